Source: an optimization exercise on an open RTL-to-GDS flow (aim: a short achievable clock period and few clock cycles per item). Production flows keep margins and buffers that such runs may drop. Only simulation tests tie the RTL to the original design; equivalence was not proved. Order is by start time. A run may have started before the one above it ended, and the first run may already hold edits. Not every run is shown, and edits may drop behaviour that the tests do not exercise. No activity file was given, so power comes from the tool's default toggle rates.

--- design.v ---
`default_nettype none
package mem_wb_pkg;
        localparam int DATA_W    = 32;
        localparam int REG_AW    = 5;
        localparam int IMM_W     = 16;
        localparam int RAM_WORDS = 64;
        localparam int RAM_AW    = $clog2(RAM_WORDS);
        localparam int DMEM_WAIT = 2;
        localparam int WAIT_CW   = $clog2(DMEM_WAIT + 1);
        typedef logic [WAIT_CW-1:0] wait_cnt_t;
        localparam wait_cnt_t WAIT_LOAD = wait_cnt_t'(DMEM_WAIT);
        localparam logic [REG_AW-1:0] RA_REG = 5'd31;
        typedef struct packed {
                logic [DATA_W-RAM_AW-3:0] upper;
                logic [RAM_AW-1:0]        word;
                logic [1:0]               offset;
        } dmem_addr_t;
        typedef union packed {
                logic [DATA_W-1:0] raw;
                dmem_addr_t        addr;
        } alu_word_u;
        typedef struct packed {
                logic              RegWr;
                logic              MemtoReg;
                logic              MemRead;
                logic              MemWrite;
                logic              jal;
                logic              RegDst;
                logic              LUI;
                logic              halt;
                logic [DATA_W-1:0] NPC;
                logic [REG_AW-1:0] Rd;
                logic [REG_AW-1:0] Rt;
                alu_word_u         port_o;
                logic [DATA_W-1:0] store_data;
                logic [IMM_W-1:0]  imm;
        } ex_mem_t;
        typedef struct packed {
                logic              RegWr;
                logic              MemtoReg;
                logic              jal;
                logic              RegDst;
                logic              LUI;
                logic              halt;
                logic [DATA_W-1:0] NPC;
                logic [REG_AW-1:0] Rd;
                logic [REG_AW-1:0] Rt;
                alu_word_u         port_o;
                logic [DATA_W-1:0] dmemload;
                logic [IMM_W-1:0]  imm;
        } mem_wb_t;
        typedef struct packed {
                logic              en;
                logic [REG_AW-1:0] addr;
                logic [DATA_W-1:0] data;
        } reg_write_t;
        typedef enum logic [1:0] {
                IDLE,
                ACCESS,
                DONE
        } ctrl_state_e;
endpackage
`default_nettype wire
`default_nettype none
module mem_wb_top (
        input  logic                          CLK,
        input  logic                          nRST,
        input  mem_wb_pkg::ex_mem_t           ex_pkt,
        input  logic                          ihit,
        input  logic [mem_wb_pkg::REG_AW-1:0] rd_sel,
        output logic                          stall,
        output mem_wb_pkg::reg_write_t        rf_wr,
        output logic [mem_wb_pkg::DATA_W-1:0] rd_data,
        output logic                          halt
);
        localparam int DW    = mem_wb_pkg::DATA_W;
        localparam int AW    = mem_wb_pkg::REG_AW;
        localparam int NREG  = 2**AW;
        localparam int WORDS = mem_wb_pkg::RAM_WORDS;
        localparam int MAW   = mem_wb_pkg::RAM_AW;
        logic [AW-1:0]  in_dest;
        logic           in_wen;
        logic           in_ld;
        logic [DW-1:0]  in_val;
        logic [MAW-1:0] in_maddr;
        logic           in_st;
        always_comb begin
                if (ex_pkt.jal) begin
                        in_dest = mem_wb_pkg::RA_REG;
                end else if (ex_pkt.RegDst) begin
                        in_dest = ex_pkt.Rd;
                end else begin
                        in_dest = ex_pkt.Rt;
                end
        end
        always_comb begin
                if (ex_pkt.jal) begin
                        in_val = ex_pkt.NPC;
                end else if (ex_pkt.LUI) begin
                        in_val = {ex_pkt.imm, {(DW - mem_wb_pkg::IMM_W){1'b0}}};
                end else begin
                        in_val = ex_pkt.port_o.raw;
                end
        end
        assign in_wen   = ihit & ex_pkt.RegWr & (in_dest != '0);
        assign in_ld    = ~ex_pkt.jal & ex_pkt.MemtoReg;
        assign in_maddr = ex_pkt.port_o.addr.word;
        assign in_st    = ihit & ex_pkt.MemWrite;
        logic             a_wen;
        logic [WORDS-1:0] a_st_oh;
        logic [AW-1:0]    a_dest;
        logic             a_ld;
        logic [DW-1:0]    a_val;
        logic [MAW-1:0]   a_maddr;
        logic [DW-1:0]    a_sdata;
        logic             halt_r;
        always_ff @(posedge CLK, negedge nRST) begin
                if (!nRST) begin
                        a_wen   <= 1'b0;
                        a_st_oh <= '0;
                        halt_r  <= 1'b0;
                end else begin
                        a_wen <= in_wen;
                        for (int i = 0; i < WORDS; i++) begin
                                a_st_oh[i] <= in_st & (in_maddr == MAW'(i));
                        end
                        halt_r <= halt_r | (ihit & ex_pkt.halt);
                end
        end
        always_ff @(posedge CLK) begin
                a_dest  <= in_dest;
                a_ld    <= in_ld;
                a_val   <= in_val;
                a_maddr <= in_maddr;
                a_sdata <= ex_pkt.store_data;
        end
        logic [DW-1:0] mem [WORDS];
        logic [DW-1:0] a_ldata;
        always_ff @(posedge CLK) begin
                for (int i = 0; i < WORDS; i++) begin
                        if (a_st_oh[i]) begin
                                mem[i] <= a_sdata;
                        end
                end
        end
        assign a_ldata = mem[a_maddr];
        logic            b_en;
        logic [NREG-1:0] b_we_oh;
        logic [AW-1:0]   b_addr;
        logic [DW-1:0]   b_data;
        always_ff @(posedge CLK, negedge nRST) begin
                if (!nRST) begin
                        b_en    <= 1'b0;
                        b_we_oh <= '0;
                end else begin
                        b_en <= a_wen;
                        for (int j = 0; j < NREG; j++) begin
                                b_we_oh[j] <= a_wen & (a_dest == AW'(j));
                        end
                end
        end
        always_ff @(posedge CLK) begin
                b_addr <= a_dest;
                b_data <= a_ld ? a_ldata : a_val;
        end
        assign rf_wr.en   = b_en;
        assign rf_wr.addr = b_addr;
        assign rf_wr.data = b_data;
        logic [DW-1:0] regs [NREG];
        always_ff @(posedge CLK, negedge nRST) begin
                if (!nRST) begin
                        for (int j = 0; j < NREG; j++) begin
                                regs[j] <= '0;
                        end
                end else begin
                        for (int j = 0; j < NREG; j++) begin
                                if (b_we_oh[j]) begin
                                        regs[j] <= b_data;
                                end
                        end
                end
        end
        assign rd_data = regs[rd_sel];
        assign halt    = halt_r;
        assign stall   = 1'b0;
endmodule
`default_nettype wire
--- constraint.sdc ---
create_clock -name core_clock -period 7.0 [get_ports {CLK}]
set_input_delay 1.4000 -clock core_clock [delete_from_list [all_inputs] [get_ports {CLK}]]
set_output_delay 1.4000 -clock core_clock [all_outputs]
set_load 0.01 [all_outputs]
--- run.sh ---
#!/bin/bash
# synth_recipe.tcl (not shown) runs the flow's synth.tcl, then flattens the netlist and writes it again
# the make line also repeats each setting of config.mk as NAME=value (left out here)
make -C /OpenROAD-flow-scripts/flow DESIGN_CONFIG=/design/flow/config.mk WORK_HOME=/design/flow/orfs CLKGATE_MAP_FILE= SYNTH_SCRIPT=/design/flow/synth_recipe.tcl finish
--- config.mk ---
export PLATFORM = sky130hd
export DESIGN_NAME = mem_wb_top
export DESIGN_NICKNAME = mem_wb_top
export VERILOG_FILES = /design/flow/design.v
export SDC_FILE = /design/flow/constraint.sdc
export NUM_CORES = 4
export LEC_CHECK = 0
export CAP_MARGIN = 20
export CORE_MARGIN = 2
export CORE_UTILIZATION = 40
export SLEW_MARGIN = 20
export SYNTH_MEMORY_MAX_BITS = 16384
==> run summary, run 1 <==
- Clock latency (worst-skew pair): 0.94 ns
- Sum Neg Setup Slack: 0 ns
- Ys flop type: edfxtp_1
- Synth Area per Inst: 16.0 um^2
- Hold Path Class: reg2reg
- Vias in the first global route: 80500
- Leak: 54.7 nW
- Vias: 85600
- Outcome: complete, no violations
- Worst-margin pin slew: 1.41 ns
- Initial DRT Pass Iterations: 6
- Final Hold Viols: 0
- Post-synthesis register bit count: 3284
- # resized after CTS: 0
- Critical-path maximum fanout: 20
- Share of cells above drive strength 1: 26.1%
- Num Clock Sinks: 3284
- Area of the die: 0.317 mm^2
- GP Congestion: 0.901
- Initial antenna violation count: 47
- Final worst slack: 0.456 ns
- H-Tree Depth: 5
- Final wirelength: 528000 um
- Nets: 8316
- Hpwl dp: 284000 um
- Port buffer count: 207
- Maximum VDD drop: 209 uV
- Row cnt: 205
- Setup violators final: 0
- Gr ovfl total: 0
- Max-cap viol count: 0
- Most frequent cells in the layout: edfxtp_1 (2048), a22oi_1 (1176), mux2_2 (1050)
- Period minus WS final: 6.54 ns
- CP Launch Point: rd_sel[2]
- Crit path DAT: 5.14 ns
- Post-synthesis cell count: 7826
- Footprint of the multi-input gates: 0.0315 mm^2
- Clock transition at path regs: 0.06 ns
- Final Skew: 0.0824 ns
- Area contributors post-synth: edfxtp_1 (49%), dfrtp_1 (22%), mux2_2 (9.5%), a22oi_1 (7.1%), dfxtp_1 (1.8%)
- Critical path class: in2out
- Drt drc: 0
- Via density: 6.77
- Placed cell area: 0.134 mm^2
- Routed len/inst: 41.8 um
- Initial Utilization: 40.1%
- Hold path startpoint: a_dest[0]
- Placed Cells: 12000
- Most Used Layer, Global Route: met2
- Asr flop ratio synth: 34.2%
- Area grow syn2layout: 16.2%
- Reg-to-Reg Start: a_maddr[3]
- Yosys top cell by area: edfxtp_1
- I/O pins: 210
- Relative slew slack: 5.91%
- Most common cell after layout, fill and taps aside: edfxtp_1
- Worst EP required: 5.60 ns
- Post-Layout Inst Area: 0.145 mm^2
- Met2 Usage GRT: 48.6%
- Post-route ant nets: 0
- Power density cells: 292 mW/mm^2
- CTS tree: done
- Clock buffer depth: 4
- Post-CTS setup buffer count: 0
- Fillers: 26800
- Worst setup SP type: input pin
- Period utilization: 93.5%
- Critical path endpoint category: output pin
- Core area: 0.311 mm^2
- Die Y: 563 um
- Register area share after synthesis: 73.5%
- Routing usage on met3: 10.4%
- Root Driver: clkbuf_16
- Post-Syn Area: 0.125 mm^2
- DR iter-0 viols: 15800
- Post-Layout Cell Count: 12600
- Yosys warnings: 3
- Pins Over Slew Limit: 0
- Fmax achieved: 0.153 GHz
- First-pass GRT wire length: 701000 um
- Num CTS Buffers: 331
- Register area: 0.0921 mm^2
- Met1 usage: 41.4%
- Post-synth EDFFs: 2048
- Share of the synthesized area in the top cell type: 49.2%
- Count of different cell masters after synthesis: 63
- Syn Nets: 7964
- Largest net degree at the start of global routing: 172
- Reg2reg setup slack: 1.79 ns
- All-Layer GR Usage: 32.6%
- Pre-CTS setup slack: 0.598 ns
- Hold buffers post-CTS: 0
- Die width: 563 um
- RSZ-0062 raised after global routing: no
## kinds of logic after synthesis
group | count (synthesis) | share of synthesized area [%]
AO/OA/AOI/OAI | 1574 | 9.30
buffers and inverters | 597 | 1.91
AND/OR/NAND/NOR | 1268 | 5.35
other | 1 | 0.00300
flip-flops | 3284 | 73.5
multiplexers | 1102 | 9.90
## state kept, by name, indices dropped and copies added (netlist names), 6 cells and up
register and count:
a_st_oh 64, mem 2048, b_we_oh 32, b_data 32, regs 1024, a_maddr 6
a_val 32, a_sdata 32
## worst paths after layout
kind | depth (start not counted) | end
worst max-delay path | 8 | rd_data[16]
worst min-delay path | 0 | b_addr[0]
worst max register to register | 8 | b_data[19]
worst min register to register | 0 | b_addr[0]
max in group asynchronous | 2 | a_st_oh[14]
min in group asynchronous | 1 | regs[26][9]
## critical path, cell delays in order
cell             delay, ns
clkdlybuf4s50_1       0.52
or3_1                 0.60
nor2_4                0.96
a22oi_1               0.20
nand4_1               0.22
nor3_1                0.07
a21oi_1               0.50
clkdlybuf4s50_1       0.66
## cell usage after synthesis, types with 4 or more instances
| cell | instances |
|---|---|
| nand2b_1 | 9 |
| nor2b_1 | 19 |
| and4_1 | 5 |
| a222oi_1 | 9 |
| a22o_1 | 75 |
| nor4bb_1 | 6 |
| buf_1 | 105 |
| nor4b_1 | 5 |
| a32oi_1 | 18 |
| nor3_1 | 54 |
| a21oi_1 | 141 |
| mux2_2 | 1050 |
| nor2_1 | 209 |
| a31oi_1 | 4 |
| a22oi_1 | 1176 |
| nand4_1 | 169 |
| buf_4 | 13 |
| nand3_1 | 149 |
| nand3b_1 | 4 |
| mux2i_1 | 50 |
| nor2_2 | 7 |
| edfxtp_1 | 2048 |
| dfxtp_1 | 113 |
| nor4_1 | 102 |
| or2_2 | 4 |
| buf_2 | 74 |
| o22ai_1 | 36 |
| a2111oi_0 | 70 |
| o211ai_1 | 4 |
| nand4b_1 | 5 |
| or4_1 | 4 |
| o21ai_0 | 19 |
| clkbuf_1 | 403 |
| nor3_2 | 9 |
| dfrtp_1 | 1123 |
| nand2_1 | 261 |
| and4b_1 | 5 |
| and2_1 | 9 |
| and3_1 | 213 |
| a211o_1 | 6 |
## final cells by class
cell class	count	share of cell area [%]
clock inverters	107	0.742
multi-input cells	3945	21.7
inverters	2	0.00517
diodes	59	0.102
clock buffers	486	6.54
well taps	4140	3.57
flip-flops and latches	3284	63.5
repair buffers	614	3.87
## power breakdown
group	internal (mW)	leakage [nW]	total, mW	switching [mW]
Clock	9.98	5.17	17.6	7.64
Combinational	1.07	15.2	2.48	1.41
Sequential	21.6	34.4	22.3	0.745
Total	32.6	54.7	42.4	9.80
## per-layer routing
layer	wire, um	vias to the layer above	part of all wire, %
met5	281	-	0.053
met1	181000	44300	34
met2	228000	7699	43
met4	40800	40	7.7
met3	77300	2026	15
li1	-	31600	-
## stage by stage
stage          hold slack [ns]  total power [mW]  utilization [%]
2_1_floorplan            0.367              23.7                -
3_3_place_gp             0.398              25.0             43.1
3_5_place_dp             0.403              25.1             43.1
4_1_cts                  0.412              42.3             46.5
5_1_grt                  0.434              43.4             46.6
6_report                 0.406              42.4             46.6
Testbench counts, summed over its fixed seeds: cycles 16,064, items 16,032.
==> run 2, diff against run 1 <==
--- a/design.v
+++ b/design.v
@@ -145,7 +145,7 @@
         end
         assign a_ldata = mem[a_maddr];
         logic            b_en;
-        logic [NREG-1:0] b_we_oh;
+        logic [NREG-1:1] b_we_oh;
         logic [AW-1:0]   b_addr;
         logic [DW-1:0]   b_data;
         always_ff @(posedge CLK, negedge nRST) begin
@@ -154,7 +154,7 @@
                         b_we_oh <= '0;
                 end else begin
                         b_en <= a_wen;
-                        for (int j = 0; j < NREG; j++) begin
+                        for (int j = 1; j < NREG; j++) begin
                                 b_we_oh[j] <= a_wen & (a_dest == AW'(j));
                         end
                 end
@@ -166,21 +166,32 @@
         assign rf_wr.en   = b_en;
         assign rf_wr.addr = b_addr;
         assign rf_wr.data = b_data;
-        logic [DW-1:0] regs [NREG];
+        logic [DW-1:0] regs [1:NREG-1];
         always_ff @(posedge CLK, negedge nRST) begin
                 if (!nRST) begin
-                        for (int j = 0; j < NREG; j++) begin
+                        for (int j = 1; j < NREG; j++) begin
                                 regs[j] <= '0;
                         end
                 end else begin
-                        for (int j = 0; j < NREG; j++) begin
+                        for (int j = 1; j < NREG; j++) begin
                                 if (b_we_oh[j]) begin
                                         regs[j] <= b_data;
                                 end
                         end
                 end
         end
-        assign rd_data = regs[rd_sel];
+        logic [NREG-1:1] rd_oh;
+        always_comb begin
+                for (int j = 1; j < NREG; j++) begin
+                        rd_oh[j] = (rd_sel == AW'(j));
+                end
+        end
+        always_comb begin
+                rd_data = '0;
+                for (int j = 1; j < NREG; j++) begin
+                        rd_data = rd_data | ({DW{rd_oh[j]}} & regs[j]);
+                end
+        end
         assign halt    = halt_r;
         assign stall   = 1'b0;
 endmodule
--- a/config.mk
+++ b/config.mk
@@ -5,8 +5,10 @@
 export SDC_FILE = /design/flow/constraint.sdc
 export NUM_CORES = 4
 export LEC_CHECK = 0
+export ABC_CLOCK_PERIOD_IN_PS = 3500
 export CAP_MARGIN = 20
 export CORE_MARGIN = 2
 export CORE_UTILIZATION = 40
+export SETUP_SLACK_MARGIN = 3.5
 export SLEW_MARGIN = 20
 export SYNTH_MEMORY_MAX_BITS = 16384
==> run 2 against run 1 <==
  * Combinational power grew about 10%
  * Utilization rose by 1.9 points
  * Via count up 0.84%
  * Area after synthesis fell by 1.1%
  * Clock power is 5% higher
  * Sequential power barely moved
  * Still clean on timing, DRC and antenna
  * Routed wire length up 3.5%
  * Clock skew is 0.057 ns higher
  * Design area is 2.9% higher
==> run summary, run 2 <==
- First-pass GRT wire length: 719000 um
- Initial antenna violation count: 57
- Reg2reg setup slack: 3.26 ns
- Clock group share of total power: 42.5%
- Num Clock Sinks: 3251
- Share of cells above drive strength 1: 32.1%
- Num CTS Buffers: 343
- Synth Area per Inst: 16.2 um^2
- Reg-to-Reg Start: a_maddr[3]
- Area grow syn2layout: 20.9%
- Critical-path maximum fanout: 7
- Drt drc: 0
- Relative slew slack: 9.77%
- Footprint of the multi-input gates: 0.0318 mm^2
- I/O pins: 210
- Clock buffer depth: 4
- Port buffer count: 207
- Asr flop ratio synth: 33.5%
- Post-synth EDFFs: 2048
- Row cnt: 204
- Largest register by flop count: mem
- Register area share after synthesis: 73.7%
- Initial Utilization: 40.1%
- P_sw: 10.3 mW
- Root Driver: clkbuf_16
- Sum Neg Setup Slack: 0 ns
- Ys flop type: edfxtp_1
- Initial DRT Pass Iterations: 6
- Most common cell after layout, fill and taps aside: edfxtp_1
- Post-route ant nets: 0
- GP Congestion: 0.887
- Hold path startpoint: halt_r
- Crit path DAT: 3.31 ns
- CP Launch Point: rd_sel[4]
- End point of the critical path: rd_data[30]
- Die width: 560 um
- Logic pwr share: 6.3%
- Post-Syn Area: 0.124 mm^2
- Register area: 0.0913 mm^2
- Final Hold Viols: 0
- List of most frequent post-synthesis cells: edfxtp_1 (2048), a22oi_1 (1154), dfrtp_1 (1090)
- Vias in the first global route: 80400
- All-Layer GR Usage: 33.8%
- Outcome: complete, no violations
- Post-synthesis cell count: 7612
- Worst-margin pin slew: 1.35 ns
- Clock latency (worst-skew pair): 1.00 ns
- Hpwl dp: 292000 um
- Crit-path most repeated cell: buf_12
- Reg2reg path depth: 7
- DR iter-0 viols: 16400
- Leak: 56.3 nW
- Setup violators final: 0
- Internal power: 33.0 mW
- Pins Over Slew Limit: 0
- CTS tree: done
- Gr ovfl total: 0
- CP peak stage delay: 0.36 ns
- Critical path endpoint category: output pin
- Critical path class: in2out
- Most frequent cells in the layout: edfxtp_1 (2048), a22oi_1 (1088), mux2_2 (1025)
- Yosys top cell by area: edfxtp_1
- Sequential Power Share: 51.2%
- Via density: 6.78
- H-Tree Depth: 5
- FF-to-FF End: b_data[28]
- Most frequent cell after synthesis: edfxtp_1
- Max-cap viol count: 0
- Max FFs per register: 2048
- Die Y: 560 um
- Area of the die: 0.313 mm^2
- Yosys warnings: 3
- Power density cells: 289 mW/mm^2
- Syn Nets: 7750
- Clock transition at path regs: 0.06 ns
- Slowest-stage cell, CP: a222oi_1
- Share of the synthesized area in the top cell type: 49.8%
- Hold Path Class: reg2reg
- Largest net degree at the start of global routing: 189
- Worst setup SP type: input pin
- Routed len/inst: 43.0 um
- Period utilization: 67.2%
- Post-synthesis register bit count: 3251
- Final wirelength: 547000 um
- Count of different cell masters after synthesis: 76
- Cell chain of the critical path: buf_12 > or3b_4 > buf_4 > nor2_4 > buf_12 > buf_12 > buf_8 > a222oi_1 > nand3_1 > nor3_1 > nand2_1 > buf_6
- Largest regs: mem x2048, regs x992, a_st_oh x64
- Vias: 86300
- Fillers: 25700
- Period minus WS final: 4.71 ns
- Total power: 43.2 mW
- Fmax achieved: 0.213 GHz
- Area contributors post-synth: edfxtp_1 (50%), dfrtp_1 (22%), mux2_2 (9.3%), a22oi_1 (7.0%), dfxtp_1 (1.8%)
- Maximum VDD drop: 281 uV
- RSZ-0062 raised after global routing: yes
- Nets: 8416
- Net Sw Frac: 23.8%
- Core area: 0.308 mm^2
- Worst EP required: 5.60 ns
- Final Skew: 0.139 ns
- Final core utilization: 48.5%
[run 2: changes by cell type after synthesis, sizes merged, moves of 17 or more]
cell / previous run / this run
clkbuf: 403 / 367
nor4: 103 / 65
nand4: 169 / 195
nand3: 149 / 166
a22o: 75 / 50
a22oi: 1176 / 1154
a21oi: 141 / 72
buf: 192 / 222
dfrtp: 1123 / 1090
mux2: 1050 / 1026
nand2: 261 / 177
a222oi: 9 / 46
[run 2: worst min-delay path by stage]
stage | endpoint | slack [ns] | depth (start not counted)
3_3_place_gp | halt_r | 0.44 | 1
6_report | halt_r | 0.46 | 1
5_1_grt | b_addr[1] | 0.46 | 0
4_1_cts | halt_r | 0.46 | 1
2_1_floorplan | b_addr[0] | 0.37 | 0
3_5_place_dp | halt_r | 0.44 | 1
[run 2: final cells by class]
type / instances / area share, %
Timing Repair Buffer: 910 / 6.50
Antenna cell: 47 / 0.0788
Clock inverter: 142 / 0.984
Sequential cell: 3251 / 61.1
Multi-Input combinational cell: 3771 / 21.3
Inverter: 1 / 0.00251
Clock buffer: 485 / 6.55
Tap cell: 4120 / 3.45
[run 2: layer usage]
metal  vias to the layer above  wire (um)  global-route usage, %
li1                      31500          -                      -
met1                     44600     186000                   42.8
met2                      8031     236000                   49.9
met3                      2196      81100                   11.0
met4                        28      43600                   21.5
met5                         -        208                      0
[run 2: per-stage QoR]
step / setup slack, ns / area, um^2 / instances / hold WS [ns]
CTS: 2.31 / 148000 / 12600 / 0.458
global placement: 0.788 / 132000 / 11700 / 0.438
floorplan: 3.10 / 124000 / 7612 / 0.367
detailed placement: 0.760 / 133000 / 11700 / 0.444
finish: 2.29 / 149000 / 12700 / 0.455
global route: 2.24 / 149000 / 12700 / 0.465
[run 2: cell families (layout without fill, tap and decap cells)]
family | count (synthesis) | count (layout) | synth area share, %
DFF | 3251 | 3251 | 73.7
AOI/OAI and AO/OA | 1514 | 1514 | 9.31
and+or+nand+nor | 1184 | 1184 | 5.21
muxes | 1072 | 1072 | 9.75
buffers and inverters | 590 | 1538 | 2.02
other | 1 | 48 | 0.00304
[run 2: repair_timing]
action,in CTS,in global routing
pin swaps,167,104
endpoints found under the setup margin,96,61
setup buffers,263,47
resized for setup,518,113
hold buffers,0,0
gates cloned,14,4
[run 2: critical path, delay by kind of cell]
family | cells | cell delay [ns]
buf+inv | 6 | 0.76
compound gates | 1 | 0.36
simple gates | 5 | 0.75
[run 2: power groups by stage]
stage / Sequential (mW) / Combinational, mW / Clock, mW
2_1_floorplan: 22.2 / 1.33 / 0
3_3_place_gp: 22.4 / 2.38 / 0
3_5_place_dp: 22.5 / 2.46 / 0
4_1_cts: 22.1 / 2.63 / 18.3
5_1_grt: 22.2 / 2.84 / 19.1
6_report: 22.1 / 2.74 / 18.4
Testbench counts for the RTL of run 2, summed over its fixed seeds: cycles 16,064, items 16,032.
==> run 3, diff against run 2 <==
==> flow/run.sh (new file) <==
#!/bin/bash
# The standard layout (standard.sh), with one addition: before global
# placement, flow/rdmux.tcl rebuilds the register file read port
# (rd_sel -> rd_data) as a predecoded and-or. ORFS's logs are under orfs/logs;
# make's own output goes to standard.log.
set -euo pipefail
work="$PWD"
bash standard.sh PRE_GLOBAL_PLACE_TCL="$work/flow/rdmux.tcl" finish > "$work/standard.log" 2>&1
==> flow/rdmux.tcl (new file) <==
# Rebuild the register file read port (rd_sel -> rd_data) as a shallow
# predecoded and-or: rd_data[b] = OR_j (rd_sel == j) & regs[j][b], j = 1..31.
# Runs before global placement, so port buffering, placement and the resizer
# treat the new cells like any others.

set ::rdm_block [ord::get_db_block]
set ::rdm_db [ord::get_db]
set rdm_block $::rdm_block
set rdm_nbits 32
set rdm_nregs 32

proc rdm_master { name } {
  set m [$::rdm_db findMaster "sky130_fd_sc_hd__$name"]
  if { $m == "NULL" || $m == "" } { error "rdmux: no master $name" }
  return $m
}

proc rdm_drv { net } {
  foreach it [$net getITerms] {
    if { [$it isOutputSignal] } { return $it }
  }
  return ""
}

# the logic cone that drives rd_data, back to flip-flops and ports
set cone [dict create]
set front {}
for { set b 0 } { $b < $rdm_nbits } { incr b } {
  set bt [$rdm_block findBTerm "rd_data\[$b\]"]
  lappend front [$bt getNet]
}
while { [llength $front] > 0 } {
  set net [lindex $front 0]
  set front [lrange $front 1 end]
  set d [rdm_drv $net]
  if { $d == "" } { continue }
  set inst [$d getInst]
  if { [[$inst getMaster] isSequential] } { continue }
  set n [$inst getName]
  if { [dict exists $cone $n] } { continue }
  dict set cone $n $inst
  foreach it [$inst getITerms] {
    if { [$it isInputSignal] && [$it getNet] != "NULL" } {
      lappend front [$it getNet]
    }
  }
}

# every net the cone drives must feed only the cone or rd_data
set ok 1
set cone_nets {}
dict for {n inst} $cone {
  foreach it [$inst getITerms] {
    if { ![$it isOutputSignal] } { continue }
    set net [$it getNet]
    if { $net == "NULL" } { continue }
    lappend cone_nets $net
    foreach l [$net getITerms] {
      if { [$l isInputSignal] && ![dict exists $cone [[$l getInst] getName]] } {
        puts "rdmux: cone net [$net getName] also feeds [[$l getInst] getName]"
        set ok 0
      }
    }
    foreach l [$net getBTerms] {
      if { ![string match "rd_data*" [$l getName]] } {
        puts "rdmux: cone net [$net getName] also drives port [$l getName]"
        set ok 0
      }
    }
  }
}

# register outputs
set qnet [dict create]
foreach inst [$rdm_block getInsts] {
  if { [regexp {^regs\\?\[([0-9]+)\\?\]\\?\[([0-9]+)\\?\]} [$inst getName] -> j b] } {
    if { ![[$inst getMaster] isSequential] } { continue }
    dict set qnet "$j,$b" [[$inst findITerm Q] getNet]
  }
}
for { set j 1 } { $j < $rdm_nregs } { incr j } {
  for { set b 0 } { $b < $rdm_nbits } { incr b } {
    if { ![dict exists $qnet "$j,$b"] } {
      puts "rdmux: no register regs\[$j\]\[$b\]"
      set ok 0
    }
  }
}

if { !$ok } {
  error "rdmux: read port not rebuilt"
}

puts "rdmux: removing [dict size $cone] cells"
set rd_nets {}
for { set b 0 } { $b < $rdm_nbits } { incr b } {
  lappend rd_nets [[$rdm_block findBTerm "rd_data\[$b\]"] getNet]
}
dict for {n inst} $cone { odb::dbInst_destroy $inst }
foreach net $cone_nets {
  if { [lsearch -exact $rd_nets $net] < 0 } { odb::dbNet_destroy $net }
}

# centre of the core, as a start location for new cells
set core [$rdm_block getCoreArea]
set ::cx [expr { ([$core xMin] + [$core xMax]) / 2 }]
set ::cy [expr { ([$core yMin] + [$core yMax]) / 2 }]

set ::rdm_count 0
proc rdm_cell { master pins } {
  # pins: list of pin net pairs
  set name "rdm_[incr ::rdm_count]"
  set inst [odb::dbInst_create $::rdm_block [rdm_master $master] $name]
  foreach {p net} $pins {
    set it [$inst findITerm $p]
    if { $it == "NULL" } { error "rdmux: $master has no pin $p" }
    $it connect $net
  }
  $inst setLocation $::cx $::cy
  $inst setPlacementStatus PLACED
  return $inst
}
proc rdm_net { name } {
  return [odb::dbNet_create $::rdm_block "rdm_$name"]
}

# select literals
for { set k 0 } { $k < 5 } { incr k } {
  set s($k,1) [[$rdm_block findBTerm "rd_sel\[$k\]"] getNet]
  set s($k,0) [rdm_net "sn$k"]
  rdm_cell inv_2 [list A $s($k,1) Y $s($k,0)]
}
# predecode, active low
for { set m 0 } { $m < 4 } { incr m } {
  set pa($m) [rdm_net "pa$m"]
  rdm_cell nand2_2 [list A $s(0,[expr {$m & 1}]) B $s(1,[expr {($m >> 1) & 1}]) Y $pa($m)]
  set pb($m) [rdm_net "pb$m"]
  rdm_cell nand2_2 [list A $s(2,[expr {$m & 1}]) B $s(3,[expr {($m >> 1) & 1}]) Y $pb($m)]
}
# rd_sel[4] == v is low on the complement literal
set pc(0) $s(4,1)
set pc(1) $s(4,0)
# one-hot select lines
for { set j 1 } { $j < $rdm_nregs } { incr j } {
  set dec($j) [rdm_net "dec$j"]
  rdm_cell nor3_2 [list A $pa([expr {$j & 3}]) B $pb([expr {($j >> 2) & 3}]) C $pc([expr {$j >> 4}]) Y $dec($j)]
}
# per bit and-or: 15 a22oi + 1 nand2, 4 nand4, 2 nor2, 1 nand2
for { set b 0 } { $b < $rdm_nbits } { incr b } {
  set l1 {}
  for { set j 1 } { $j < 31 } { incr j 2 } {
    set n [rdm_net "t${b}_$j"]
    rdm_cell a22oi_1 [list A1 $dec($j) A2 [dict get $qnet "$j,$b"] \
      B1 $dec([expr {$j + 1}]) B2 [dict get $qnet "[expr {$j + 1}],$b"] Y $n]
    lappend l1 $n
  }
  set n [rdm_net "t${b}_31"]
  rdm_cell nand2_1 [list A $dec(31) B [dict get $qnet "31,$b"] Y $n]
  lappend l1 $n
  set l2 {}
  for { set g 0 } { $g < 4 } { incr g } {
    set n [rdm_net "u${b}_$g"]
    rdm_cell nand4_1 [list A [lindex $l1 [expr {4 * $g}]] B [lindex $l1 [expr {4 * $g + 1}]] \
      C [lindex $l1 [expr {4 * $g + 2}]] D [lindex $l1 [expr {4 * $g + 3}]] Y $n]
    lappend l2 $n
  }
  set l3 {}
  for { set g 0 } { $g < 2 } { incr g } {
    set n [rdm_net "v${b}_$g"]
    rdm_cell nor2_1 [list A [lindex $l2 [expr {2 * $g}]] B [lindex $l2 [expr {2 * $g + 1}]] Y $n]
    lappend l3 $n
  }
  rdm_cell nand2_2 [list A [lindex $l3 0] B [lindex $l3 1] Y [lindex $rd_nets $b]]
}
puts "rdmux: added $::rdm_count cells"
global_connect
==> standard.sh (new file) <==
#!/bin/bash
# synth_recipe.tcl (not shown) runs the flow's synth.tcl, then flattens the netlist and writes it again
# the make line also repeats each setting of config.mk as NAME=value (left out here)
make -C /OpenROAD-flow-scripts/flow DESIGN_CONFIG=/design/flow/config.mk WORK_HOME=/design/flow/orfs CLKGATE_MAP_FILE= SYNTH_SCRIPT=/design/flow/synth_recipe.tcl "${@:-finish}"
removed: run.sh
==> run 3 against run 2 <==
  * Clock skew decreased by 0.020 ns
  * Register-to-register slack improved by 0.07 ns
  * Sequential power about the same
  * Hold slack got worse by 0.049 ns
  * Area after synthesis unchanged
  * Flip-flop and latch count unchanged
  * Total power rose by 0.98%
  * Global-route usage decreased by 1.4 points
  * Design area shrank 0.21%
  * Die area is the same
  * Routed wire length decreased by 4.7%
  * Combinational power up 3%
==> run summary, run 3 <==
- Pins Over Slew Limit: 0
- Ys flop type: edfxtp_1
- Post-Layout Cell Count: 12600
- Post-synthesis cell count: 7612
- Synth Area per Inst: 16.2 um^2
- Final Skew: 0.120 ns
- Largest register by flop count: mem
- Setup violators final: 0
- Clock group share of total power: 42.7%
- Drt drc: 0
- Num CTS Buffers: 345
- Period minus WS final: 4.62 ns
- CTS tree: done
- Area share of xor/xnor cells in the synthesized design: 0%
- RSZ-0062 raised after global routing: yes
- Post-Syn Area: 0.124 mm^2
- Total power: 43.6 mW
- Yosys warnings: 3
- Sequential Power Share: 50.8%
- First-pass GRT wire length: 694000 um
- Logic pwr share: 6.5%
- Share of the synthesized area in the top cell type: 49.8%
- Vias: 83800
- Bufs and invs on worst path: 7
- Largest regs: mem x2048, regs x992, a_st_oh x64
- GP Congestion: 0.877
- Top cell family by delay on the critical path: buffers and inverters
- Critical path endpoint category: output pin
- Share of cells above drive strength 1: 31.8%
- Yosys top cell by area: edfxtp_1
- Adder-cell share of the synthesized area: 0%
- Placed Cells: 11700
- Final Hold Viols: 0
- Gr ovfl total: 0
- Die Y: 560 um
- Core area: 0.308 mm^2
- Row cnt: 204
- Hpwl dp: 278000 um
- Clock latency (worst-skew pair): 0.97 ns
- Post-synthesis compound-gate area fraction: 9.31%
- I/O pins: 210
- Worst setup SP type: input pin
- Power density cells: 293 mW/mm^2
- Syn Nets: 7750
- Max FFs per register: 2048
- Critical path class: in2out
- Root Driver: clkbuf_16
- DR iter-0 viols: 14900
- Clock buffer depth: 4
- Dominant combinational cell family by area after synthesis: multiplexers
- Nets: 8269
- Critical-path maximum fanout: 15
- Cell chain of the critical path: buf_12 > inv_8 > nand2_8 > buf_4 > nor3_4 > buf_4 > buf_12 > buf_4 > a22oi_1 > nand4_1 > nor2_4 > nand2_4 > buf_6
- Worst-margin pin slew: 1.35 ns
- Worst EP required: 5.60 ns
- Initial Utilization: 40.1%
- Port buffer count: 207
- Post-synthesis register bit count: 3251
- Initial antenna violation count: 56
- Outcome: complete, no violations
- All-Layer GR Usage: 32.4%
- Net Sw Frac: 23.6%
- Count of different cell masters after synthesis: 76
- Internal power: 33.4 mW
- Initial DRT Pass Iterations: 8
- Register area share after synthesis: 73.7%
- Max-cap viol count: 0
- Most frequent cells in the layout: edfxtp_1 (2048), a22oi_1 (1080), mux2_2 (1025)
- Largest net degree at the start of global routing: 197
- Slowest-stage cell, CP: nor2_4
- Relative slew slack: 9.90%
- Final core utilization: 48.4%
- Area grow syn2layout: 20.6%
- Final worst slack: 2.38 ns
- List of most frequent post-synthesis cells: edfxtp_1 (2048), a22oi_1 (1154), dfrtp_1 (1090)
- Most frequent cell after synthesis: edfxtp_1
- Clock transition at path regs: 0.06 ns
- H-Tree Depth: 5
- CP peak stage delay: 0.29 ns
- Post-synthesis mux area share: 9.75%
- Period utilization: 66.0%
- P_sw: 10.3 mW
- Most common cell after layout, fill and taps aside: edfxtp_1
- Area of the die: 0.313 mm^2
- Num Clock Sinks: 3251
- Vias in the first global route: 79100
- Die width: 560 um
- Via density: 6.65
- Hold Path Class: reg2reg
- Crit path DAT: 3.22 ns
- Leak: 55.5 nW
- Post-route ant nets: 0
- Sum Neg Setup Slack: 0 ns
- Asr flop ratio synth: 33.5%
- Post-synth EDFFs: 2048
- Final wirelength: 521000 um
- Simple-gate share of the synthesized area: 5.21%
- Fmax achieved: 0.216 GHz
- Pre-CTS setup slack: 0.999 ns
- Routed len/inst: 41.4 um
- Area contributors post-synth: edfxtp_1 (50%), dfrtp_1 (22%), mux2_2 (9.3%), a22oi_1 (7.0%), dfxtp_1 (1.8%)
- Crit-path most repeated cell: buf_4
- Hold buffers post-CTS: 0
- Maximum VDD drop: 228 uV
-- run 3: cell counts after synthesis --
No cell type changed its count.
-- run 3: cell families after synthesis --
logic type	count (synthesis)
and+or+nand+nor	1184
DFF	3251
muxes	1072
buffers and inverters	590
other	1
AOI/OAI and AO/OA	1514
-- run 3: worst paths after layout --
kind / start / end / slack [ns] / cells after the start
setup / recovery: rd_sel[2] / rd_data[14] / 2.38 / 13
hold / removal: a_dest[1] / b_addr[1] / 0.41 / 0
setup reg to reg: a_maddr[3] / b_data[16] / 3.33 / 9
hold reg to reg: a_dest[1] / b_addr[1] / 0.41 / 0
max in group asynchronous: nRST / regs[25][10] / 4.90 / 3
min in group asynchronous: nRST / regs[4][0] / 0.49 / 1
-- run 3: final cells by class --
cell class / count / area, um^2
timing repair buffer: 765 / 8600
sequential: 3251 / 91300
inverter: 6 / 66.3
clock buffer: 490 / 9730
clock inverter: 141 / 1750
tap: 4120 / 5150
multi-input combinational: 3762 / 32300
antenna: 50 / 125
fill: 25700 / 159000
-- run 3: metrics by stage --
stage / hold WS, ns / area (um^2)
6_report: 0.406 / 149000
5_1_grt: 0.424 / 149000
4_1_cts: 0.409 / 148000
3_5_place_dp: 0.403 / 132000
3_3_place_gp: 0.402 / 132000
2_1_floorplan: 0.367 / 124000
-- run 3: repair_timing --
action / 4_1_cts / 5_1_grt
pin swaps: 171 / 91
gates cloned: 36 / 2
endpoints found under the setup margin: 96 / 50
setup buffers: 163 / 26
resized for setup: 685 / 81
-- run 3: power groups by stage --
stage / Clock (mW) / Sequential, mW / Combinational, mW
after floorplan: 0 / 22.2 / 1.33
after global placement: 0 / 22.4 / 2.38
after detailed placement: 0 / 22.5 / 2.46
after CTS: 18.7 / 22.2 / 2.76
after global routing: 19.5 / 22.3 / 2.94
final: 18.6 / 22.2 / 2.83
-- run 3: worst register-to-register path, delay by kind of cell, from the launching register on --
family	cells	cell delay (ns)
flops	1	0.65
buf+inv	3	0.94
simple gates	4	1.35
compound gates	2	0.55
-- run 3: per-layer routing --
metal  vias to the layer above  routed length [um]  global-route usage, %  part of all wire, %
met3                      1999               72800                   10.5                   14
met1                     43300              177000                   40.3                   34
met5                         -                 291                      0                0.056
met4                        34               42900                   22.0                  8.2
li1                      31300                   -                      -                    -
met2                      7137              228000                   48.2                   44
==> run 4, diff against run 3 <==
==> flow/run.sh (replaced) <==
#!/bin/bash
# The standard layout (standard.sh), with two additions: before global
# placement, flow/rdmux.tcl rebuilds the register file read port
# (rd_sel -> rd_data) as a predecoded and-or, and global placement weights
# timing-critical nets more. ORFS's logs are under orfs/logs; make's own
# output goes to standard.log.
set -euo pipefail
work="$PWD"
bash standard.sh PRE_GLOBAL_PLACE_TCL="$work/flow/rdmux.tcl" \
  GLOBAL_PLACEMENT_ARGS="-timing_driven_net_weight_max 8 -timing_driven_nets_percentage 20" \
  finish > "$work/standard.log" 2>&1
--- a/flow/rdmux.tcl
+++ b/flow/rdmux.tcl
@@ -140,34 +140,38 @@
 # rd_sel[4] == v is low on the complement literal
 set pc(0) $s(4,1)
 set pc(1) $s(4,0)
-# one-hot select lines
-for { set j 1 } { $j < $rdm_nregs } { incr j } {
-  set dec($j) [rdm_net "dec$j"]
-  rdm_cell nor3_2 [list A $pa([expr {$j & 3}]) B $pb([expr {($j >> 2) & 3}]) C $pc([expr {$j >> 4}]) Y $dec($j)]
+# one-hot select lines, one set for each group of bits
+set rdm_groups 2
+for { set g 0 } { $g < $rdm_groups } { incr g } {
+  for { set j 1 } { $j < $rdm_nregs } { incr j } {
+    set dec($g,$j) [rdm_net "dec${g}_$j"]
+    rdm_cell nor3_4 [list A $pa([expr {$j & 3}]) B $pb([expr {($j >> 2) & 3}]) C $pc([expr {$j >> 4}]) Y $dec($g,$j)]
+  }
 }
 # per bit and-or: 15 a22oi + 1 nand2, 4 nand4, 2 nor2, 1 nand2
 for { set b 0 } { $b < $rdm_nbits } { incr b } {
+  set g [expr {$b * $rdm_groups / $rdm_nbits}]
   set l1 {}
   for { set j 1 } { $j < 31 } { incr j 2 } {
     set n [rdm_net "t${b}_$j"]
-    rdm_cell a22oi_1 [list A1 $dec($j) A2 [dict get $qnet "$j,$b"] \
-      B1 $dec([expr {$j + 1}]) B2 [dict get $qnet "[expr {$j + 1}],$b"] Y $n]
+    rdm_cell a22oi_2 [list A1 $dec($g,$j) A2 [dict get $qnet "$j,$b"] \
+      B1 $dec($g,[expr {$j + 1}]) B2 [dict get $qnet "[expr {$j + 1}],$b"] Y $n]
     lappend l1 $n
   }
   set n [rdm_net "t${b}_31"]
-  rdm_cell nand2_1 [list A $dec(31) B [dict get $qnet "31,$b"] Y $n]
+  rdm_cell nand2_2 [list A $dec($g,31) B [dict get $qnet "31,$b"] Y $n]
   lappend l1 $n
   set l2 {}
-  for { set g 0 } { $g < 4 } { incr g } {
-    set n [rdm_net "u${b}_$g"]
-    rdm_cell nand4_1 [list A [lindex $l1 [expr {4 * $g}]] B [lindex $l1 [expr {4 * $g + 1}]] \
-      C [lindex $l1 [expr {4 * $g + 2}]] D [lindex $l1 [expr {4 * $g + 3}]] Y $n]
+  for { set h 0 } { $h < 4 } { incr h } {
+    set n [rdm_net "u${b}_$h"]
+    rdm_cell nand4_2 [list A [lindex $l1 [expr {4 * $h}]] B [lindex $l1 [expr {4 * $h + 1}]] \
+      C [lindex $l1 [expr {4 * $h + 2}]] D [lindex $l1 [expr {4 * $h + 3}]] Y $n]
     lappend l2 $n
   }
   set l3 {}
-  for { set g 0 } { $g < 2 } { incr g } {
-    set n [rdm_net "v${b}_$g"]
-    rdm_cell nor2_1 [list A [lindex $l2 [expr {2 * $g}]] B [lindex $l2 [expr {2 * $g + 1}]] Y $n]
+  for { set h 0 } { $h < 2 } { incr h } {
+    set n [rdm_net "v${b}_$h"]
+    rdm_cell nor2_2 [list A [lindex $l2 [expr {2 * $h}]] B [lindex $l2 [expr {2 * $h + 1}]] Y $n]
     lappend l3 $n
   }
   rdm_cell nand2_2 [list A [lindex $l3 0] B [lindex $l3 1] Y [lindex $rd_nets $b]]
==> run 4 against run 3 <==
  * First-iteration DRC count decreased by 3.5%
  * Via count is 0.74% higher
  * Worst setup slack better by 0.22 ns
  * Final cell count grew 0.33%
  * Maximum frequency grew 5.1%
  * Sequential share of layout area decreased by 1.4 points
  * Clock skew rose by 0.011 ns
  * Critical path depth did not move
  * Count of clock-buffer cells in the layout decreased by 37
  * Sequential power about the same
==> run summary, run 4 <==
- Initial DRT Pass Iterations: 9
- Crit-path most repeated cell: buf_12
- Post-Layout Cell Count: 12600
- Yosys top cell by area: edfxtp_1
- Max FFs per register: 2048
- Post-synthesis compound-gate area fraction: 9.31%
- Share of the synthesized area in the top cell type: 49.8%
- Routed len/inst: 41.7 um
- Via density: 6.68
- Hold Path Class: reg2reg
- Clock latency (worst-skew pair): 1.01 ns
- Period minus WS final: 4.40 ns
- Num Clock Sinks: 3251
- Die Y: 560 um
- H-Tree Depth: 5
- Post-synthesis mux area share: 9.75%
- Reg2reg path depth: 10
- Critical-path maximum fanout: 6
- List of most frequent post-synthesis cells: edfxtp_1 (2048), a22oi_1 (1154), dfrtp_1 (1090)
- Asr flop ratio synth: 33.5%
- Pre-CTS setup slack: 0.673 ns
- Reg2reg setup slack: 3.36 ns
- Worst EP required: 5.60 ns
- Yosys warnings: 3
- RSZ-0062 raised after global routing: yes
- Worst setup SP type: input pin
- Drt drc: 0
- FF-to-FF End: b_data[17]
- Core area: 0.308 mm^2
- Hpwl dp: 293000 um
- Top cell family by delay on the critical path: buffers and inverters
- Final Skew: 0.131 ns
- Die width: 560 um
- Count of different cell masters after synthesis: 76
- Hold EP: halt_r
- Synth Area per Inst: 16.2 um^2
- Clock buffer depth: 4
- Most frequent cell after synthesis: edfxtp_1
- CTS tree: done
- GP Congestion: 0.901
- Register area share after synthesis: 73.7%
- Initial antenna violation count: 58
- Placed Cells: 11700
- Largest regs: mem x2048, regs x992, a_st_oh x64
- Vias in the first global route: 79400
- Largest net degree at the start of global routing: 189
- Most frequent cells in the layout: edfxtp_1 (2048), mux2_2 (1025), dfrtp_1 (995)
- Final wirelength: 526000 um
- Clock transition at path regs: 0.07 ns
- Root Driver: clkbuf_16
- DR iter-0 viols: 14400
- I/O pins: 210
- Syn Nets: 7750
- Post-synthesis register bit count: 3251
- Final Hold Viols: 0
- Critical path endpoint category: output pin
- Dominant combinational cell family by area after synthesis: multiplexers
- Fmax achieved: 0.227 GHz
- Area contributors post-synth: edfxtp_1 (50%), dfrtp_1 (22%), mux2_2 (9.3%), a22oi_1 (7.0%), dfxtp_1 (1.8%)
- Area of the die: 0.313 mm^2
- Area grow syn2layout: 23.5%
- Post-synthesis cell count: 7612
- Post-route ant nets: 0
- Row cnt: 204
- Pins Over Slew Limit: 0
- Vias: 84400
- Port buffer count: 207
- Critical path class: in2out
- Adder-cell share of the synthesized area: 0%
- CP peak stage delay: 0.20 ns
- Slowest-stage cell, CP: nand4_2
- Bufs and invs on worst path: 7
- Period utilization: 62.8%
- Relative slew slack: 12.4%
- Ys flop type: edfxtp_1
- Max-cap viol count: 0
- Crit path DAT: 3.00 ns
- Gr ovfl total: 0
- Largest register by flop count: mem
- Maximum VDD drop: 203 uV
- Hold path startpoint: halt_r
- First-pass GRT wire length: 704000 um
- Final worst slack: 2.60 ns
- Worst-margin pin slew: 1.31 ns
- Outcome: complete, no violations
- Hold buffers post-CTS: 0
- Post-synth EDFFs: 2048
- Post-Syn Area: 0.124 mm^2
- Post-Layout Inst Area: 0.152 mm^2
- Leak: 56.0 nW
- Most common cell after layout, fill and taps aside: edfxtp_1
- Placed cell area: 0.136 mm^2
- Share of cells above drive strength 1: 38.5%
- Power density cells: 291 mW/mm^2
- Num CTS Buffers: 343
- Worst hold slack: 0.461 ns
- Nets: 8316
- Sum Neg Setup Slack: 0 ns
- Reg-to-Reg Start: a_maddr[5]
- Setup violators final: 0
- Simple-gate share of the synthesized area: 5.21%
- Area share of xor/xnor cells in the synthesized design: 0%
- Worst hold path depth: 1
- Cell chain of the critical path: buf_12 > inv_8 > nand2_8 > buf_12 > nor3_4 > buf_12 > buf_12 > buf_6 > a22oi_2 > nand4_2 > nor2_2 > nand2_2 > buf_2
- Initial Utilization: 40.1%
- All-Layer GR Usage: 32.8%
-- run 4: cell counts after synthesis --
Identical to the previous run, type by type.
-- run 4: worst max path at each step --
| stage | start | end | slack (ns) | cells past startpoint |
|---|---|---|---|---|
| 6_report | rd_sel[1] | rd_data[13] | 2.60 | 13 |
| 3_3_place_gp | rd_sel[2] | rd_data[14] | 0.76 | 10 |
| 4_1_cts | rd_sel[2] | rd_data[24] | 2.62 | 12 |
| 5_1_grt | rd_sel[0] | rd_data[15] | 2.56 | 12 |
| 3_5_place_dp | rd_sel[3] | rd_data[9] | 0.67 | 10 |
| 2_1_floorplan | rd_sel[2] | rd_data[28] | 3.10 | 7 |
-- run 4: kinds of logic after synthesis --
family	Yosys count
multiplexers	1072
other	1
flip-flops	3251
AO/OA/AOI/OAI	1514
AND/OR/NAND/NOR	1184
buffers and inverters	590
-- run 4: area by class of cell --
type                    instances  area, um^2
diodes                         42         105
clock buffers                 453        9430
clock inverters               179        2180
fillers                     25200      156000
inverters                       6        65.1
multi-input cells            3792       35500
flip-flops and latches       3251       91400
well taps                    4120        5150
repair buffers                784        8690
-- run 4: metal layers --
metal,share of wire [%],track usage (%),up-vias
met5,0.073,0.198,-
li1,-,-,31500
met3,15,10.6,1942
met2,42,47.6,7426
met4,7.5,19.5,44
met1,35,42.7,43500
-- run 4: metrics by stage --
step	power, mW	util [%]
final	44.3	49.5
after global routing	45.3	49.5
after CTS	44.3	49.2
after detailed placement	25.3	44.1
after global placement	25.3	44.0
after floorplan	23.6	-
-- run 4: what timing repair did --
action | in CTS | in global routing
pin swaps | 221 | 73
endpoints found under the setup margin | 96 | 48
setup buffers | 215 | 31
cloned | 21 | 1
resized for setup | 573 | 47
-- run 4: worst reg2reg max path: stages, from the launching register on --
cell and delay (ns):
dfxtp_4 0.64, buf_6 0.42, nor2b_4 0.10, buf_4 0.34
and2_4 0.47, buf_4 0.25, buf_4 0.22, a22oi_1 0.19
nand4_1 0.29, nor4_1 0.52, a21oi_1 0.14
-- run 4: power breakdown --
group	switching (mW)	leakage (nW)	internal, mW	total (mW)
registers	1.06	33.9	21.4	22.5
logic	1.61	16.4	1.29	2.91
clock network	8.02	5.68	10.9	19.0
==> run 5, diff against run 4 <==
--- a/flow/rdmux.tcl
+++ b/flow/rdmux.tcl
@@ -141,7 +141,7 @@
 set pc(0) $s(4,1)
 set pc(1) $s(4,0)
 # one-hot select lines, one set for each group of bits
-set rdm_groups 2
+set rdm_groups 4
 for { set g 0 } { $g < $rdm_groups } { incr g } {
   for { set j 1 } { $j < $rdm_nregs } { incr j } {
     set dec($g,$j) [rdm_net "dec${g}_$j"]
==> run 5 against run 4 <==
  * Hold slack got worse by 0.0039 ns
  * First-iteration DRC count up 7.0%
  * Area after synthesis unchanged
  * Count of clock-buffer cells in the layout grew 37
  * Non-clock buffer count increased by 208
  * Utilization rose by 0.89 points
  * Via count grew 1.9%
  * Final cell count rose by 2.1%
  * Worst setup slack worse by 0.088 ns
  * Combinational power grew 8.6%
  * Routed wire length is 2.2% higher
  * Sequential share of layout area fell by 1.1 points
  * Critical endpoint is now rd_data[30]
==> run summary, run 5 <==
- Outcome: complete, no violations
- Relative slew slack: 11.7%
- Crit path DAT: 3.09 ns
- Post-route ant nets: 0
- Critical path class: in2out
- Area grow syn2layout: 25.7%
- Vias in the first global route: 81600
- DR iter-0 viols: 15400
- Period utilization: 64.1%
- Total power: 44.2 mW
- Placed Cells: 11700
- Area contributors post-synth: edfxtp_1 (50%), dfrtp_1 (22%), mux2_2 (9.3%), a22oi_1 (7.0%), dfxtp_1 (1.8%)
- Setup violators final: 0
- Critical-path maximum fanout: 6
- H-Tree Depth: 5
- Final wirelength: 538000 um
- Most frequent cells in the layout: edfxtp_1 (2048), mux2_2 (1025), dfrtp_1 (995)
- Die Y: 560 um
- Row cnt: 204
- Hold buffers post-CTS: 0
- RSZ-0062 raised after global routing: yes
- Critical path endpoint category: output pin
- Maximum VDD drop: 215 uV
- Register area share after synthesis: 73.7%
- Nets: 8590
- Post-synthesis register bit count: 3251
- Routed len/inst: 41.7 um
- Pins Over Slew Limit: 0
- Num CTS Buffers: 342
- Hpwl dp: 298000 um
- Final Skew: 0.146 ns
- GP Congestion: 0.911
- Via density: 6.66
- Reg-to-Reg Start: a_maddr[1]
- Fmax achieved: 0.223 GHz
- Syn Nets: 7750
- Port buffer count: 207
- Largest regs: mem x2048, regs x992, a_st_oh x64
- Gr ovfl total: 0
- CTS tree: done
- CP Launch Point: rd_sel[0]
- Post-synthesis cell count: 7612
- Area of the die: 0.313 mm^2
- Final Hold Viols: 0
- Fillers: 25000
- Vias: 86000
- All-Layer GR Usage: 33.4%
- Share of the synthesized area in the top cell type: 49.8%
- Post-synth EDFFs: 2048
- Initial Utilization: 40.1%
- Share of cells above drive strength 1: 40.4%
- Ys flop type: edfxtp_1
- Initial DRT Pass Iterations: 7
- Clock transition at path regs: 0.06 ns
- Leak: 57.5 nW
- Clock buffer depth: 4
- Yosys warnings: 3
- Hold path startpoint: mem[0][30]
- Post-Layout Cell Count: 12900
- Root Driver: clkbuf_16
- Sum Neg Setup Slack: 0 ns
- Max-cap viol count: 0
- Die width: 560 um
- I/O pins: 210
- Drt drc: 0
- Clock latency (worst-skew pair): 1.02 ns
- First-pass GRT wire length: 718000 um
- Post-Syn Area: 0.124 mm^2
- Hold Path Class: reg2reg
- Worst setup SP type: input pin
- Worst EP required: 5.60 ns
- Most common cell after layout, fill and taps aside: edfxtp_1
- Initial antenna violation count: 58
- Count of different cell masters after synthesis: 76
- Yosys top cell by area: edfxtp_1
- Power density cells: 285 mW/mm^2
- Period minus WS final: 4.49 ns
- Worst-margin pin slew: 1.32 ns
- Largest register by flop count: mem
- Max FFs per register: 2048
- List of most frequent post-synthesis cells: edfxtp_1 (2048), a22oi_1 (1154), dfrtp_1 (1090)
- Asr flop ratio synth: 33.5%
- Core area: 0.308 mm^2
- Most frequent cell after synthesis: edfxtp_1
- Synth Area per Inst: 16.2 um^2
- Largest net degree at the start of global routing: 185
- Num Clock Sinks: 3251
[run 5: cell counts after synthesis]
Identical to the previous run, type by type.
[run 5: worst max-delay path, stage by stage]
cell,delay (ns)
buf_12,0.13
inv_12,0.05
nand2_8,0.12
buf_16,0.16
buf_12,0.12
nor3_4,0.04
buf_6,0.14
buf_6,0.11
a22oi_2,0.19
nand4_2,0.18
nor2_4,0.19
nand2_2,0.10
buf_6,0.13
[run 5: per-layer routing]
metal  global-route usage [%]  wire [um]  up-vias
met3                     10.3      76100     2093
met4                     20.8      42000       28
met5                        0        185        -
met1                     42.5     186000    44100
met2                     49.9     233000     7577
li1                         -          -    32100
[run 5: final cells by class]
class	count	area (um^2)	area share (%)
Timing Repair Buffer	992	10800	6.93
Multi-Input combinational cell	3858	36400	23.5
Sequential cell	3251	91400	58.9
Clock inverter	145	1570	1.01
Antenna cell	35	87.6	0.0564
Inverter	6	88.8	0.0572
Tap cell	4120	5150	3.32
Clock buffer	490	9760	6.29
Timing Repair inverter	1	8.76	0.00564
[run 5: cell families after synthesis]
logic type | share of synthesized area (%)
AND/OR/NAND/NOR | 5.21
flip-flops | 73.7
multiplexers | 9.75
AO/OA/AOI/OAI | 9.31
other | 0.00304
buffers and inverters | 2.02
[run 5: through the flow]
| step | util, % | hold slack, ns | setup WS (ns) | instance area [um^2] |
|---|---|---|---|---|
| after floorplan | - | 0.367 | 3.10 | 124000 |
| after global placement | 44.3 | 0.446 | 0.962 | 136000 |
| after detailed placement | 44.3 | 0.459 | 0.923 | 137000 |
| after CTS | 50.1 | 0.471 | 2.58 | 154000 |
| after global routing | 50.4 | 0.491 | 2.52 | 155000 |
| final | 50.4 | 0.457 | 2.51 | 155000 |
[run 5: power by group]
part           switching [mW]  total, mW  internal (mW)
combinational            1.77       3.16           1.39
clock                    7.86       18.5           10.7
sequential               1.09       22.5           21.4
[run 5: repair_timing]
item / CTS / global route
setup buffers: 446 / 43
gates cloned: 29 / 3
gates resized for setup: 527 / 35
setup endpoints to repair: 96 / 58
pin swaps: 291 / 62
[run 5: final timing paths]
path                       depth (start not counted)     endpoint  slack, ns
max in group asynchronous                          3  regs[31][5]       4.93
min in group asynchronous                          1  regs[9][21]       0.51
hold reg to reg                                    2   b_data[30]       0.46
hold / removal                                     2   b_data[30]       0.46
setup / recovery                                  13  rd_data[30]       2.51
setup reg to reg                                   9    b_data[1]       3.33
==> run 6, diff against run 5 <==
--- a/flow/rdmux.tcl
+++ b/flow/rdmux.tcl
@@ -130,22 +130,22 @@
   set s($k,0) [rdm_net "sn$k"]
   rdm_cell inv_2 [list A $s($k,1) Y $s($k,0)]
 }
-# predecode, active low
+# predecode, active low: rd_sel[1:0] (4 lines) and rd_sel[4:2] (8 lines)
 for { set m 0 } { $m < 4 } { incr m } {
   set pa($m) [rdm_net "pa$m"]
-  rdm_cell nand2_2 [list A $s(0,[expr {$m & 1}]) B $s(1,[expr {($m >> 1) & 1}]) Y $pa($m)]
+  rdm_cell nand2_4 [list A $s(0,[expr {$m & 1}]) B $s(1,[expr {($m >> 1) & 1}]) Y $pa($m)]
+}
+for { set m 0 } { $m < 8 } { incr m } {
   set pb($m) [rdm_net "pb$m"]
-  rdm_cell nand2_2 [list A $s(2,[expr {$m & 1}]) B $s(3,[expr {($m >> 1) & 1}]) Y $pb($m)]
+  rdm_cell nand3_4 [list A $s(2,[expr {$m & 1}]) B $s(3,[expr {($m >> 1) & 1}]) \
+    C $s(4,[expr {($m >> 2) & 1}]) Y $pb($m)]
 }
-# rd_sel[4] == v is low on the complement literal
-set pc(0) $s(4,1)
-set pc(1) $s(4,0)
 # one-hot select lines, one set for each group of bits
-set rdm_groups 4
+set rdm_groups 2
 for { set g 0 } { $g < $rdm_groups } { incr g } {
   for { set j 1 } { $j < $rdm_nregs } { incr j } {
     set dec($g,$j) [rdm_net "dec${g}_$j"]
-    rdm_cell nor3_4 [list A $pa([expr {$j & 3}]) B $pb([expr {($j >> 2) & 3}]) C $pc([expr {$j >> 4}]) Y $dec($g,$j)]
+    rdm_cell nor2_4 [list A $pa([expr {$j & 3}]) B $pb([expr {$j >> 2}]) Y $dec($g,$j)]
   }
 }
 # per bit and-or: 15 a22oi + 1 nand2, 4 nand4, 2 nor2, 1 nand2
==> run 6 against run 5 <==
  * Area after synthesis did not move
  * Via count shrank 3.1%
  * Hold slack improved by 0.0026 ns
  * Maximum frequency up 3.5%
  * Total power decreased by 0.67%
  * Worst setup slack better by 0.15 ns
  * Largest cell class unchanged
==> run summary, run 6 <==
- CTS tree: done
- Die width: 560 um
- First-pass GRT wire length: 696000 um
- Period utilization: 61.9%
- Count of different cell masters after synthesis: 76
- Initial antenna violation count: 58
- Hold Path Class: reg2reg
- Die Y: 560 um
- Relative slew slack: 9.58%
- Asr flop ratio synth: 33.5%
- Area contributors post-synth: edfxtp_1 (50%), dfrtp_1 (22%), mux2_2 (9.3%), a22oi_1 (7.0%), dfxtp_1 (1.8%)
- Via density: 6.62
- Share of the synthesized area in the top cell type: 49.8%
- Post-Layout Cell Count: 12600
- Reg2reg path depth: 8
- Num CTS Buffers: 345
- Final Hold Viols: 0
- Crit-path most repeated cell: buf_12
- Post-route ant nets: 0
- Placed Cells: 11600
- Post-synth EDFFs: 2048
- Clock transition at path regs: 0.06 ns
- Total power: 43.9 mW
- Critical path endpoint category: output pin
- Synth Area per Inst: 16.2 um^2
- Area of the die: 0.313 mm^2
- Nets: 8268
- H-Tree Depth: 5
- Initial DRT Pass Iterations: 7
- Largest net degree at the start of global routing: 179
- DR iter-0 viols: 14900
- Routed len/inst: 41.3 um
- Worst EP required: 5.60 ns
- Fillers: 25200
- Vias: 83300
- CP peak stage delay: 0.23 ns
- Post-synthesis cell count: 7612
- Cell chain of the critical path: buf_12 > inv_8 > nand3_4 > buf_12 > nor2_4 > buf_12 > a22oi_2 > nand4_2 > nor2_4 > nand2_2 > buf_6
- Critical path class: in2out
- Period minus WS final: 4.33 ns
- Clock buffer depth: 4
- RSZ-0062 raised after global routing: yes
- Fmax achieved: 0.231 GHz
- Power density cells: 289 mW/mm^2
- Worst hold path depth: 1
- Max-cap viol count: 0
- Share of cells above drive strength 1: 38.3%
- Maximum VDD drop: 229 uV
- Num Clock Sinks: 3251
- Root Driver: clkbuf_16
- Area grow syn2layout: 22.9%
- Setup violators final: 0
- Most common cell after layout, fill and taps aside: edfxtp_1
- Worst-margin pin slew: 1.36 ns
- Leak: 55.4 nW
- Crit path DAT: 2.93 ns
- Worst setup SP type: input pin
- I/O pins: 210
- Register area share after synthesis: 73.7%
- Clock latency (worst-skew pair): 1.02 ns
- Critical-path maximum fanout: 12
- Drt drc: 0
- Ys flop type: edfxtp_1
- Post-Syn Area: 0.124 mm^2
- Final Skew: 0.156 ns
- Largest regs: mem x2048, regs x992, a_st_oh x64
- Sum Neg Setup Slack: 0 ns
- Max FFs per register: 2048
- Slowest-stage cell, CP: nor2_4
- Vias in the first global route: 79100
- GP Congestion: 0.887
- Yosys warnings: 3
- Worst hold slack: 0.459 ns
- Row cnt: 204
- Port buffer count: 207
- Gr ovfl total: 0
- Post-synthesis register bit count: 3251
- Core area: 0.308 mm^2
- Final wirelength: 520000 um
- Syn Nets: 7750
- Hpwl dp: 285000 um
- Outcome: complete, no violations
- Yosys top cell by area: edfxtp_1
- Largest register by flop count: mem
- Initial Utilization: 40.1%
- List of most frequent post-synthesis cells: edfxtp_1 (2048), a22oi_1 (1154), dfrtp_1 (1090)
- Hold buffers post-CTS: 0
- Most frequent cells in the layout: edfxtp_1 (2048), mux2_2 (1025), dfrtp_1 (995)
- Pins Over Slew Limit: 0
- Most frequent cell after synthesis: edfxtp_1
- All-Layer GR Usage: 32.4%
[run 6: routing by layer]
metal	wire [um]	track usage, %
met3	72700	10.2
met5	161	0
met1	184000	41.7
met4	38300	19.7
met2	224000	47.6
[run 6: cell type report]
| class | count | area (um^2) | share of cell area, % |
|---|---|---|---|
| Antenna cell | 45 | 113 | 0.0742 |
| Clock buffer | 484 | 9800 | 6.45 |
| Clock inverter | 149 | 1620 | 1.06 |
| Inverter | 6 | 55.1 | 0.0363 |
| Multi-Input combinational cell | 3797 | 35300 | 23.3 |
| Sequential cell | 3251 | 91400 | 60.2 |
| Tap cell | 4120 | 5150 | 3.40 |
| Timing Repair Buffer | 729 | 8350 | 5.50 |
[run 6: cell families after synthesis]
group	count (synthesis)	share of synthesized area (%)
flip-flops	3251	73.7
AO/OA/AOI/OAI	1514	9.31
AND/OR/NAND/NOR	1184	5.21
multiplexers	1072	9.75
buffers and inverters	590	2.02
other	1	0.00304
[run 6: critical path: cells and delay by family]
family | cells | cell delay [ns]
and+or+nand+nor | 5 | 0.72
buffers and inverters | 5 | 0.62
AOI/OAI and AO/OA | 1 | 0.17
[run 6: final timing paths]
path	endpoint	slack, ns	start
worst min-delay path	halt_r	0.46	halt_r
min in group asynchronous	regs[31][27]	0.58	nRST
worst min register to register	halt_r	0.46	halt_r
worst max register to register	b_data[26]	3.31	a_maddr[3]
worst max-delay path	rd_data[22]	2.67	rd_sel[3]
max in group asynchronous	b_we_oh[10]	4.84	nRST
[run 6: power by group]
group | leakage, nW | switching, mW | total, mW | internal, mW
combinational | 15.9 | 1.61 | 2.88 | 1.28
clock | 5.58 | 7.96 | 18.6 | 10.6
sequential | 33.9 | 0.989 | 22.4 | 21.4
[run 6: what timing repair did]
action	4_1_cts	5_1_grt
gates cloned	16	3
setup buffers	245	9
pin swaps	200	89
endpoints found under the setup margin	96	57
resized for setup	452	52
[run 6: metrics by stage]
stage               setup WS (ns)  area (um^2)  utilization [%]
floorplan                    3.10       124000                -
global placement             1.08       135000             43.8
detailed placement          0.949       135000             43.9
CTS                          2.66       151000             49.1
global route                 2.63       152000             49.2
finish                       2.67       152000             49.3
==> run 7, diff against run 6 <==
--- a/flow/rdmux.tcl
+++ b/flow/rdmux.tcl
@@ -141,7 +141,7 @@
     C $s(4,[expr {($m >> 2) & 1}]) Y $pb($m)]
 }
 # one-hot select lines, one set for each group of bits
-set rdm_groups 2
+set rdm_groups 4
 for { set g 0 } { $g < $rdm_groups } { incr g } {
   for { set j 1 } { $j < $rdm_nregs } { incr j } {
     set dec($g,$j) [rdm_net "dec${g}_$j"]
==> run 7 against run 6 <==
  * Still clean
  * Die area unchanged
  * Clock power about the same
  * Critical path depth up 1
  * Global-route usage up 0.69 points
  * Hold slack worse by 0.022 ns
  * Total power up 0.98%
  * Routed wire length up 1.9%
  * Area after synthesis unchanged
  * Utilization up 0.35 points
  * Clock skew down 0.013 ns
  * Largest cell class unchanged
  * Largest power group unchanged
==> run summary, run 7 <==
- Outcome: complete, no violations
- Area of the die: 0.313 mm^2
- H-Tree Depth: 5
- Post-synthesis register bit count: 3251
- Period utilization: 63.6%
- Worst-margin pin slew: 1.36 ns
- Post-Syn Area: 0.124 mm^2
- All-Layer GR Usage: 33.0%
- Slowest-stage cell, CP: a22oi_2
- Critical-path maximum fanout: 7
- Post-Layout Cell Count: 12700
- Yosys top cell by area: edfxtp_1
- Drt drc: 0
- Most frequent cells in the layout: edfxtp_1 (2048), mux2_2 (1025), dfrtp_1 (995)
- Core area: 0.308 mm^2
- Die Y: 560 um
- Most common cell after layout, fill and taps aside: edfxtp_1
- Power density cells: 290 mW/mm^2
- Register area: 0.0913 mm^2
- CP Launch Point: rd_sel[1]
- Root Driver: clkbuf_16
- Fmax achieved: 0.225 GHz
- Hpwl dp: 295000 um
- Yosys warnings: 3
- Critical path class: in2out
- Sum Neg Setup Slack: 0 ns
- Worst EP required: 5.60 ns
- Reg2reg setup slack: 3.40 ns
- Clock buffer depth: 4
- Initial Utilization: 40.1%
- Reg-to-Reg Start: a_maddr[0]
- Nets: 8398
- Row cnt: 204
- FF-to-FF End: b_data[27]
- CP peak stage delay: 0.17 ns
- Syn Nets: 7750
- Bufs and invs on worst path: 6
- GP Congestion: 0.907
- Final wirelength: 529000 um
- Largest net degree at the start of global routing: 175
- Pins Over Slew Limit: 0
- Port buffer count: 207
- Post-synthesis cell count: 7612
- Num CTS Buffers: 342
- WP depth: 12
- Relative slew slack: 9.60%
- Via density: 6.64
- Share of the synthesized area in the top cell type: 49.8%
- Area contributors post-synth: edfxtp_1 (50%), dfrtp_1 (22%), mux2_2 (9.3%), a22oi_1 (7.0%), dfxtp_1 (1.8%)
- Post-Layout Inst Area: 0.153 mm^2
- Crit path DAT: 3.05 ns
- Hold buffers post-CTS: 0
- Placed cell area: 0.136 mm^2
- Clock transition at path regs: 0.06 ns
- Final Skew: 0.143 ns
- Top cell family by delay on the critical path: buffers and inverters
- Post-synth EDFFs: 2048
- Vias in the first global route: 79900
- Count of different cell masters after synthesis: 76
- Critical path endpoint category: output pin
- Final worst slack: 2.55 ns
- Leak: 55.9 nW
- Most frequent cell after synthesis: edfxtp_1
- Asr flop ratio synth: 33.5%
- CTS tree: done
- End point of the critical path: rd_data[17]
- DR iter-0 viols: 15400
- Maximum VDD drop: 219 uV
- Setup violators final: 0
- Fillers: 25300
- RSZ-0062 raised after global routing: yes
- Cell chain of the critical path: buf_12 > buf_4 > nand2_8 > buf_12 > buf_16 > nor2_4 > buf_4 > a22oi_2 > nand4_2 > nor2_2 > nand2_2 > buf_6
- Largest register by flop count: mem
- Area grow syn2layout: 23.8%
- Share of cells above drive strength 1: 39.1%
- Initial antenna violation count: 62
- Vias: 84400
- Max-cap viol count: 0
- Post-route ant nets: 0
- I/O pins: 210
- Hold Path Class: reg2reg
- Die width: 560 um
- First-pass GRT wire length: 710000 um
- Largest regs: mem x2048, regs x992, a_st_oh x64
- Gr ovfl total: 0
- Placed Cells: 11700
- Register area share after synthesis: 73.7%
- Synth Area per Inst: 16.2 um^2
- List of most frequent post-synthesis cells: edfxtp_1 (2048), a22oi_1 (1154), dfrtp_1 (1090)
- Worst setup SP type: input pin
- Num Clock Sinks: 3251
- Ys flop type: edfxtp_1
- Period minus WS final: 4.45 ns
- Pre-CTS setup slack: 0.993 ns
- Worst hold slack: 0.437 ns
- Clock latency (worst-skew pair): 1.04 ns
- Max FFs per register: 2048
- Final Hold Viols: 0
- Initial DRT Pass Iterations: 6
- Routed len/inst: 41.7 um
- Footprint of the multi-input gates: 0.0359 mm^2
- Reg2reg path depth: 9
run 7: worst reg2reg max path, delay by kind of cell, from the launching register on:
kind / cells / cell delay [ns]
AOI/OAI and AO/OA: 2 / 0.53
buffers and inverters: 3 / 1.01
DFF: 1 / 0.60
and+or+nand+nor: 4 / 1.24
run 7: worst min-delay path by stage:
stage,endpoint,cells after the start,slack (ns),start
2_1_floorplan,b_addr[0],0,0.37,a_dest[0]
3_3_place_gp,b_addr[0],0,0.40,a_dest[0]
3_5_place_dp,b_addr[0],0,0.40,a_dest[0]
4_1_cts,b_addr[0],0,0.44,a_dest[0]
5_1_grt,b_addr[0],0,0.44,a_dest[0]
6_report,b_data[20],2,0.44,a_val[20]
run 7: timing repair:
action / CTS / global route
gates resized for setup: 514 / 55
setup endpoints to repair: 96 / 55
setup buffers: 286 / 39
cloned: 22 / 0
pin swaps: 238 / 89
run 7: stage by stage:
step | utilization (%) | power (mW)
2_1_floorplan | - | 23.6
3_3_place_gp | 44.1 | 25.4
3_5_place_dp | 44.1 | 25.4
4_1_cts | 49.4 | 44.2
5_1_grt | 49.6 | 45.3
6_report | 49.6 | 44.3
run 7: report_power, final:
| part | internal (mW) | switching (mW) | total (mW) |
|---|---|---|---|
| registers | 21.4 | 1.07 | 22.5 |
| clock network | 10.9 | 7.96 | 18.8 |
| logic | 1.33 | 1.70 | 3.03 |
run 7: cells by family after synthesis:
family                 count (synthesis)  share of synthesized area (%)
flip-flops                          3251                           73.7
buffers and inverters                590                           2.02
other                                  1                        0.00304
AND/OR/NAND/NOR                     1184                           5.21
AO/OA/AOI/OAI                       1514                           9.31
multiplexers                        1072                           9.75
run 7: per-layer routing:
metal	routed length [um]	part of all wire, %	GRT usage (%)
met2	226000	43	48.3
met4	41500	7.8	21.4
met3	74700	14	10.0
met5	308	0.058	0.183
met1	187000	35	42.6
run 7: area by class of cell:
type                       instances  share of cell area (%)
sequential                      3251                    59.8
multi-input combinational       3862                    23.5
clock buffer                     458                    6.15
timing repair buffer             797                    5.75
tap                             4120                    3.37
clock inverter                   169                    1.38
antenna                           46                  0.0753
inverter                           6                  0.0376
==> run 8, diff against run 7 <==
--- a/flow/rdmux.tcl
+++ b/flow/rdmux.tcl
@@ -141,7 +141,7 @@
     C $s(4,[expr {($m >> 2) & 1}]) Y $pb($m)]
 }
 # one-hot select lines, one set for each group of bits
-set rdm_groups 4
+set rdm_groups 2
 for { set g 0 } { $g < $rdm_groups } { incr g } {
   for { set j 1 } { $j < $rdm_nregs } { incr j } {
     set dec($g,$j) [rdm_net "dec${g}_$j"]
--- a/config.mk
+++ b/config.mk
@@ -8,7 +8,7 @@
 export ABC_CLOCK_PERIOD_IN_PS = 3500
 export CAP_MARGIN = 20
 export CORE_MARGIN = 2
-export CORE_UTILIZATION = 40
+export CORE_UTILIZATION = 50
 export SETUP_SLACK_MARGIN = 3.5
 export SLEW_MARGIN = 20
 export SYNTH_MEMORY_MAX_BITS = 16384
==> run 8 against run 7 <==
  * Critical path depth up 1
  * Sequential power about the same
  * Hold slack worse by 0.056 ns
  * Sequential share of layout area up 0.70 points
  * Flip-flop and latch count unchanged
  * Die area down 20%
  * Largest cell class unchanged
  * Largest power group unchanged
==> run summary, run 8 <==
- Outcome: complete, no violations
- Final Skew: 0.0569 ns
- List of most frequent post-synthesis cells: edfxtp_1 (2048), a22oi_1 (1154), dfrtp_1 (1090)
- Pre-CTS setup slack: 1.00 ns
- Pins Over Slew Limit: 0
- Yosys warnings: 3
- Hold Path Class: reg2reg
- Most frequent cells in the layout: edfxtp_1 (2048), mux2_2 (1025), dfrtp_1 (995)
- Post-synthesis mux area share: 9.75%
- Initial antenna violation count: 46
- Clock buffer depth: 4
- Hold path startpoint: a_dest[1]
- Die width: 501 um
- Yosys top cell by area: edfxtp_1
- Asr flop ratio synth: 33.5%
- Critical path class: in2out
- Worst hold path depth: 0
- Post-Syn Area: 0.124 mm^2
- Largest net degree at the start of global routing: 172
- Reg-to-Reg Start: a_maddr[5]
- Synth Area per Inst: 16.2 um^2
- CTS tree: done
- Num CTS Buffers: 349
- Power density cells: 289 mW/mm^2
- Vias: 83600
- Clock transition at path regs: 0.06 ns
- Critical-path maximum fanout: 5
- Slowest-stage cell, CP: nand4_2
- Vias in the first global route: 79700
- Crit-path most repeated cell: buf_4
- Register area share after synthesis: 73.7%
- Most common cell after layout, fill and taps aside: edfxtp_1
- Sum Neg Setup Slack: 0 ns
- Area of the die: 0.251 mm^2
- Num Clock Sinks: 3251
- Worst-margin pin slew: 1.32 ns
- Critical path endpoint category: output pin
- Footprint of the multi-input gates: 0.0353 mm^2
- Hold EP: b_addr[1]
- Adder-cell share of the synthesized area: 0%
- Period utilization: 63.7%
- Maximum VDD drop: 285 uV
- Gr ovfl total: 0
- Final wirelength: 522000 um
- Max FFs per register: 2048
- Setup violators final: 0
- Relative slew slack: 11.6%
- All-Layer GR Usage: 41.3%
- Share of the synthesized area in the top cell type: 49.8%
- RSZ-0062 raised after global routing: yes
- Worst hold slack: 0.381 ns
- Post-route ant nets: 0
- Worst EP required: 5.60 ns
- Max-cap viol count: 0
- Reg2reg path depth: 9
- Drt drc: 0
- Period minus WS final: 4.46 ns
- Reg2reg setup slack: 3.26 ns
- Simple-gate share of the synthesized area: 5.21%
- Worst setup SP type: input pin
- Initial DRT Pass Iterations: 6
- CP peak stage delay: 0.23 ns
- Largest regs: mem x2048, regs x992, a_st_oh x64
- Largest register by flop count: mem
- Most frequent cell after synthesis: edfxtp_1
- Post-synthesis compound-gate area fraction: 9.31%
- Routed len/inst: 44.5 um
- Share of cells above drive strength 1: 38.5%
- Fmax achieved: 0.224 GHz
- Total power: 43.7 mW
- Syn Nets: 7750
- H-Tree Depth: 5
- DR iter-0 viols: 14200
- GP Congestion: 0.914
- Root Driver: clkbuf_16
- Final core utilization: 61.5%
- Area grow syn2layout: 22.4%
- Area share of xor/xnor cells in the synthesized design: 0%
- Ys flop type: edfxtp_1
- Initial Utilization: 50.3%
- Clock latency (worst-skew pair): 0.97 ns
- Final Hold Viols: 0
- Row cnt: 182
- Post-synth EDFFs: 2048
- Core area: 0.246 mm^2
- Count of different cell masters after synthesis: 76
- Nets: 8335
- Cell chain of the critical path: buf_12 > inv_8 > nand2_8 > buf_4 > buf_4 > nor2_4 > buf_4 > buf_4 > a22oi_2 > nand4_2 > nor2_4 > nand2_4 > buf_6
- FF-to-FF End: b_data[26]
- Hpwl dp: 277000 um
- Die Y: 501 um
- Final worst slack: 2.54 ns
- Dominant combinational cell family by area after synthesis: multiplexers
- Port buffer count: 207
- Post-synthesis register bit count: 3251
- Register area: 0.0914 mm^2
- First-pass GRT wire length: 699000 um
- Post-synthesis cell count: 7612
- Via density: 7.14
- Area contributors post-synth: edfxtp_1 (50%), dfrtp_1 (22%), mux2_2 (9.3%), a22oi_1 (7.0%), dfxtp_1 (1.8%)
- Fillers: 17800
- Leak: 55.7 nW
- I/O pins: 210
- Crit path DAT: 3.06 ns
[run 8: cell counts after synthesis]
No cell type changed its count.
[run 8: how the worst max path moves through the flow]
| stage | endpoint | start |
|---|---|---|
| after global placement | rd_data[20] | rd_sel[2] |
| after global routing | rd_data[19] | rd_sel[1] |
| final | rd_data[18] | rd_sel[1] |
| after floorplan | rd_data[28] | rd_sel[2] |
| after CTS | rd_data[20] | rd_sel[1] |
| after detailed placement | rd_data[20] | rd_sel[2] |
[run 8: power breakdown]
group / internal (mW) / leakage (nW) / switching [mW] / total (mW)
Clock: 10.8 / 5.51 / 7.61 / 18.4
Sequential: 21.4 / 33.9 / 1.01 / 22.4
Combinational: 1.32 / 16.3 / 1.59 / 2.91
Total: 33.5 / 55.7 / 10.2 / 43.7
[run 8: kinds of logic after synthesis]
family	count (synthesis)
other	1
and+or+nand+nor	1184
AOI/OAI and AO/OA	1514
DFF	3251
muxes	1072
buffers and inverters	590
[run 8: area by class of cell]
cell class                 instances  share of cell area [%]
clock inverter                   116                   0.812
sequential                      3251                    60.5
antenna                           31                  0.0513
inverter                           6                  0.0397
clock buffer                     505                    6.62
timing repair buffer             789                    6.01
tap                             3220                    2.67
multi-input combinational       3800                    23.3
[run 8: layer usage]
metal	vias up	share of wire, %	track usage [%]
met5	-	0.028	0
met4	22	8.7	28.4
met3	2080	14	12.7
met2	7189	43	60.6
met1	42900	34	52.7
li1	31400	-	-
[run 8: critical path: cells and delay by family]
kind	cells	cell delay [ns]
buffers and inverters	7	0.81
AND/OR/NAND/NOR	5	0.63
AO/OA/AOI/OAI	1	0.20
[run 8: repair_timing]
| item | in CTS | in global routing |
|---|---|---|
| resized for setup | 472 | 19 |
| cloned | 23 | 1 |
| pin swaps | 216 | 68 |
| hold buffers | 0 | 0 |
| endpoints found under the setup margin | 96 | 51 |
| setup buffers | 303 | 12 |
[run 8: metrics by stage]
step                      instance area (um^2)  cells
after global routing                    151000  11700
after CTS                               151000  11700
after detailed placement                134000  10700
after floorplan                         124000   7612
final                                   151000  11700
after global placement                  134000  10700

what the ideal ports hide:
The flow's constraints put no driver on any port. The routed layouts listed below were extracted and timed again, unchanged, in two steps. Step 1 sets driving cells, clkbuf_16 on the clock port and buf_2 on the other inputs (assumed; they add their load-dependent delay and slew). Step 2 moves the port delays by t, midway between the first and last clock arrival at a register: inputs arrive t later, outputs are due t later. That takes back most of the time a late clock gives input paths. Slacks: ideal ports / drivers / drivers and shift; pairs: ideal ports / drivers.
| run | t, ns | setup slack, ns | worst register clock-pin slew, ns | worst data-port slew with drivers (ns) |
|---|---|---|---|---|
| run 1 | 0.991 | 0.456 / 0.412 / 0.412 | 0.07 / 0.07 | 0.07 |
| run 2 | 1.036 | 2.295 / 2.234 / 2.234 | 0.07 / 0.07 | 0.12 |
| run 3 | 1.020 | 2.380 / 2.312 / 2.312 | 0.07 / 0.07 | 0.16 |
| run 4 | 1.042 | 2.602 / 2.483 / 2.483 | 0.07 / 0.07 | 0.14 |
| run 5 | 1.051 | 2.514 / 2.384 / 2.384 | 0.07 / 0.07 | 0.24 |
| run 6 | 1.050 | 2.667 / 2.562 / 2.562 | 0.07 / 0.07 | 0.33 |
| run 7 | 1.070 | 2.550 / 2.494 / 2.494 | 0.07 / 0.07 | 0.13 |
| run 8 | 1.058 | 2.539 / 2.459 / 2.459 | 0.07 / 0.07 | 0.16 |
After both steps every run listed still meets setup and hold. The setup slack of run 5, which loses most, moves by -0.130 ns with the drivers and by -0.130 ns with both steps.
